This is an optimization exercise on Yosys and OpenROAD, whose aim is small area and a short achievable clock period, not a production implementation.
At most, simulation tests tie the RTL to the original design; equivalence was not proved.
Order is by start time. A run may have started before the one above it ended, and the first run may already hold edits.
Some runs may be left out. An edit can pass the tests and still lose a function that they never use.
No functional check of the RTL was part of run 2.

[flow/config.mk]
export PLATFORM = sky130hd
export DESIGN_NAME = dll_retry_monitor
export DESIGN_NICKNAME = dll_retry_monitor
export VERILOG_FILES = /design/flow/design.v
export SDC_FILE = /design/flow/constraint.sdc
export NUM_CORES = 4
export LEC_CHECK = 0
export CAP_MARGIN = 20
export CORE_MARGIN = 2
export CORE_UTILIZATION = 50
export SETUP_SLACK_MARGIN = 0.3
export SLEW_MARGIN = 20
[flow/constraint.sdc]
create_clock -name core_clock -period 8.0 [get_ports {sclk}]
set_input_delay 1.6000 -clock core_clock [delete_from_list [all_inputs] [get_ports {sclk}]]
set_output_delay 1.6000 -clock core_clock [all_outputs]
set_load 0.01 [all_outputs]
[flow/design.v]
module dll_retry_monitor #(
  parameter int DEPTH          = 16,
  parameter int REPLAY_TIMEOUT = 1024
) (
  input  logic                 sclk,
  input  logic                 srst,
  input  logic [1:0]           dlcm_state_i,
  input  logic                 tl2dll_valid_i,
  input  logic [255:0]         tl2dll_data_i,
  output logic                 tl2dll_ready_o,
  input  logic [15:0]          acknak_seq_num_i,
  input  logic [1:0]           acknak_seq_en_i,
  output logic                 tlp_valid_o,
  output logic [255:0]         tlp_data_o,
  output logic [11:0]          tlp_seq_o,
  input  logic                 arb_ready_i,
  output logic                 replay_rollover_o,
  output logic [$clog2(DEPTH):0] buf_count_o
);
  localparam int AW = $clog2(DEPTH);
  localparam int PW = AW + 1;
  localparam int TW = $clog2(REPLAY_TIMEOUT + 1);
  localparam logic [TW-1:0] TLAST = TW'(REPLAY_TIMEOUT - 1);
  typedef enum logic {
    NORMAL,
    REPLAY
  } state_t;
  state_t state, state_nx;
  logic [255:0] mem [DEPTH];
  logic [PW-1:0] head, head_nx;
  logic [PW-1:0] send, send_nx;
  logic [PW-1:0] tail, tail_nx;
  logic [PW-1:0] rend, rend_nx;
  logic [11:0]   ackd, ackd_nx;
  logic [TW-1:0] timer, timer_nx;
  logic [1:0]    rnum, rnum_nx, rbase;
  logic          roll, roll_nx;
  logic          dl_active;
  logic          ready, valid;
  logic          acc, hs;
  logic [PW-1:0] count, sent, lim;
  logic [PW-1:0] n_p, send_adv, left;
  logic [11:0]   seq_in, n;
  logic          ack_ev, nak_ev;
  logic          in_win, purge, nak_ok, pass;
  logic          counting, tmo, rstart;
  logic          unused_hi;
  assign unused_hi = ^acknak_seq_num_i[15:12];
  assign dl_active = dlcm_state_i == 2'd3;
  assign count     = tail - head;
  assign sent      = send - head;
  assign ready = ~srst & dl_active & ~count[PW-1]
               & (state == NORMAL);
  assign valid = ~srst & dl_active & (send != tail);
  assign acc = ready & tl2dll_valid_i;
  assign hs  = valid & arb_ready_i;
  assign seq_in = acknak_seq_num_i[11:0];
  assign ack_ev = acknak_seq_en_i == 2'b01;
  assign nak_ev = acknak_seq_en_i == 2'b10;
  assign n      = seq_in - ackd;
  assign lim = (state == REPLAY) ? rend - head : sent;
  assign in_win = n <= 12'(lim);
  assign purge  = (ack_ev | nak_ev) & in_win & (n != 12'd0);
  assign nak_ok = nak_ev & in_win;
  assign n_p    = purge ? PW'(n) : '0;
  assign pass     = n_p > sent;
  assign send_adv = pass ? head + n_p : send + PW'(hs);
  assign counting = (state == NORMAL) & (sent != '0);
  assign tmo      = counting & (timer == TLAST);
  always_comb begin
    head_nx  = head + n_p;
    tail_nx  = tail + PW'(acc);
    ackd_nx  = purge ? seq_in : ackd;
    left     = (state == REPLAY) ? rend - head_nx
                                 : send_adv - head_nx;
    rstart   = (nak_ok & (left != '0)) | (tmo & ~purge);
    send_nx  = rstart ? head_nx : send_adv;
    rend_nx  = (rstart & (state == NORMAL)) ? send_adv : rend;
    timer_nx = timer;
    if (rstart | purge) begin
      timer_nx = '0;
    end else if (counting) begin
      timer_nx = timer + TW'(1);
    end
    rbase   = purge ? 2'd0 : rnum;
    rnum_nx = rstart ? rbase + 2'd1 : rbase;
    roll_nx = rstart & (rbase == 2'd3);
  end
  always_comb begin
    state_nx = state;
    unique case (state)
      NORMAL: begin
        if (rstart) state_nx = REPLAY;
      end
      REPLAY: begin
        if (rstart) begin
          state_nx = REPLAY;
        end else if (send_nx == rend) begin
          state_nx = NORMAL;
        end
      end
      default: state_nx = NORMAL;
    endcase
  end
  always_ff @(posedge sclk) begin
    if (srst) begin
      state <= NORMAL;
      head  <= '0;
      send  <= '0;
      tail  <= '0;
      rend  <= '0;
      ackd  <= 12'hFFF;
      timer <= '0;
      rnum  <= '0;
      roll  <= 1'b0;
    end else begin
      state <= state_nx;
      head  <= head_nx;
      send  <= send_nx;
      tail  <= tail_nx;
      rend  <= rend_nx;
      ackd  <= ackd_nx;
      timer <= timer_nx;
      rnum  <= rnum_nx;
      roll  <= roll_nx;
    end
  end
  always_ff @(posedge sclk) begin
    if (acc) begin
      mem[tail[AW-1:0]] <= tl2dll_data_i;
    end
  end
  assign tl2dll_ready_o    = ready;
  assign tlp_valid_o       = valid;
  assign tlp_data_o        = valid ? mem[send[AW-1:0]]
                                       : '0;
  assign tlp_seq_o         = valid ? ackd + 12'd1 + 12'(sent)
                                       : 12'd0;
  assign replay_rollover_o = roll & ~srst;
  assign buf_count_o       = srst ? '0 : count;
endmodule
[flow/run.sh]
#!/bin/bash
# synth_recipe.tcl (not shown) runs the flow's synth.tcl, then flattens the netlist and writes it again
# the make line also repeats each setting of config.mk as NAME=value (left out here)
make -C /OpenROAD-flow-scripts/flow DESIGN_CONFIG=/design/flow/config.mk WORK_HOME=/design/flow/orfs CLKGATE_MAP_FILE= SYNTH_SCRIPT=/design/flow/synth_recipe.tcl finish
==> flow_summary.ini, run 1 <==
[yosys]
synth_edf_count = 4096
ys_warn_count = 1
async_flop_share = 0
synthFlopType = edfxtp_1
ys_ff_latch = 4143
yosys.cell_types.count = 71
seq_area_frac_synth = 0.772
netlist_area_um2 = 161000
syn_inst = 8182
syn_area_per_cell_um2 = 19.6

[route]
drc = 0
dr.pass1.iters = 5
routed_via_density = 6.09
num_vias = 83200
wl_per_cell_um = 30.1
drtIter0Drc = 8332
drt_wl_total_mm = 411
ant_nets = 0

[setup_path]
crit_path_start_kind = primary input
worstSetupPathType = in -> reg
path_max_fanout = 7
slowest_delay_ns = 0.45
required_ns = 8.80
crit_arrival_ns = 8.28
critPathCaptureType = flop
slowest_stage = a221o_2

[outcome]
status = complete, no violations

[layout]
final_nets = 9322
fillers = 23500
multi_input_area_um2 = 35100
syn2layout_area_growth_pct = 16.5
ff_latch_area_um2 = 124000
final_util = 0.584
drive_above_1_share = 0.187

[global_route]
grt_max_degree = 136
first_global_vias = 83500
grt_first_pass_wirelength_mm = 590
gr-usage-all-layers = 0.249
grt_antenna_before_repair = 95
overflow = 0

[floorplanning]
coreArea_um2 = 320000
dieArea_um2 = 326000
rows = 208
start_util = 0.501
pin_count = 556
die_w_um = 571
die_h_um = 571

[sta]
min_period_ns = 7.48
period_share = 0.935
setup_violations = 0
tightest_slew_ns = 1.18
finalHoldViolCount = 0
skew_ns = 0.0697
clock.fmax_mhz = 134
grt_setup_unrepaired = no
max_slew_margin = 0.212
drv_slew = 0

[job]
maxCapViolations = 0

[cts]
clock_sinks = 4143
holdBufCountCts = 0
htreeDepth = 5
path_clk_slew_ns = 0.06
cts_tree = built
root_buffer = clkbuf_16
clk_latency_ns = 0.98
cts_buffers = 424
cts_buffer_depth = 4

[placed_design]
portBuffers = 551
gp_congestion = 0.789
post-dp-hpwl_mm = 211

[min_path]
timing.hold.worst.class = reg -> reg
==> repair_timing <==
action / 4_1_cts / 5_1_grt
setup buffers: 14 / 6
endpoints found under the hold margin: 0 / 0
gates cloned: 0 / 1
pin swaps: 18 / 15
endpoints found under the setup margin: 97 / 52
gates resized for setup: 40 / 20
==> critical path: cells and delay by family <==
family                   cells  cell delay (ns)
AND/OR/NAND/NOR             12             1.98
AO/OA/AOI/OAI               11             1.89
adder cells (fa/ha/maj)      5             1.34
multiplexers                 2             0.70
buffers and inverters        4             0.56
XOR/XNOR                     1             0.22
==> kinds of logic (layout without fill, tap and decap cells) <==
logic type,count (synthesis),in the layout,synth area share
xor+xnor,54,54,0.00299
compound gates,1382,1382,0.0564
mux,1557,1557,0.139
simple gates,472,472,0.0129
other cells,0,35,0
buf+inv,517,1662,0.0121
fa+ha+maj,57,57,0.00467
flops,4143,4143,0.772
==> placed cells by master, fill, tap and decap left out, types with 12 or more instances in the layout <==
master	Yosys	final
a211oi_1	257	256
a21o_1	20	20
a21oi_1	275	273
buf_12	0	81
buf_4	0	193
buf_6	1	18
bufinv_16	0	33
clkbuf_1	370	91
clkbuf_16	0	432
clkdlybuf4s50_1	0	549
clkinv_1	0	93
clkinv_2	0	83
clkinvlp_4	0	12
dfxtp_1	47	42
diode_2	0	35
edfxtp_1	4096	4096
ha_1	52	46
inv_1	44	41
mux2_2	262	260
mux2i_1	778	778
mux4_2	515	515
nand2_1	291	289
nand3_1	18	17
nor2_1	65	53
nor2_4	1	13
nor2b_1	19	17
nor3_1	17	12
o211ai_1	15	15
o21ai_0	273	269
o221ai_1	255	255
o22ai_1	257	257
xnor2_1	32	32
xor2_1	21	19
==> cells in the mapped netlist (3+ instances only) <==
master,instances,area (um^2)
dfxtp_1,47,941
mux2i_1,778,7790
mux2_2,262,2950
nand4_1,4,25.0
o21ai_0,273,1370
and3_1,4,25.0
o211ai_1,15,113
o31ai_1,4,30.0
a31oi_1,4,25.0
o22ai_1,257,1610
a21oi_1,275,1380
a211oi_1,257,1930
edfxtp_1,4096,123000
nand3_1,18,90.1
xor2_1,21,184
nor3_1,17,85.1
nor2_2,10,62.6
xnor2_1,32,280
and2_1,9,56.3
clkbuf_1,370,1390
fa_1,5,100
nor4_1,8,50.1
nor2b_1,19,119
or2_2,3,18.8
nor2_1,65,244
buf_1,100,375
inv_1,44,165
o221ai_1,255,2230
or3_1,5,31.3
ha_1,52,651
mux4_2,515,11600
nand2b_1,7,43.8
a21o_1,20,150
nand2_1,291,1090
==> worst paths after layout <==
path                                          start  endpoint  slack, ns  depth (start not counted)
worst max register to register              head[1]   send[1]       0.60                         34
worst min register to register             timer[7]  timer[7]       0.52                          2
worst min-delay path                       timer[7]  timer[7]       0.52                          2
worst max-delay path            acknak_seq_num_i[0]   send[1]       0.52                         35
==> layer usage <==
metal  GRT usage  vias to the layer above  share of wire
met5           0                        -         0.0011
met3      0.0380                      671          0.066
met4      0.0677                       66          0.025
met2       0.411                     2782           0.49
li1            -                    35600              -
met1       0.348                    44000           0.42
==> sequential cells by signal (all words and copies together), names as in the netlist <==
signal and cells:
head 5, timer 11, send 5, roll 1
mem 4096, ackd 12, rnum 2, tail 5
state 1, rend 5
==> through the flow <==
step | std cells | hold slack, ns | TNS (ns) | setup slack (ns) | area [um^2]
3_5_place_dp | 12800 | 0.510 | -23.54 | -1.13 | 173000
4_1_cts | 13600 | 0.525 | 0 | 0.306 | 187000
3_3_place_gp | 12800 | 0.491 | -24.64 | -1.14 | 173000
5_1_grt | 13600 | 0.558 | 0 | 0.238 | 187000
6_report | 13700 | 0.519 | 0 | 0.519 | 187000
2_1_floorplan | 8182 | 0.475 | -5879.12 | -1.68 | 161000
==> layout make-up <==
class	count	share of cell area
flip-flops and latches	4143	0.662
multi-input cells	3522	0.188
clock buffers	523	0.0595
repair buffers	850	0.0479
well taps	4305	0.0288
clock inverters	245	0.0125
inverters	44	0.000923
diodes	35	0.000468
Power of run 1 is not shown: the default activity estimate is doubtful for this run.
==> run 2, diff against run 1 <==
==> flow/design.v (replaced) <==
module dll_retry_monitor #(
  parameter int DEPTH          = 16,
  parameter int REPLAY_TIMEOUT = 1024
) (
  input  logic                 sclk,
  input  logic                 srst,
  input  logic [1:0]           dlcm_state_i,
  input  logic                 tl2dll_valid_i,
  input  logic [255:0]         tl2dll_data_i,
  output logic                 tl2dll_ready_o,
  input  logic [15:0]          acknak_seq_num_i,
  input  logic [1:0]           acknak_seq_en_i,
  output logic                 tlp_valid_o,
  output logic [255:0]         tlp_data_o,
  output logic [11:0]          tlp_seq_o,
  input  logic                 arb_ready_i,
  output logic                 replay_rollover_o,
  output logic [$clog2(DEPTH):0] buf_count_o
);
  localparam int AW = $clog2(DEPTH);
  localparam int PW = AW + 1;
  localparam int TW = $clog2(REPLAY_TIMEOUT);
  function automatic logic lt_f(input logic [PW-1:0] x, input logic [PW-1:0] y);
    logic r;
    r = 1'b0;
    for (int i = 0; i < PW; i++) begin
      r = (~x[i] & y[i]) | (~(x[i] ^ y[i]) & r);
    end
    lt_f = r;
  endfunction
  function automatic logic [11:0] inc12_f(input logic [11:0] x);
    logic [11:0] r;
    for (int i = 0; i < 12; i++) begin
      r[i] = x[i] ^ ((i == 0) ? 1'b1 : &(x | ~((12'd1 << i) - 12'd1)));
    end
    inc12_f = r;
  endfunction
  logic [255:0]  mem [DEPTH];
  logic [255:0]  dout, dout_nx, rd;
  logic          rep, rep_nx;           
  logic [11:0]   ackd, ackd_nx;
  logic [6:0]    ahp1, ahp1_nx;         
  logic [PW-1:0] sm1, sm1_nx;           
  logic [PW-1:0] rm1, rm1_nx;           
  logic [PW-1:0] tm1, tm1_nx;           
  logic [PW-1:0] count, count_nx;       
  logic [TW-1:0] timer, timer_nx;
  logic [1:0]    rnum, rnum_nx, rbase;
  logic          roll, roll_nx;
  logic          rdy, rdy_nx;           
  logic          vld, vld_nx;           
  logic [11:0]   tseq, tseq_nx;
  logic          dl_active, ready, valid, acc, hs;
  logic [11:0]   seq_in;
  logic [PW-1:0] v, a, sm1p1, sadv, xw;
  logic          ack_ev, nak_ev, bor, hi_ok, le_w, in_w, le_s, in_s;
  logic          wrap_r, wrap_s, purge, nak_ok, pass, rstart, rsel;
  logic          eq_x, eq_a, counting, tmo, byp;
  logic [AW-1:0] sidx_nx;
  logic [DEPTH-1:0] oh;
  logic          unused_hi;
  assign unused_hi = ^acknak_seq_num_i[15:12];
  assign dl_active = dlcm_state_i == 2'd3;
  assign ready     = ~srst & dl_active & rdy;
  assign valid     = ~srst & dl_active & vld;
  assign acc       = ready & tl2dll_valid_i;
  assign hs        = valid & arb_ready_i;
  assign seq_in = acknak_seq_num_i[11:0];
  assign ack_ev = acknak_seq_en_i == 2'b01;
  assign nak_ev = acknak_seq_en_i == 2'b10;
  assign v = seq_in[PW-1:0];
  assign a = ackd[PW-1:0];              
  assign bor    = lt_f(v, a);
  assign hi_ok  = bor ? (seq_in[11:5] == ahp1) : (seq_in[11:5] == ackd[11:5]);
  assign wrap_r = lt_f(rm1, a);
  assign wrap_s = lt_f(sm1, a);
  assign le_w   = rep ? ~lt_f(rm1, v) : ~lt_f(sm1, v);
  assign in_w   = hi_ok & ((rep ? wrap_r : wrap_s) ? (~bor | le_w) : (~bor & le_w));
  assign eq_a   = v == a;
  assign purge  = (ack_ev | nak_ev) & in_w & ~eq_a;
  assign nak_ok = nak_ev & in_w;
  assign le_s = ~lt_f(sm1, v);
  assign in_s = wrap_s ? (~bor | le_s) : (~bor & le_s);
  assign pass = rep & purge & ~in_s;
  assign sm1p1 = sm1 + PW'(1);
  assign sadv  = hs ? sm1p1 : sm1;
  assign xw     = rep ? rm1 : sadv;
  assign eq_x   = v == xw;
  assign counting = ~rep & (sm1 != a);
  assign tmo      = counting & (&timer);
  assign rstart = (nak_ok & ~eq_x) | (tmo & ~purge);
  assign rsel   = rstart | pass;
  always_comb begin
    sm1_nx   = rsel ? (purge ? v : a) : sadv;
    rm1_nx   = (rstart & ~rep) ? sadv : rm1;
    if (rep) begin
      rep_nx = rstart | ~(pass ? (v == rm1) : (sadv == rm1));
    end else begin
      rep_nx = rstart;
    end
    tm1_nx   = tm1 + PW'(acc);
    count_nx = purge ? tm1_nx - v : count + PW'(acc);
    ackd_nx  = purge ? seq_in : ackd;
    ahp1_nx  = purge ? seq_in[11:5] + 7'd1 : ahp1;
    timer_nx = timer;
    if (rstart | purge) begin
      timer_nx = '0;
    end else if (counting) begin
      timer_nx = timer + TW'(1);
    end
    rbase    = purge ? 2'd0 : rnum;
    rnum_nx  = rstart ? rbase + 2'd1 : rbase;
    roll_nx  = rstart & (rbase == 2'd3);
    rdy_nx   = ~count_nx[PW-1] & ~rep_nx;
    vld_nx   = sm1_nx != tm1_nx;
    tseq_nx  = rsel ? (purge ? inc12_f(seq_in) : ackd + 12'd1)
                    : (hs ? tseq + 12'd1 : tseq);
  end
  assign sidx_nx = rsel ? (purge ? v[AW-1:0] + AW'(1) : a[AW-1:0] + AW'(1))
                        : sadv[AW-1:0] + AW'(1);
  assign oh  = DEPTH'(1) << sidx_nx;
  assign byp = acc & (rsel ? (purge ? v[AW-1:0] == tm1[AW-1:0]
                                    : a[AW-1:0] == tm1[AW-1:0])
                           : sadv[AW-1:0] == tm1[AW-1:0]);
  always_comb begin
    rd = '0;
    for (int k = 0; k < DEPTH; k++) begin
      rd = rd | ({256{oh[k]}} & mem[k]);
    end
    dout_nx = byp ? tl2dll_data_i : rd;
  end
  always_ff @(posedge sclk) begin
    if (srst) begin
      rep   <= 1'b0;
      ackd  <= 12'hFFF;
      ahp1  <= 7'd0;
      sm1   <= '1;
      rm1   <= '1;
      tm1   <= '1;
      count <= '0;
      timer <= '0;
      rnum  <= '0;
      roll  <= 1'b0;
      rdy   <= 1'b1;
      vld   <= 1'b0;
      tseq  <= '0;
    end else begin
      rep   <= rep_nx;
      ackd  <= ackd_nx;
      ahp1  <= ahp1_nx;
      sm1   <= sm1_nx;
      rm1   <= rm1_nx;
      tm1   <= tm1_nx;
      count <= count_nx;
      timer <= timer_nx;
      rnum  <= rnum_nx;
      roll  <= roll_nx;
      rdy   <= rdy_nx;
      vld   <= vld_nx;
      tseq  <= tseq_nx;
    end
  end
  always_ff @(posedge sclk) begin
    dout <= dout_nx;
    if (acc) begin
      mem[tm1[AW-1:0] + AW'(1)] <= tl2dll_data_i;
    end
  end
  assign tl2dll_ready_o    = ready;
  assign tlp_valid_o       = valid;
  assign tlp_data_o        = dout;
  assign tlp_seq_o         = tseq;
  assign replay_rollover_o = roll & ~srst;
  assign buf_count_o       = srst ? '0 : count;
endmodule
--- a/flow/config.mk
+++ b/flow/config.mk
@@ -8,5 +8,5 @@
 export CAP_MARGIN = 20
 export CORE_MARGIN = 2
 export CORE_UTILIZATION = 50
-export SETUP_SLACK_MARGIN = 0.3
+export SETUP_SLACK_MARGIN = 4.5
 export SLEW_MARGIN = 20
==> run 2 against run 1 <==
Compared with the run above:
- critical endpoint is now dout[177]
- clock skew down 0.0093 ns
- clock-buffer cell count up 71
- area after synthesis up 1.8%
- core utilization up 8.0 points
- largest cell class unchanged
- worst hold slack worse by 0.019 ns
==> flow_summary.ini, run 2 <==
[sta]
skew_ns = 0.0604
max_slew_margin = 0.258
grt_setup_unrepaired = yes
tightest_slew_ns = 1.11
period_share = 0.750
min_period_ns = 6.00
drv_slew = 0
finalHoldViolCount = 0
clock.fmax_mhz = 167
setup_violations = 0
hold_ws_ns = 0.500

[layout]
fillers = 21500
final_util = 0.664
layout.cells.most_common = edfxtp_1
final_cell_mix = edfxtp_1 (4096), a22oi_1 (711), nand2_1 (697)
final_cell_count_no_fill = 16400
final_nets = 11900
syn2layout_area_growth_pct = 32.0
largest_reg_flops = 4096
drive_above_1_share = 0.282

[yosys]
synth_edf_count = 4096
ys_warn_count = 1
yosys.cell_count.top_type = edfxtp_1
async_flop_share = 0
yosys.cell_types.count = 83
yosysTopAreaCell = edfxtp_1
ys_ff_latch = 4419
syn_area_per_cell_um2 = 16.8
netlist_area_um2 = 163000
netlist_top_cells_area = edfxtp_1 (75%), a22oi_1 (4.3%), dfxtp_1 (4.0%)
synth_top_cell_area_share = 0.752
syn_inst = 9746
synthFlopType = edfxtp_1
seq_area_frac_synth = 0.792
synth_commonest_cells = edfxtp_1 (4096), a22oi_1 (942), nand2_1 (755)

[floorplanning]
start_util = 0.503
rows = 209
die_h_um = 576
die_w_um = 576
pin_count = 556
dieArea_um2 = 332000
coreArea_um2 = 325000

[setup_path]
path_max_fanout = 5
worst-path-buf-inv = 12
slowest_stage = or4_4
required_ns = 8.86
crit_arrival_ns = 6.87
critPathCaptureType = flop
cp_top_family = compound AO/OA/AOI/OAI gates
crit_path_start_kind = primary input
slowest_delay_ns = 0.62
r2r-start = ackd[4]
worstSetupPathType = in -> reg
worstReg2RegEnd = dout[177]
crit_top_cell = buf_6
r2r_cells = 24
r2r_slack_ns = 2.07

[cts]
path_clk_slew_ns = 0.06
cts_tree = built
cts_buffer_depth = 4
clock_sinks = 4419
cts_buffers = 444
htreeDepth = 5
clk_latency_ns = 1.01
holdBufCountCts = 0
root_buffer = clkbuf_16

[placed_design]
post-dp-hpwl_mm = 280
gp_congestion = 0.842
portBuffers = 551
dpl.cell_count = 14500

[global_route]
grt_max_degree = 113
first_global_vias = 101000
gr-usage-all-layers = 0.334
overflow = 0
grt_first_pass_wirelength_mm = 780
grt_antenna_before_repair = 122

[min_path]
hold_end = ahp1[4]
hp-start = ahp1[4]
hold_depth = 2
timing.hold.worst.class = reg -> reg

[route]
drt_wl_total_mm = 583
routed_via_density = 6.53
dr.pass1.iters = 7
drc = 0
wl_per_cell_um = 35.5
ant_nets = 0
drtIter0Drc = 16400
num_vias = 107000

[job]
maxCapViolations = 0

[outcome]
status = complete, no violations
## run 2: changes by cell type in the layout (fill, tap and decap cells not counted), sizes merged, moves of 199 or more
cell	previous run	this run
buf	298	1416
a22oi	1	942
mux4	515	0
nand2	291	757
mux2i	779	317
nor2	76	368
dfxtp	47	323
a211oi	257	26
o221ai	255	56
## run 2: cell type report
| type | count | area [um^2] | area share |
|---|---|---|---|
| timing repair buffer | 2016 | 26900 | 0.125 |
| tap | 4325 | 5410 | 0.0251 |
| multi-input combinational | 4706 | 38800 | 0.180 |
| sequential | 4419 | 130000 | 0.601 |
| clock inverter | 243 | 2540 | 0.0118 |
| inverter | 32 | 134 | 0.000621 |
| antenna | 51 | 128 | 0.000592 |
| clock buffer | 594 | 12300 | 0.0568 |
## run 2: worst max path at each step
| stage | from | end | depth (start not counted) |
|---|---|---|---|
| finish | acknak_seq_num_i[0] | dout[177] | 26 |
| global route | acknak_seq_num_i[3] | dout[177] | 26 |
| CTS | acknak_seq_num_i[3] | dout[112] | 22 |
| detailed placement | acknak_seq_num_i[4] | dout[112] | 18 |
| global placement | acknak_seq_num_i[4] | dout[176] | 17 |
| floorplan | srst | mem[1][0] | 6 |
## run 2: stage by stage
stage                      TNS, ns  area (um^2)  setup WS (ns)
after floorplan           -1216.67       164000          -1.23
after global placement      -0.691       178000         -0.306
after detailed placement    -0.513       178000         -0.126
after CTS                        0       208000           2.30
after global routing             0       216000           1.96
final                            0       216000           2.00
## run 2: cell families (layout without fill, tap and decap cells)
kind of cell	Yosys count	in the layout	share of synthesized area
DFF	4419	4419	0.792
AOI/OAI and AO/OA	2468	2469	0.109
and+or+nand+nor	1661	1666	0.0461
buffers and inverters	627	2885	0.0164
muxes	459	459	0.0292
xor gates and xnor gates	70	70	0.00375
adders and majority gates	42	42	0.00326
other	0	51	0
## run 2: repair_timing
item / in CTS / in global routing
pin swaps: 698 / 561
setup buffers: 528 / 263
endpoints found under the setup margin: 4179 / 562
cloned: 150 / 38
gates resized for setup: 1756 / 775
## run 2: worst min-delay path: cells and delay by family (launching register included)
kind	cells	cell delay, ns
AO/OA/AOI/OAI	1	0.05
flip-flops	1	0.33
AND/OR/NAND/NOR	1	0.08
## run 2: metal layers
metal  routed length [um]  share of wire  global-route usage
met4                29300          0.050               0.138
met1               215000           0.37               0.461
met3                72200           0.12              0.0787
met2               265000           0.46               0.513
met5                  523        0.00090                   0
Power of run 2 is not shown: the default activity estimate is doubtful for this run.
==> run 3, diff against run 2 <==
--- a/flow/design.v
+++ b/flow/design.v
@@ -30,13 +30,46 @@
   endfunction
   function automatic logic [11:0] inc12_f(input logic [11:0] x);
     logic [11:0] r;
+    logic        c;
+    c = 1'b1;
     for (int i = 0; i < 12; i++) begin
-      r[i] = x[i] ^ ((i == 0) ? 1'b1 : &(x | ~((12'd1 << i) - 12'd1)));
+      r[i] = x[i] ^ c;
+      c    = c & x[i];
     end
     inc12_f = r;
   endfunction
+  function automatic logic [PW-1:0] inc5_f(input logic [PW-1:0] x);
+    inc5_f = addc5_f(x, 1'b1);
+  endfunction
+  function automatic logic [PW-1:0] addc5_f(input logic [PW-1:0] x, input logic ci);
+    logic [PW-1:0] r;
+    logic          c;
+    c = ci;
+    for (int i = 0; i < PW; i++) begin
+      r[i] = x[i] ^ c;
+      c    = c & x[i];
+    end
+    addc5_f = r;
+  endfunction
+  function automatic logic [PW-1:0] sub5_f(input logic [PW-1:0] x, input logic [PW-1:0] y);
+    logic [PW-1:0] r;
+    logic          c;
+    c = 1'b1;
+    for (int i = 0; i < PW; i++) begin
+      r[i] = x[i] ^ ~y[i] ^ c;
+      c    = (x[i] & ~y[i]) | (x[i] & c) | (~y[i] & c);
+    end
+    sub5_f = r;
+  endfunction
+  function automatic logic [DEPTH-1:0] dec_f(input logic [AW-1:0] x, input int off);
+    logic [DEPTH-1:0] r;
+    for (int k = 0; k < DEPTH; k++) begin
+      r[k] = x == AW'(k - off);
+    end
+    dec_f = r;
+  endfunction
   logic [255:0]  mem [DEPTH];
-  logic [255:0]  dout, dout_nx, rd;
+  logic [255:0]  dout, dout_nx;
   logic          rep, rep_nx;           
   logic [11:0]   ackd, ackd_nx;
   logic [6:0]    ahp1, ahp1_nx;         
@@ -50,24 +83,27 @@
   logic          rdy, rdy_nx;           
   logic          vld, vld_nx;           
   logic [11:0]   tseq, tseq_nx;
-  logic          dl_active, ready, valid, acc, hs;
+  logic          dl_active, acc, hs;
   logic [11:0]   seq_in;
-  logic [PW-1:0] v, a, sm1p1, sadv, xw;
+  logic [PW-1:0] v, a, sp1, sadv;
   logic          ack_ev, nak_ev, bor, hi_ok, le_w, in_w, le_s, in_s;
   logic          wrap_r, wrap_s, purge, nak_ok, pass, rstart, rsel;
-  logic          eq_x, eq_a, counting, tmo, byp;
-  logic [AW-1:0] sidx_nx;
-  logic [DEPTH-1:0] oh;
+  logic          eq_a, eq_r, eq_s, eq_s1, eq_x, counting, tmo;
+  logic [DEPTH-1:0] ohv, oha, ohs1, ohs2, ohs, ohw;
+  logic [DEPTH:0]   cv, ca, cs;
+  logic          hi_eq0, ax_eq, rsel_p, rsel_n, pass_p, byp_v, byp_a, byp_s;
+  logic          pick_v, pick_a, pick_s;
+  logic [DEPTH:0]   sel;
+  logic [11:0]   hip1;
   logic          unused_hi;
   assign unused_hi = ^acknak_seq_num_i[15:12];
   assign dl_active = dlcm_state_i == 2'd3;
-  assign ready     = ~srst & dl_active & rdy;
-  assign valid     = ~srst & dl_active & vld;
-  assign acc       = ready & tl2dll_valid_i;
-  assign hs        = valid & arb_ready_i;
+  assign acc       = ~srst & dl_active & rdy & tl2dll_valid_i;
+  assign hs        = ~srst & dl_active & vld & arb_ready_i;
   assign seq_in = acknak_seq_num_i[11:0];
   assign ack_ev = acknak_seq_en_i == 2'b01;
   assign nak_ev = acknak_seq_en_i == 2'b10;
+  assign hip1 = inc12_f({5'd0, seq_in[11:5]});
   assign v = seq_in[PW-1:0];
   assign a = ackd[PW-1:0];              
   assign bor    = lt_f(v, a);
@@ -82,10 +118,12 @@
   assign le_s = ~lt_f(sm1, v);
   assign in_s = wrap_s ? (~bor | le_s) : (~bor & le_s);
   assign pass = rep & purge & ~in_s;
-  assign sm1p1 = sm1 + PW'(1);
-  assign sadv  = hs ? sm1p1 : sm1;
-  assign xw     = rep ? rm1 : sadv;
-  assign eq_x   = v == xw;
+  assign sp1  = inc5_f(sm1);
+  assign sadv = hs ? sp1 : sm1;
+  assign eq_r   = v == rm1;
+  assign eq_s   = v == sm1;
+  assign eq_s1  = v == sp1;
+  assign eq_x   = rep ? eq_r : (hs ? eq_s1 : eq_s);
   assign counting = ~rep & (sm1 != a);
   assign tmo      = counting & (&timer);
   assign rstart = (nak_ok & ~eq_x) | (tmo & ~purge);
@@ -94,14 +132,14 @@
     sm1_nx   = rsel ? (purge ? v : a) : sadv;
     rm1_nx   = (rstart & ~rep) ? sadv : rm1;
     if (rep) begin
-      rep_nx = rstart | ~(pass ? (v == rm1) : (sadv == rm1));
+      rep_nx = rstart | ~(pass ? eq_r : (sadv == rm1));
     end else begin
       rep_nx = rstart;
     end
-    tm1_nx   = tm1 + PW'(acc);
-    count_nx = purge ? tm1_nx - v : count + PW'(acc);
+    tm1_nx   = addc5_f(tm1, acc);
+    count_nx = purge ? sub5_f(tm1_nx, v) : addc5_f(count, acc);
     ackd_nx  = purge ? seq_in : ackd;
-    ahp1_nx  = purge ? seq_in[11:5] + 7'd1 : ahp1;
+    ahp1_nx  = purge ? hip1[6:0] : ahp1;
     timer_nx = timer;
     if (rstart | purge) begin
       timer_nx = '0;
@@ -113,22 +151,41 @@
     roll_nx  = rstart & (rbase == 2'd3);
     rdy_nx   = ~count_nx[PW-1] & ~rep_nx;
     vld_nx   = sm1_nx != tm1_nx;
-    tseq_nx  = rsel ? (purge ? inc12_f(seq_in) : ackd + 12'd1)
-                    : (hs ? tseq + 12'd1 : tseq);
-  end
-  assign sidx_nx = rsel ? (purge ? v[AW-1:0] + AW'(1) : a[AW-1:0] + AW'(1))
-                        : sadv[AW-1:0] + AW'(1);
-  assign oh  = DEPTH'(1) << sidx_nx;
-  assign byp = acc & (rsel ? (purge ? v[AW-1:0] == tm1[AW-1:0]
-                                    : a[AW-1:0] == tm1[AW-1:0])
-                           : sadv[AW-1:0] == tm1[AW-1:0]);
-  always_comb begin
-    rd = '0;
-    for (int k = 0; k < DEPTH; k++) begin
-      rd = rd | ({256{oh[k]}} & mem[k]);
-    end
-    dout_nx = byp ? tl2dll_data_i : rd;
-  end
+    tseq_nx  = rsel ? (purge ? inc12_f(seq_in) : inc12_f(ackd))
+                    : (hs ? inc12_f(tseq) : tseq);
+  end
+  assign ohv  = dec_f(v[AW-1:0], 1);
+  assign oha  = dec_f(a[AW-1:0], 1);
+  assign ohs1 = dec_f(sm1[AW-1:0], 1);
+  assign ohs2 = dec_f(sm1[AW-1:0], 2);
+  assign ohs  = hs ? ohs2 : ohs1;
+  assign hi_eq0 = seq_in[11:5] == ackd[11:5];
+  assign ax_eq  = rep ? (rm1 == a) : (sadv == a);
+  assign rsel_p = (nak_ev & ~eq_x) | pass_p;
+  assign rsel_n = (nak_ev & eq_a & hi_eq0 & ~ax_eq) | tmo;
+  assign pass_p = rep & ~in_s;
+  assign byp_v = acc & (v[AW-1:0] == tm1[AW-1:0]);
+  assign byp_a = acc & (a[AW-1:0] == tm1[AW-1:0]);
+  assign byp_s = acc & (hs ? sp1[AW-1:0] == tm1[AW-1:0] : ~vld);
+  assign cv = {byp_v, ohv & {DEPTH{~byp_v}}};
+  assign ca = {byp_a, oha & {DEPTH{~byp_a}}};
+  assign cs = {byp_s, ohs & {DEPTH{~byp_s}}};
+  assign pick_v = purge & rsel_p;
+  assign pick_a = ~purge & rsel_n;
+  assign pick_s = ~(pick_v | pick_a);
+  for (genvar k = 0; k <= DEPTH; k++) begin : g_sel
+    dll_retry_ao3 u_sel (.s({pick_v, pick_a, pick_s}), .d({cv[k], ca[k], cs[k]}),
+                         .y(sel[k]));
+  end
+  for (genvar b = 0; b < 256; b++) begin : g_rd
+    logic [DEPTH:0] col;
+    always_comb begin
+      col[DEPTH] = tl2dll_data_i[b];
+      for (int k = 0; k < DEPTH; k++) col[k] = mem[k][b];
+    end
+    dll_retry_rd_bit #(.N(DEPTH + 1)) u_rd (.sel(sel), .d(col), .y(dout_nx[b]));
+  end
+  assign ohw = dec_f(tm1[AW-1:0], 1);
   always_ff @(posedge sclk) begin
     if (srst) begin
       rep   <= 1'b0;
@@ -162,14 +219,65 @@
   end
   always_ff @(posedge sclk) begin
     dout <= dout_nx;
-    if (acc) begin
-      mem[tm1[AW-1:0] + AW'(1)] <= tl2dll_data_i;
-    end
-  end
-  assign tl2dll_ready_o    = ready;
-  assign tlp_valid_o       = valid;
-  assign tlp_data_o        = dout;
-  assign tlp_seq_o         = tseq;
-  assign replay_rollover_o = roll & ~srst;
-  assign buf_count_o       = srst ? '0 : count;
-endmodule
+    for (int k = 0; k < DEPTH; k++) begin
+      if (acc & ohw[k]) begin
+        mem[k] <= tl2dll_data_i;
+      end
+    end
+  end
+  dll_retry_ogate #(.W(1)) u_ready (.srst(srst), .dl(dlcm_state_i), .q(rdy),
+                                    .y(tl2dll_ready_o));
+  dll_retry_ogate #(.W(1)) u_valid (.srst(srst), .dl(dlcm_state_i), .q(vld),
+                                    .y(tlp_valid_o));
+  dll_retry_ogate #(.W(PW + 1), .DL(0)) u_cnt (.srst(srst), .dl(dlcm_state_i),
+                                    .q({roll, count}),
+                                    .y({replay_rollover_o, buf_count_o}));
+  assign tlp_data_o = dout;
+  assign tlp_seq_o  = tseq;
+endmodule
+module dll_retry_ogate #(
+  parameter int W  = 1,
+  parameter bit DL = 1'b1
+) (
+  input  logic         srst,
+  input  logic [1:0]   dl,
+  input  logic [W-1:0] q,
+  output logic [W-1:0] y
+);
+  if (DL) begin : g_dl
+    assign y = q & {W{~srst & dl[0] & dl[1]}};
+  end else begin : g_nodl
+    assign y = q & {W{~srst}};
+  end
+endmodule
+module dll_retry_rd_bit #(
+  parameter int N = 17
+) (
+  input  logic [N-1:0] sel,
+  input  logic [N-1:0] d,
+  output logic         y
+);
+  localparam int G = (N + 2) / 3;
+  logic [G-1:0] gn;
+  for (genvar g = 0; g < G; g++) begin : g_aoi
+    localparam int W = (3 * g + 3 <= N) ? 3 : N - 3 * g;
+    dll_retry_aoi #(.W(W)) u_aoi (.s(sel[3*g +: W]), .d(d[3*g +: W]), .yn(gn[g]));
+  end
+  assign y = ~&gn;
+endmodule
+module dll_retry_ao3 (
+  input  logic [2:0] s,
+  input  logic [2:0] d,
+  output logic       y
+);
+  assign y = |(s & d);
+endmodule
+module dll_retry_aoi #(
+  parameter int W = 3
+) (
+  input  logic [W-1:0] s,
+  input  logic [W-1:0] d,
+  output logic         yn
+);
+  assign yn = ~|(s & d);
+endmodule
--- a/flow/config.mk
+++ b/flow/config.mk
@@ -8,5 +8,7 @@
 export CAP_MARGIN = 20
 export CORE_MARGIN = 2
 export CORE_UTILIZATION = 50
-export SETUP_SLACK_MARGIN = 4.5
+export SETUP_SLACK_MARGIN = 4.0
 export SLEW_MARGIN = 20
+export SYNTH_HIERARCHICAL = 1
+export SYNTH_MINIMUM_KEEP_SIZE = 0
==> run 3 against run 2 <==
Compared with the run above:
- final area fell by 13%
- critical path type unchanged
- register-to-register slack better by 1.0 ns
- largest cell class unchanged
- worst setup slack better by 0.90 ns
- non-clock buffer count decreased by 1021
- wire length down 20%
==> flow_summary.ini, run 3 <==
[yosys]
synthFlopType = edfxtp_1
synth_top_cell_area_share = 0.801
yosys.cell_count.top_type = edfxtp_1
netlist_top_cells_area = edfxtp_1 (80%), a222oi_1 (8.5%), dfxtp_1 (4.2%)
syn_inst = 7126
seq_area_frac_synth = 0.843
synth_compound_area_frac = 0.111
synth_commonest_cells = edfxtp_1 (4096), a222oi_1 (1297), dfxtp_1 (323)
netlist_area_um2 = 154000
ys_ff_latch = 4419
synth_comb_area_leader = compound AO/OA/AOI/OAI gates
syn_area_per_cell_um2 = 21.5
synth_xor_area_frac = 0.00377
synthMuxAreaShare = 0.000685
yosys.cell_types.count = 63
synth_simple_gate_area_frac = 0.0322
synth_edf_count = 4096
async_flop_share = 0
ys_warn_count = 8
synthAdderAreaFrac = 0.00707
yosysTopAreaCell = edfxtp_1

[sta]
setup_violations = 0
clock.fmax_mhz = 196
finalHoldViolCount = 0
hold_ws_ns = 0.442
grt_setup_unrepaired = yes
period_share = 0.638
tightest_slew_ns = 1.19
min_period_ns = 5.10
max_slew_margin = 0.205
layout_setup_ws_ns = 2.90
drv_slew = 0
skew_ns = 0.0537

[placed_design]
gp_congestion = 0.798
post-place-ws_ns = 0.941
post-dp-hpwl_mm = 214
portBuffers = 551

[cts]
cts_buffer_depth = 4
path_clk_slew_ns = 0.06
clk_latency_ns = 0.99
htreeDepth = 5
holdBufCountCts = 0
root_buffer = clkbuf_16
cts_buffers = 439
cts_tree = built
clock_sinks = 4419

[floorplanning]
rows = 203
dieArea_um2 = 311000
coreArea_um2 = 306000
start_util = 0.502
pin_count = 556
die_h_um = 558
die_w_um = 558

[global_route]
gr-usage-all-layers = 0.290
overflow = 0
grt_first_pass_wirelength_mm = 642
first_global_vias = 85600
grt_max_degree = 120
grt_antenna_before_repair = 91

[job]
maxCapViolations = 0

[setup_path]
crit_path_start_kind = primary input
slowest_stage = a222oi_1
slowest_delay_ns = 0.50
cp_top_family = compound AO/OA/AOI/OAI gates
startpoint = acknak_seq_num_i[3]
worstSetupPathType = in -> reg
r2r-start = ackd[1]
r2r_cells = 18
crit_arrival_ns = 5.93
worstReg2RegEnd = dout[169]
required_ns = 8.83
worst-path-buf-inv = 9
r2r_slack_ns = 3.08
path_max_fanout = 7
crit_cells = 21
critical_path.cell_chain = buf_6 > buf_12 > clkinvlp_4 > ha_4 > a21o_1 > a221o_1 > or3b_4 > a2111oi_4 > nor2_4 > nor2_4 > nor2_4 > buf_12 > a222oi_1 > clkinvlp_4 > buf_6 > buf_16 > buf_16 > buf_16 > a22oi_2 > and4_4 > nand3_2
endpoint = dout[169]
critPathCaptureType = flop

[route]
wl_per_cell_um = 35.7
drt_wl_total_mm = 466
drtIter0Drc = 16200
ant_nets = 0
dr.pass1.iters = 10
num_vias = 88500
drc = 0
routed_via_density = 6.78

[layout]
final_nets = 8905
drive_above_1_share = 0.186
final_cell_mix = edfxtp_1 (4096), a222oi_1 (1297), clkdlybuf4s50_1 (530)
layout.cells.most_common = edfxtp_1
syn2layout_area_growth_pct = 22.5
fillers = 21200
largest_reg_flops = 4096

[outcome]
status = complete, no violations

[min_path]
timing.hold.worst.class = reg -> reg
hold_depth = 2
run 3: cell types whose count changed in the layout (fill, tap and decap cells not counted), moves of 298 or more:
cell / before / now
buf_4: 567 / 150
mux2i_1: 304 / 6
a222oi_1: 24 / 1297
nand2_1: 697 / 94
a21oi_1: 326 / 22
a22oi_1: 711 / 1
run 3: modules after synthesis (local to each module, per instance), a selection:
module             cells inside  area, um^2  flip-flops and latches  copies in the design
dll_retry_monitor          5036      134000                    4419                     1
dll_retry_ao3                 2        13.8                       0                    17
run 3: worst min-delay path by stage:
stage | startpoint | end | slack [ns]
6_report | mem[4][214] | dout[214] | 0.44
5_1_grt | mem[4][125] | dout[125] | 0.48
4_1_cts | mem[4][214] | dout[214] | 0.44
3_5_place_dp | mem[4][214] | dout[214] | 0.45
3_3_place_gp | mem[4][105] | dout[105] | 0.45
2_1_floorplan | mem[4][0] | dout[0] | 0.44
run 3: kinds of logic (layout without fill, tap and decap cells):
family	after synthesis	count (layout)
other	0	36
AO/OA/AOI/OAI	1656	1656
adder cells (fa/ha/maj)	85	85
AND/OR/NAND/NOR	813	816
buffers and inverters	77	1875
XOR/XNOR	66	66
flip-flops	4419	4419
multiplexers	10	10
run 3: final cells by class:
type | instances | area, um^2 | share of cell area
Sequential cell | 4419 | 129000 | 0.689
Multi-Input combinational cell | 2633 | 24700 | 0.132
Timing Repair Buffer | 995 | 13200 | 0.0703
Clock buffer | 565 | 12000 | 0.0638
Tap cell | 4100 | 5130 | 0.0273
Clock inverter | 263 | 2880 | 0.0153
Inverter | 43 | 380 | 0.00202
Timing Repair inverter | 9 | 123 | 0.000652
Antenna cell | 36 | 90.1 | 0.000479
run 3: worst min-delay path: cells and delay by family, from the launching register on:
family / cells / cell delay [ns]
flip-flops: 1 / 0.32
AND/OR/NAND/NOR: 1 / 0.07
AO/OA/AOI/OAI: 1 / 0.06
run 3: repair_timing:
item                                     CTS  global route
resized for setup                        428            94
setup buffers                             68            19
pin swaps                                141            89
endpoints found under the setup margin  2365           297
gates cloned                              87            20
run 3: per-layer routing:
metal,global-route usage,vias to the layer above,share of wire
met5,0,-,0.0011
met4,0.0907,82,0.029
met3,0.0618,757,0.12
met2,0.451,5376,0.46
met1,0.413,46400,0.39
li1,-,35900,-
run 3: metrics by stage:
stage,std cells,area [um^2],TNS (ns),util
6_report,13100,188000,0,0.615
5_1_grt,13000,188000,0,0.615
4_1_cts,13000,187000,0,0.612
3_5_place_dp,12000,168000,0,0.550
3_3_place_gp,12000,168000,0,0.550
2_1_floorplan,7126,154000,-5643.60,-
Power of run 3 is not shown: the default activity estimate is doubtful for this run.
==> run 4, diff against run 3 <==
--- a/flow/design.v
+++ b/flow/design.v
@@ -86,53 +86,56 @@
   logic          dl_active, acc, hs;
   logic [11:0]   seq_in;
   logic [PW-1:0] v, a, sp1, sadv;
-  logic          ack_ev, nak_ev, bor, hi_ok, le_w, in_w, le_s, in_s;
-  logic          wrap_r, wrap_s, purge, nak_ok, pass, rstart, rsel;
-  logic          eq_a, eq_r, eq_s, eq_s1, eq_x, counting, tmo;
+  logic          ack_ev, nak_ev, bor, gt_s, gt_r;
+  logic          wrap_r, wrap_s, purge, pass, rstart, rsel;
+  logic          eq_a, eq_r, eq_s, eq_s1, counting, tmo;
   logic [DEPTH-1:0] ohv, oha, ohs1, ohs2, ohs, ohw;
   logic [DEPTH:0]   cv, ca, cs;
-  logic          hi_eq0, ax_eq, rsel_p, rsel_n, pass_p, byp_v, byp_a, byp_s;
-  logic          pick_v, pick_a, pick_s;
+  logic          hi_eq0, hi_eq1, ax_eq, byp_v, byp_a, byp_s;
+  logic          pick_v, pick_a;
   logic [DEPTH:0]   sel;
   logic [11:0]   hip1;
   logic          unused_hi;
   assign unused_hi = ^acknak_seq_num_i[15:12];
   assign dl_active = dlcm_state_i == 2'd3;
-  assign acc       = ~srst & dl_active & rdy & tl2dll_valid_i;
-  assign hs        = ~srst & dl_active & vld & arb_ready_i;
+  assign acc       = dl_active & rdy & tl2dll_valid_i;
+  assign hs        = dl_active & vld & arb_ready_i;
   assign seq_in = acknak_seq_num_i[11:0];
   assign ack_ev = acknak_seq_en_i == 2'b01;
   assign nak_ev = acknak_seq_en_i == 2'b10;
   assign hip1 = inc12_f({5'd0, seq_in[11:5]});
   assign v = seq_in[PW-1:0];
   assign a = ackd[PW-1:0];              
-  assign bor    = lt_f(v, a);
-  assign hi_ok  = bor ? (seq_in[11:5] == ahp1) : (seq_in[11:5] == ackd[11:5]);
-  assign wrap_r = lt_f(rm1, a);
-  assign wrap_s = lt_f(sm1, a);
-  assign le_w   = rep ? ~lt_f(rm1, v) : ~lt_f(sm1, v);
-  assign in_w   = hi_ok & ((rep ? wrap_r : wrap_s) ? (~bor | le_w) : (~bor & le_w));
-  assign eq_a   = v == a;
-  assign purge  = (ack_ev | nak_ev) & in_w & ~eq_a;
-  assign nak_ok = nak_ev & in_w;
-  assign le_s = ~lt_f(sm1, v);
-  assign in_s = wrap_s ? (~bor | le_s) : (~bor & le_s);
-  assign pass = rep & purge & ~in_s;
   assign sp1  = inc5_f(sm1);
   assign sadv = hs ? sp1 : sm1;
-  assign eq_r   = v == rm1;
-  assign eq_s   = v == sm1;
-  assign eq_s1  = v == sp1;
-  assign eq_x   = rep ? eq_r : (hs ? eq_s1 : eq_s);
+  dll_retry_lt5 u_lva (.x(v), .y(a), .lt(bor));
+  dll_retry_lt5 u_lsv (.x(sm1), .y(v), .lt(gt_s));
+  dll_retry_lt5 u_lrv (.x(rm1), .y(v), .lt(gt_r));
+  dll_retry_eq5 u_eva (.x(v), .y(a), .eq(eq_a));
+  dll_retry_eq5 u_esv (.x(sm1), .y(v), .eq(eq_s));
+  dll_retry_eq5 u_erv (.x(rm1), .y(v), .eq(eq_r));
+  dll_retry_eq5 u_es1 (.x(sp1), .y(v), .eq(eq_s1));
+  dll_retry_eq7  u_hi0 (.x(seq_in[11:5]), .y(ackd[11:5]), .eq(hi_eq0));
+  dll_retry_eq7  u_hi1 (.x(seq_in[11:5]), .y(ahp1), .eq(hi_eq1));
+  assign wrap_r = lt_f(rm1, a);
+  assign wrap_s = lt_f(sm1, a);
+  assign ax_eq  = rep ? (rm1 == a) : (hs ? (sp1 == a) : (sm1 == a));
   assign counting = ~rep & (sm1 != a);
   assign tmo      = counting & (&timer);
-  assign rstart = (nak_ok & ~eq_x) | (tmo & ~purge);
-  assign rsel   = rstart | pass;
+  dll_retry_pick u_pick (
+    .ack(ack_ev), .nak(nak_ev), .rep(rep), .hs(hs), .tmo(tmo),
+    .bor(bor), .eq_a(eq_a), .gt_s(gt_s), .gt_r(gt_r), .eq_s(eq_s),
+    .eq_s1(eq_s1), .eq_r(eq_r), .wrap_s(wrap_s), .wrap_r(wrap_r),
+    .hi_eq0(hi_eq0), .hi_eq1(hi_eq1), .ax_eq(ax_eq),
+    .purge(purge), .pick_v(pick_v), .pick_a(pick_a), .pass(pass),
+    .rstart(rstart)
+  );
+  assign rsel   = pick_v | pick_a;
   always_comb begin
     sm1_nx   = rsel ? (purge ? v : a) : sadv;
     rm1_nx   = (rstart & ~rep) ? sadv : rm1;
     if (rep) begin
-      rep_nx = rstart | ~(pass ? eq_r : (sadv == rm1));
+      rep_nx = rstart | ~(pass ? eq_r : (hs ? (sp1 == rm1) : (sm1 == rm1)));
     end else begin
       rep_nx = rstart;
     end
@@ -159,23 +162,15 @@
   assign ohs1 = dec_f(sm1[AW-1:0], 1);
   assign ohs2 = dec_f(sm1[AW-1:0], 2);
   assign ohs  = hs ? ohs2 : ohs1;
-  assign hi_eq0 = seq_in[11:5] == ackd[11:5];
-  assign ax_eq  = rep ? (rm1 == a) : (sadv == a);
-  assign rsel_p = (nak_ev & ~eq_x) | pass_p;
-  assign rsel_n = (nak_ev & eq_a & hi_eq0 & ~ax_eq) | tmo;
-  assign pass_p = rep & ~in_s;
   assign byp_v = acc & (v[AW-1:0] == tm1[AW-1:0]);
   assign byp_a = acc & (a[AW-1:0] == tm1[AW-1:0]);
   assign byp_s = acc & (hs ? sp1[AW-1:0] == tm1[AW-1:0] : ~vld);
   assign cv = {byp_v, ohv & {DEPTH{~byp_v}}};
   assign ca = {byp_a, oha & {DEPTH{~byp_a}}};
   assign cs = {byp_s, ohs & {DEPTH{~byp_s}}};
-  assign pick_v = purge & rsel_p;
-  assign pick_a = ~purge & rsel_n;
-  assign pick_s = ~(pick_v | pick_a);
   for (genvar k = 0; k <= DEPTH; k++) begin : g_sel
-    dll_retry_ao3 u_sel (.s({pick_v, pick_a, pick_s}), .d({cv[k], ca[k], cs[k]}),
-                         .y(sel[k]));
+    dll_retry_sel3 u_sel (.pv(pick_v), .pa(pick_a), .cv(cv[k]), .ca(ca[k]),
+                          .cs(cs[k]), .y(sel[k]));
   end
   for (genvar b = 0; b < 256; b++) begin : g_rd
     logic [DEPTH:0] col;
@@ -265,12 +260,60 @@
   end
   assign y = ~&gn;
 endmodule
-module dll_retry_ao3 (
-  input  logic [2:0] s,
-  input  logic [2:0] d,
-  output logic       y
+module dll_retry_lt5 (
+  input  logic [4:0] x,
+  input  logic [4:0] y,
+  output logic       lt
+);
+  logic [4:0] l, ng;
+  assign l  = ~x & y;
+  assign ng = ~x | y;
+  assign lt = l[4] | (ng[4] & l[3]) | (&ng[4:3] & l[2]) | (&ng[4:2] & l[1])
+            | (&ng[4:1] & l[0]);
+endmodule
+module dll_retry_eq5 (
+  input  logic [4:0] x,
+  input  logic [4:0] y,
+  output logic       eq
+);
+  assign eq = x == y;
+endmodule
+module dll_retry_eq7 (
+  input  logic [6:0] x,
+  input  logic [6:0] y,
+  output logic       eq
+);
+  assign eq = x == y;
+endmodule
+module dll_retry_pick (
+  input  logic ack, nak, rep, hs, tmo,
+  input  logic bor, eq_a, gt_s, gt_r, eq_s, eq_s1, eq_r,
+  input  logic wrap_s, wrap_r, hi_eq0, hi_eq1, ax_eq,
+  output logic purge, pick_v, pick_a, pass, rstart
+);
+  logic hi_ok, le_s, le_r, in_s, in_r, in_w, eq_x;
+  assign hi_ok  = bor ? hi_eq1 : hi_eq0;
+  assign le_s   = ~gt_s;
+  assign le_r   = ~gt_r;
+  assign in_s   = wrap_s ? (~bor | le_s) : (~bor & le_s);
+  assign in_r   = wrap_r ? (~bor | le_r) : (~bor & le_r);
+  assign in_w   = hi_ok & (rep ? in_r : in_s);
+  assign purge  = (ack | nak) & in_w & ~eq_a;
+  assign pass   = rep & purge & ~in_s;
+  assign eq_x   = rep ? eq_r : (hs ? eq_s1 : eq_s);
+  assign pick_v = purge & ((nak & ~eq_x) | (rep & ~in_s));
+  assign pick_a = (nak & eq_a & hi_eq0 & ~ax_eq) | (tmo & ~purge);
+  assign rstart = (purge & nak & ~eq_x) | pick_a;
+endmodule
+module dll_retry_sel3 (
+  input  logic pv,
+  input  logic pa,
+  input  logic cv,
+  input  logic ca,
+  input  logic cs,
+  output logic y
 );
-  assign y = |(s & d);
+  assign y = pv ? cv : (pa ? ca : cs);
 endmodule
 module dll_retry_aoi #(
   parameter int W = 3
--- a/flow/config.mk
+++ b/flow/config.mk
@@ -8,7 +8,9 @@
 export CAP_MARGIN = 20
 export CORE_MARGIN = 2
 export CORE_UTILIZATION = 50
-export SETUP_SLACK_MARGIN = 4.0
+export CTS_CLUSTER_DIAMETER = 100
+export CTS_CLUSTER_SIZE = 30
+export SETUP_SLACK_MARGIN = 4.2
 export SLEW_MARGIN = 20
 export SYNTH_HIERARCHICAL = 1
 export SYNTH_MINIMUM_KEEP_SIZE = 0
==> run 4 against run 3 <==
Compared with the run above:
- still clean on timing, DRC and antenna
- sequential share of layout area grew 1.3 points
- first-iteration DRC count grew 13%
- area after synthesis grew 0.14%
- synthesized cell count increased by 0.39%
- wire length up 5.2%
- fmax grew 10%
- critical path depth unchanged
- worst setup slack gained 0.47 ns
- register-to-register slack improved by 0.38 ns
- clock-buffer cell count is 277 lower
- worst hold slack better by 0.014 ns
- cell count fell by 1.4%
- critical endpoint is now dout[102]
==> flow_summary.ini, run 4 <==
[outcome]
status = complete, no violations

[sta]
drv_slew = 0
grt_setup_unrepaired = yes
skew_ns = 0.0551
fin_tns_setup_ns = 0
setup_violations = 0
max_slew_margin = 0.152
min_period_ns = 4.63
finalHoldViolCount = 0
period_share = 0.579
tightest_slew_ns = 1.27
clock.fmax_mhz = 216

[yosys]
yosys.cell_count.top_type = edfxtp_1
yosysTopAreaCell = edfxtp_1
netlist_top_cells_area = edfxtp_1 (80%), a222oi_1 (8.3%), dfxtp_1 (4.2%)
async_flop_share = 0
ys_ff_latch = 4419
seq_area_frac_synth = 0.842
yosys.cell_types.count = 65
synth_edf_count = 4096
synth_commonest_cells = edfxtp_1 (4096), a222oi_1 (1280), dfxtp_1 (323)
synth_top_cell_area_share = 0.800
ys_warn_count = 8
synthFlopType = edfxtp_1
syn_area_per_cell_um2 = 21.5
syn_inst = 7154
netlist_area_um2 = 154000

[setup_path]
r2r_slack_ns = 3.46
cp_top_family = buffers and inverters
worstReg2RegEnd = dout[102]
r2r-start = sm1[1]
critPathCaptureType = flop
worst-path-buf-inv = 9
crit_top_cell = buf_12
r2r_cells = 20
slowest_delay_ns = 0.35
endpoint = dout[102]
crit_arrival_ns = 5.40
critical_path.cell_chain = buf_6 > nand4_4 > clkinv_4 > buf_4 > xnor2_4 > a21oi_2 > xnor2_1 > nor4_2 > and4b_2 > o21bai_4 > buf_12 > buf_6 > mux2i_4 > o21ai_4 > buf_12 > buf_12 > buf_12 > buf_16 > a222oi_1 > and4_1 > nand3_2
slowest_stage = nor4_2
startpoint = dlcm_state_i[0]
crit_cells = 21
crit_path_start_kind = primary input
path_max_fanout = 7
required_ns = 8.76
worstSetupPathType = in -> reg

[global_route]
gr-usage-all-layers = 0.301
grt_antenna_before_repair = 86
overflow = 0
grt_max_degree = 103
grt_first_pass_wirelength_mm = 661
first_global_vias = 84000

[cts]
clk_latency_ns = 0.94
path_clk_slew_ns = 0.11
root_buffer = clkbuf_16
cts_buffer_depth = 4
cts_tree = built
clock_sinks = 4419
htreeDepth = 4
cts_buffers = 173

[route]
routed_via_density = 6.96
drc = 0
wl_per_cell_um = 38.0
met1_length_mm = 191
drtIter0Drc = 18200
ant_nets = 0
top_layer_used = met5
drt_wl_total_mm = 490
num_vias = 89600
dr.pass1.iters = 13
wl_met3_mm = 64.0
met2_length_mm = 221

[layout]
final_cell_count_no_fill = 12900
final_cell_mix = edfxtp_1 (4096), a222oi_1 (1280), clkdlybuf4s50_1 (526)
fillers = 21700
syn2layout_area_growth_pct = 20.2
layout.cells.most_common = edfxtp_1
final_util = 0.604
largest_reg_flops = 4096
multi_input_area_um2 = 25500
ff_latch_area_um2 = 129000
final_area_um2 = 185000
final_nets = 8965
drive_above_1_share = 0.172

[placed_design]
post-dp-hpwl_mm = 215
dpl.cell_count = 12000
placed_area_um2 = 168000
portBuffers = 551
gp_congestion = 0.797

[floorplanning]
rows = 203
coreArea_um2 = 306000
dieArea_um2 = 312000
die_h_um = 558
start_util = 0.503
pin_count = 556
die_w_um = 558

[min_path]
timing.hold.worst.class = reg -> reg

[job]
maxCapViolations = 0
-- run 4: final cells by class --
cell class	instances	area share
Antenna cell	37	0.000501
Tap cell	4100	0.0278
Clock inverter	20	0.00140
Sequential cell	4419	0.701
Multi-Input combinational cell	2666	0.138
Clock buffer	288	0.0262
Timing Repair Buffer	1315	0.104
Inverter	39	0.000921
-- run 4: per-layer routing --
layer | up-vias | global-route usage
li1 | 35700 | -
met1 | 47200 | 0.446
met2 | 5986 | 0.456
met3 | 708 | 0.0635
met4 | 70 | 0.0782
met5 | - | 0
-- run 4: repair_timing --
item | 4_1_cts | 5_1_grt
cloned | 172 | 35
hold buffers | 0 | 0
endpoints found under the setup margin | 2915 | 856
setup buffers | 203 | 85
gates resized for setup | 765 | 155
hold endpoints to repair | 0 | 0
pin swaps | 641 | 402
-- run 4: worst min-delay path by stage --
stage,to,slack (ns),cells past startpoint,startpoint
floorplan,dout[0],0.44,2,mem[4][0]
global placement,dout[210],0.45,2,mem[4][210]
detailed placement,dout[40],0.45,2,mem[4][40]
CTS,dout[71],0.46,2,mem[4][71]
global route,dout[128],0.47,2,mem[4][128]
finish,dout[40],0.46,2,mem[4][40]
-- run 4: kinds of logic (layout without fill, tap and decap cells) --
family | after synthesis | in the layout | synth area share
AO/OA/AOI/OAI | 1645 | 1646 | 0.110
XOR/XNOR | 78 | 78 | 0.00453
adder cells (fa/ha/maj) | 75 | 75 | 0.00616
buffers and inverters | 72 | 1662 | 0.00183
flip-flops | 4419 | 4419 | 0.842
multiplexers | 42 | 42 | 0.00274
other | 0 | 37 | 0
AND/OR/NAND/NOR | 823 | 825 | 0.0329
-- run 4: Yosys stat by module (local to each module, per instance), a selection --
| module | cells inside | copies in the design | area (um^2) |
|---|---|---|---|
| dll_retry_pick | 25 | 1 | 166 |
| dll_retry_eq5 | 7 | 4 | 58.8 |
| dll_retry_eq7 | 9 | 2 | 80.1 |
| dll_retry_monitor | 4940 | 1 | 133000 |
| dll_retry_sel3 | 3 | 17 | 18.8 |
| dll_retry_lt5 | 12 | 3 | 83.8 |
-- run 4: worst register-to-register path, stage by stage (launching register included) --
cell      delay, ns
dfxtp_4        0.39
ha_1           0.22
ha_2           0.18
ha_2           0.39
mux2i_4        0.11
a22oi_1        0.20
nand4_1        0.14
nor4_2         0.24
and4b_2        0.29
o21bai_4       0.23
buf_12         0.19
buf_6          0.12
mux2i_4        0.19
o21ai_4        0.18
buf_12         0.20
buf_12         0.14
buf_12         0.15
buf_16         0.15
a222oi_1       0.26
and4_1         0.29
nand3_2        0.13
-- run 4: metrics by stage --
| stage | hold slack, ns | setup WS, ns |
|---|---|---|
| floorplan | 0.440 | -11.65 |
| global placement | 0.450 | 1.23 |
| detailed placement | 0.451 | 1.21 |
| CTS | 0.457 | 3.48 |
| global route | 0.472 | 3.32 |
| finish | 0.456 | 3.37 |
Power of run 4 is not shown: the default activity estimate is doubtful for this run.
==> run 5, diff against run 4 <==
--- a/flow/design.v
+++ b/flow/design.v
@@ -74,6 +74,9 @@
   logic [11:0]   ackd, ackd_nx;
   logic [6:0]    ahp1, ahp1_nx;         
   logic [PW-1:0] sm1, sm1_nx;           
+  logic [PW-1:0] snd, snd_nx;           
+  logic [DEPTH-1:0] ohsnd, ohsnd_nx;    
+  logic [DEPTH-1:0] ohhd, ohhd_nx;      
   logic [PW-1:0] rm1, rm1_nx;           
   logic [PW-1:0] tm1, tm1_nx;           
   logic [PW-1:0] count, count_nx;       
@@ -92,7 +95,9 @@
   logic [DEPTH-1:0] ohv, oha, ohs1, ohs2, ohs, ohw;
   logic [DEPTH:0]   cv, ca, cs;
   logic          hi_eq0, hi_eq1, ax_eq, byp_v, byp_a, byp_s;
-  logic          pick_v, pick_a;
+  logic          eq_ra, eq_sa, eq_s1a;
+  logic          pick_v, pick_a, pick_v1, pick_a1, pick_v0, pick_a0;
+  logic          purge1, purge0, pass1, pass0, rstart1, rstart0;
   logic [DEPTH:0]   sel;
   logic [11:0]   hip1;
   logic          unused_hi;
@@ -106,7 +111,7 @@
   assign hip1 = inc12_f({5'd0, seq_in[11:5]});
   assign v = seq_in[PW-1:0];
   assign a = ackd[PW-1:0];              
-  assign sp1  = inc5_f(sm1);
+  assign sp1  = snd;
   assign sadv = hs ? sp1 : sm1;
   dll_retry_lt5 u_lva (.x(v), .y(a), .lt(bor));
   dll_retry_lt5 u_lsv (.x(sm1), .y(v), .lt(gt_s));
@@ -119,20 +124,39 @@
   dll_retry_eq7  u_hi1 (.x(seq_in[11:5]), .y(ahp1), .eq(hi_eq1));
   assign wrap_r = lt_f(rm1, a);
   assign wrap_s = lt_f(sm1, a);
-  assign ax_eq  = rep ? (rm1 == a) : (hs ? (sp1 == a) : (sm1 == a));
+  dll_retry_eq5 u_era (.x(rm1), .y(a), .eq(eq_ra));
+  dll_retry_eq5 u_esa (.x(sm1), .y(a), .eq(eq_sa));
+  dll_retry_eq5 u_e1a (.x(sp1), .y(a), .eq(eq_s1a));
+  assign ax_eq  = rep ? eq_ra : (hs ? eq_s1a : eq_sa);
   assign counting = ~rep & (sm1 != a);
   assign tmo      = counting & (&timer);
-  dll_retry_pick u_pick (
+  dll_retry_pick #(.BOR(1'b1)) u_pick1 (
     .ack(ack_ev), .nak(nak_ev), .rep(rep), .hs(hs), .tmo(tmo),
-    .bor(bor), .eq_a(eq_a), .gt_s(gt_s), .gt_r(gt_r), .eq_s(eq_s),
+    .eq_a(1'b0), .gt_s(gt_s), .gt_r(gt_r), .eq_s(eq_s),
     .eq_s1(eq_s1), .eq_r(eq_r), .wrap_s(wrap_s), .wrap_r(wrap_r),
-    .hi_eq0(hi_eq0), .hi_eq1(hi_eq1), .ax_eq(ax_eq),
-    .purge(purge), .pick_v(pick_v), .pick_a(pick_a), .pass(pass),
-    .rstart(rstart)
+    .hi_eq(hi_eq1), .ax_eq(ax_eq),
+    .purge(purge1), .pick_v(pick_v1), .pick_a(pick_a1), .pass(pass1),
+    .rstart(rstart1)
   );
+  dll_retry_pick #(.BOR(1'b0)) u_pick0 (
+    .ack(ack_ev), .nak(nak_ev), .rep(rep), .hs(hs), .tmo(tmo),
+    .eq_a(eq_a), .gt_s(gt_s), .gt_r(gt_r), .eq_s(eq_s),
+    .eq_s1(eq_s1), .eq_r(eq_r), .wrap_s(wrap_s), .wrap_r(wrap_r),
+    .hi_eq(hi_eq0), .ax_eq(ax_eq),
+    .purge(purge0), .pick_v(pick_v0), .pick_a(pick_a0), .pass(pass0),
+    .rstart(rstart0)
+  );
+  assign purge  = bor ? purge1  : purge0;
+  assign pick_v = bor ? pick_v1 : pick_v0;
+  assign pick_a = bor ? pick_a1 : pick_a0;
+  assign pass   = bor ? pass1   : pass0;
+  assign rstart = bor ? rstart1 : rstart0;
   assign rsel   = pick_v | pick_a;
   always_comb begin
     sm1_nx   = rsel ? (purge ? v : a) : sadv;
+    snd_nx   = rsel ? (purge ? inc5_f(v) : inc5_f(a)) : (hs ? inc5_f(snd) : snd);
+    ohsnd_nx = rsel ? (purge ? ohv : oha) : ohs;
+    ohhd_nx  = purge ? ohv : ohhd;
     rm1_nx   = (rstart & ~rep) ? sadv : rm1;
     if (rep) begin
       rep_nx = rstart | ~(pass ? eq_r : (hs ? (sp1 == rm1) : (sm1 == rm1)));
@@ -158,18 +182,19 @@
                     : (hs ? inc12_f(tseq) : tseq);
   end
   assign ohv  = dec_f(v[AW-1:0], 1);
-  assign oha  = dec_f(a[AW-1:0], 1);
-  assign ohs1 = dec_f(sm1[AW-1:0], 1);
-  assign ohs2 = dec_f(sm1[AW-1:0], 2);
+  assign oha  = ohhd;
+  assign ohs1 = ohsnd;
+  assign ohs2 = {ohsnd[DEPTH-2:0], ohsnd[DEPTH-1]};
   assign ohs  = hs ? ohs2 : ohs1;
   assign byp_v = acc & (v[AW-1:0] == tm1[AW-1:0]);
-  assign byp_a = acc & (a[AW-1:0] == tm1[AW-1:0]);
+  assign byp_a = acc & (count == '0);
   assign byp_s = acc & (hs ? sp1[AW-1:0] == tm1[AW-1:0] : ~vld);
   assign cv = {byp_v, ohv & {DEPTH{~byp_v}}};
   assign ca = {byp_a, oha & {DEPTH{~byp_a}}};
   assign cs = {byp_s, ohs & {DEPTH{~byp_s}}};
   for (genvar k = 0; k <= DEPTH; k++) begin : g_sel
-    dll_retry_sel3 u_sel (.pv(pick_v), .pa(pick_a), .cv(cv[k]), .ca(ca[k]),
+    dll_retry_sel6 u_sel (.bor(bor), .pv1(pick_v1), .pa1(pick_a1),
+                          .pv0(pick_v0), .pa0(pick_a0), .cv(cv[k]), .ca(ca[k]),
                           .cs(cs[k]), .y(sel[k]));
   end
   for (genvar b = 0; b < 256; b++) begin : g_rd
@@ -187,6 +212,9 @@
       ackd  <= 12'hFFF;
       ahp1  <= 7'd0;
       sm1   <= '1;
+      snd   <= '0;
+      ohsnd <= DEPTH'(1);
+      ohhd  <= DEPTH'(1);
       rm1   <= '1;
       tm1   <= '1;
       count <= '0;
@@ -201,6 +229,9 @@
       ackd  <= ackd_nx;
       ahp1  <= ahp1_nx;
       sm1   <= sm1_nx;
+      snd   <= snd_nx;
+      ohsnd <= ohsnd_nx;
+      ohhd  <= ohhd_nx;
       rm1   <= rm1_nx;
       tm1   <= tm1_nx;
       count <= count_nx;
@@ -285,26 +316,46 @@
 );
   assign eq = x == y;
 endmodule
-module dll_retry_pick (
+module dll_retry_pick #(
+  parameter bit BOR = 1'b0
+) (
   input  logic ack, nak, rep, hs, tmo,
-  input  logic bor, eq_a, gt_s, gt_r, eq_s, eq_s1, eq_r,
-  input  logic wrap_s, wrap_r, hi_eq0, hi_eq1, ax_eq,
+  input  logic eq_a, gt_s, gt_r, eq_s, eq_s1, eq_r,
+  input  logic wrap_s, wrap_r, hi_eq, ax_eq,
   output logic purge, pick_v, pick_a, pass, rstart
 );
-  logic hi_ok, le_s, le_r, in_s, in_r, in_w, eq_x;
-  assign hi_ok  = bor ? hi_eq1 : hi_eq0;
-  assign le_s   = ~gt_s;
-  assign le_r   = ~gt_r;
-  assign in_s   = wrap_s ? (~bor | le_s) : (~bor & le_s);
-  assign in_r   = wrap_r ? (~bor | le_r) : (~bor & le_r);
-  assign in_w   = hi_ok & (rep ? in_r : in_s);
+  logic in_s, in_r, in_w, eq_x;
+  if (BOR) begin : g_b
+    assign in_s = wrap_s & ~gt_s;
+    assign in_r = wrap_r & ~gt_r;
+  end else begin : g_nb
+    assign in_s = wrap_s | ~gt_s;
+    assign in_r = wrap_r | ~gt_r;
+  end
+  assign in_w   = hi_eq & (rep ? in_r : in_s);
   assign purge  = (ack | nak) & in_w & ~eq_a;
   assign pass   = rep & purge & ~in_s;
   assign eq_x   = rep ? eq_r : (hs ? eq_s1 : eq_s);
   assign pick_v = purge & ((nak & ~eq_x) | (rep & ~in_s));
-  assign pick_a = (nak & eq_a & hi_eq0 & ~ax_eq) | (tmo & ~purge);
+  assign pick_a = (nak & eq_a & hi_eq & ~ax_eq) | (tmo & ~purge);
   assign rstart = (purge & nak & ~eq_x) | pick_a;
 endmodule
+module dll_retry_sel6 (
+  input  logic bor,
+  input  logic pv1,
+  input  logic pa1,
+  input  logic pv0,
+  input  logic pa0,
+  input  logic cv,
+  input  logic ca,
+  input  logic cs,
+  output logic y
+);
+  logic y1, y0;
+  dll_retry_sel3 u_s1 (.pv(pv1), .pa(pa1), .cv(cv), .ca(ca), .cs(cs), .y(y1));
+  dll_retry_sel3 u_s0 (.pv(pv0), .pa(pa0), .cv(cv), .ca(ca), .cs(cs), .y(y0));
+  assign y = bor ? y1 : y0;
+endmodule
 module dll_retry_sel3 (
   input  logic pv,
   input  logic pa,
--- a/flow/config.mk
+++ b/flow/config.mk
@@ -9,8 +9,9 @@
 export CORE_MARGIN = 2
 export CORE_UTILIZATION = 50
 export CTS_CLUSTER_DIAMETER = 100
-export CTS_CLUSTER_SIZE = 30
+export CTS_CLUSTER_SIZE = 25
 export SETUP_SLACK_MARGIN = 4.2
 export SLEW_MARGIN = 20
 export SYNTH_HIERARCHICAL = 1
 export SYNTH_MINIMUM_KEEP_SIZE = 0
+export TNS_END_PERCENT = 10
==> run 5 against run 4 <==
Compared with the run above:
- still clean on timing, DRC and antenna
- sequential cell count increased by 37
- cell count up 1.5%
- core utilization decreased by 0.58 points
- wire length is 5.9% higher
- worst setup slack worse by 0.0012 ns
- via count rose by 1.9%
- final area is 0.18% higher
- synthesized cell count up 2.9%
- sequential share of layout area up 0.27 points
- critical path type unchanged
- critical endpoint is now dout[252]
- highest routed layer unchanged
==> flow_summary.ini, run 5 <==
[outcome]
status = complete, no violations

[global_route]
gr-usage-all-layers = 0.319
overflow = 0
grtUsageMet1 = 0.462
grt_antenna_before_repair = 99
grt_first_pass_wirelength_mm = 703
first_global_vias = 86500
grt_use_met2 = 0.489
met3_usage = 0.0675
grt_max_degree = 124
grt_busiest_layer = met2

[placed_design]
placed_area_um2 = 170000
post-dp-hpwl_mm = 224
gp_congestion = 0.777
post-place-ws_ns = 0.973
portBuffers = 551

[setup_path]
cp_top_family = compound AO/OA/AOI/OAI gates
path_max_fanout = 7
crit_arrival_ns = 5.43
required_ns = 8.80
worstSetupPathType = in -> reg
crit_path_start_kind = primary input
crit_top_cell = buf_16
critPathCaptureType = flop
critical_path.cell_chain = buf_16 > a22oi_2 > o221ai_2 > maj3_2 > or3b_4 > a211oi_4 > nor2_2 > buf_6 > buf_12 > mux2i_4 > o21ai_4 > mux2_8 > buf_16 > buf_16 > buf_12 > a222oi_1 > and4_1 > nand3_1
slowest_delay_ns = 0.42
worst-path-buf-inv = 6
slowest_stage = mux2_8

[sta]
min_period_ns = 4.63
finalHoldViolCount = 0
grt_setup_unrepaired = yes
skew_ns = 0.0577
max_slew_margin = 0.226
hold_ws_ns = 0.450
tightest_slew_ns = 1.16
layout_setup_ws_ns = 3.37
clock.fmax_mhz = 216
period_share = 0.579
drv_slew = 0
setup_violations = 0

[yosys]
synth_top_cell_area_share = 0.790
netlist_top_cells_area = edfxtp_1 (79%), a222oi_1 (8.2%), dfxtp_1 (4.6%)
yosysTopAreaCell = edfxtp_1
syn_inst = 7365
synth_edf_count = 4096
synthFlopType = edfxtp_1
netlist_area_um2 = 156000
yosys.cell_count.top_type = edfxtp_1
ys_ff_latch = 4456
synth_commonest_cells = edfxtp_1 (4096), a222oi_1 (1280), dfxtp_1 (360)
seq_area_frac_synth = 0.836
syn_area_per_cell_um2 = 21.1
ys_warn_count = 8
async_flop_share = 0
yosys.cell_types.count = 69

[job]
maxCapViolations = 0

[floorplanning]
start_util = 0.503
coreArea_um2 = 309000
die_h_um = 562
die_w_um = 562
pin_count = 556
dieArea_um2 = 316000
rows = 204

[cts]
htreeDepth = 4
root_buffer = clkbuf_16
cts_tree = built
holdBufCountCts = 0
cts_buffer_depth = 4
clk_latency_ns = 0.96
cts_buffers = 203
path_clk_slew_ns = 0.10
clock_sinks = 4456

[layout]
final_area_um2 = 185000
layout.cells.most_common = edfxtp_1
final_util = 0.598
syn2layout_area_growth_pct = 18.9
final_nets = 9079
drive_above_1_share = 0.155
final_cell_mix = edfxtp_1 (4096), a222oi_1 (1280), clkdlybuf4s50_1 (526)
largest_reg_flops = 4096

[route]
routed_via_density = 6.99
wl_per_cell_um = 39.7
drtIter0Drc = 17800
num_vias = 91400
ant_nets = 0
dr.pass1.iters = 14
drc = 0
drt_wl_total_mm = 519

[min_path]
timing.hold.worst.class = reg -> reg
==> run 5: changes by cell type in the layout (fill, tap and decap cells not counted), sizes merged, moves of 10 or more <==
cell	delta
mux2i	+33
nand3b	+10
bufbuf	-13
and3	+23
dfxtp	+37
nand2	+45
buf	-141
and2	+14
a21oi	+25
mux2	+69
diode	+10
o21ai	+21
clkbuf	+55
==> run 5: Yosys stat by module, one instance, submodules excluded, excerpt <==
module             cells inside  flops+latches  cell area [um^2]
dll_retry_eq7                 9              0              80.1
dll_retry_sel3                3              0              18.8
dll_retry_sel6                1              0              15.0
dll_retry_lt5                12              0              83.8
dll_retry_eq5                 7              0              58.8
dll_retry_monitor          5049           4456            134000
==> run 5: tightest hold or removal path, stage by stage, from the launching register on <==
cell and delay, ns:
edfxtp_1 0.33, a222oi_1 0.06, nand3_1 0.06
==> run 5: repair_timing <==
| action | CTS | global route |
|---|---|---|
| setup endpoints to repair | 4314 | 342 |
| resized for setup | 583 | 44 |
| pin swaps | 562 | 90 |
| cloned | 129 | 14 |
| setup buffers | 219 | 22 |
==> run 5: path summary, 6_finish.rpt <==
path                                           from   endpoint  slack [ns]  cells after the start
worst max-delay path            acknak_seq_num_i[1]  dout[252]        3.37                     18
worst min register to register          mem[4][144]  dout[144]        0.45                      2
worst max register to register               sm1[2]  dout[252]        3.47                     20
worst min-delay path                    mem[4][144]  dout[144]        0.45                      2
==> run 5: logic make-up (layout without fill, tap and decap cells) <==
group           count (synthesis)  in the layout  share of synthesized area
buf+inv                        74           1562                    0.00196
flops                        4456           4456                      0.836
fa+ha+maj                      67             68                    0.00546
compound gates               1690           1692                      0.110
xor+xnor                       84             84                    0.00473
other cells                     1             49                  0.0000241
mux                            94            144                    0.00669
simple gates                  899            899                     0.0352
==> run 5: per-layer routing <==
| layer | share of wire | wire length [um] |
|---|---|---|
| met3 | 0.12 | 64700 |
| met2 | 0.46 | 237000 |
| met4 | 0.031 | 15900 |
| met1 | 0.39 | 201000 |
| met5 | 0.00093 | 485 |
==> run 5: per-stage QoR <==
stage	setup TNS (ns)	cells
floorplan	-835.10	7366
global placement	0	12300
detailed placement	0	12300
CTS	0	13000
global route	0	13000
finish	0	13100
==> run 5: area by class of cell <==
cell class,count,area [um^2]
flip-flops and latches,4456,130000
fillers,22200,124000
multi-input cells,2889,27700
repair buffers,1150,15700
clock buffers,357,5720
well taps,4120,5150
clock inverters,20,279
inverters,35,138
diodes,47,118
Power of run 5 is not shown: the default activity estimate is doubtful for this run.
==> run 6, diff against run 5 <==
--- a/flow/design.v
+++ b/flow/design.v
@@ -314,7 +314,19 @@
   input  logic [6:0] y,
   output logic       eq
 );
-  assign eq = x == y;
+  logic ne_lo, ne_hi;
+  dll_retry_ne #(.W(4)) u_lo (.x(x[3:0]), .y(y[3:0]), .ne(ne_lo));
+  dll_retry_ne #(.W(3)) u_hi (.x(x[6:4]), .y(y[6:4]), .ne(ne_hi));
+  assign eq = ~(ne_lo | ne_hi);
+endmodule
+module dll_retry_ne #(
+  parameter int W = 4
+) (
+  input  logic [W-1:0] x,
+  input  logic [W-1:0] y,
+  output logic         ne
+);
+  assign ne = x != y;
 endmodule
 module dll_retry_pick #(
   parameter bit BOR = 1'b0
==> run 6 against run 5 <==
Compared with the run above:
- worst setup slack lost 0.11 ns
- global-route usage grew 0.87 points
- cell count grew 0.96%
- register-to-register slack lost 0.12 ns
- clock-buffer cell count shrank 2
- worst hold slack gained 0.012 ns
- via count grew 1.5%
- sequential share of layout area shrank 1.0 points
- critical path depth grew 1
- sequential cell count is the same
- critical path type unchanged
==> flow_summary.ini, run 6 <==
[layout]
final_nets = 9204
layout.cells.most_common = edfxtp_1
syn2layout_area_growth_pct = 20.7
fillers = 21800
multi_input_area_um2 = 28300
ff_latch_area_um2 = 130000
largest_reg_flops = 4096
final_cell_mix = edfxtp_1 (4096), a222oi_1 (1280), clkdlybuf4s50_1 (529)
drive_above_1_share = 0.169
final_area_um2 = 188000

[global_route]
overflow = 0
first_global_vias = 86500
grt_antenna_before_repair = 108
grt_max_degree = 103
grt_first_pass_wirelength_mm = 717
gr-usage-all-layers = 0.328

[setup_path]
worstSetupPathType = in -> reg
worst-path-buf-inv = 6
critical_path.cell_chain = buf_8 > buf_8 > nand2b_4 > o221ai_2 > o221ai_2 > maj3_2 > or3b_4 > a211oi_4 > nor2_4 > buf_12 > buf_12 > buf_6 > mux2i_4 > o21ai_4 > mux2_8 > buf_12 > a222oi_1 > and4_1 > nand3_2
path_max_fanout = 40
required_ns = 8.75
slowest_stage = mux2_8
slowest_delay_ns = 0.41
crit_arrival_ns = 5.49
crit_path_start_kind = primary input
critPathCaptureType = flop
crit_top_cell = buf_12
cp_top_family = simple AND/OR/NAND/NOR gates

[floorplanning]
rows = 204
pin_count = 556
start_util = 0.503
die_w_um = 562
die_h_um = 562
dieArea_um2 = 316000
coreArea_um2 = 309000

[sta]
clock.fmax_mhz = 211
max_slew_margin = 0.0738
tightest_slew_ns = 1.39
finalHoldViolCount = 0
fin_tns_setup_ns = 0
drv_slew = 0
min_period_ns = 4.74
layout_setup_ws_ns = 3.26
period_share = 0.592
grt_setup_unrepaired = yes
skew_ns = 0.0529
setup_violations = 0

[cts]
htreeDepth = 4
path_clk_slew_ns = 0.10
root_buffer = clkbuf_16
cts_buffers = 201
clk_latency_ns = 0.95
clock_sinks = 4456
cts_tree = built
cts_buffer_depth = 4

[placed_design]
post-place-ws_ns = 0.909
post-dp-hpwl_mm = 226
gp_congestion = 0.804
portBuffers = 551
placed_area_um2 = 170000

[yosys]
synth_edf_count = 4096
ys_ff_latch = 4456
synthFlopType = edfxtp_1
syn_inst = 7365
netlist_area_um2 = 156000
netlist_top_cells_area = edfxtp_1 (79%), a222oi_1 (8.2%), dfxtp_1 (4.6%)
yosys.cell_count.top_type = edfxtp_1
synth_top_cell_area_share = 0.790
async_flop_share = 0
synth_commonest_cells = edfxtp_1 (4096), a222oi_1 (1280), dfxtp_1 (360)
syn_area_per_cell_um2 = 21.1
seq_area_frac_synth = 0.836
yosysTopAreaCell = edfxtp_1
yosys.cell_types.count = 68
ys_warn_count = 8

[route]
ant_nets = 0
drt_wl_total_mm = 531
drtIter0Drc = 18900
num_vias = 92700
wl_per_cell_um = 40.3
routed_via_density = 7.03
drc = 0
dr.pass1.iters = 10

[min_path]
timing.hold.worst.class = reg -> reg

[job]
maxCapViolations = 0

[outcome]
status = complete, no violations
==> run 6: cell types whose count changed after synthesis, sizes merged <==
| cell | previous run | this run |
|---|---|---|
| mux2i | 74 | 75 |
| xnor2 | 52 | 58 |
| nand3 | 270 | 272 |
| nand3b | 12 | 13 |
| xor2 | 32 | 26 |
| nand2 | 122 | 121 |
| nor4 | 3 | 1 |
| a21oi | 38 | 37 |
==> run 6: path summary, 6_finish.rpt <==
kind              cells after the start         to  slack [ns]                start
setup / recovery                     19  dout[168]        3.26  acknak_seq_num_i[3]
hold / removal                        2  dout[118]        0.46          mem[4][118]
setup reg to reg                     18  dout[123]        3.35               sm1[3]
hold reg to reg                       2  dout[118]        0.46          mem[4][118]
==> run 6: what timing repair did <==
action,4_1_cts,5_1_grt
hold buffers,0,0
pin swaps,628,184
setup buffers,252,31
gates resized for setup,684,42
setup endpoints to repair,3221,1045
gates cloned,217,8
==> run 6: layout make-up <==
cell class / instances / share of cell area
multi-input combinational: 2911 / 0.151
tap: 4120 / 0.0274
clock buffer: 355 / 0.0302
sequential: 4456 / 0.693
antenna: 51 / 0.000679
inverter: 35 / 0.000713
timing repair buffer: 1255 / 0.0957
clock inverter: 16 / 0.00127
==> run 6: cell families (layout without fill, tap and decap cells) <==
family,after synthesis,in the layout,synth area share
adder cells (fa/ha/maj),67,68,0.00546
AND/OR/NAND/NOR,899,899,0.0351
flip-flops,4456,4456,0.836
XOR/XNOR,84,84,0.00473
AO/OA/AOI/OAI,1689,1692,0.110
buffers and inverters,74,1661,0.00196
multiplexers,95,166,0.00675
other,1,53,0.0000241
==> run 6: worst register-to-register path: stages, from the launching register on <==
cell      delay, ns
dfxtp_2        0.43
inv_1          0.10
ha_1           0.29
and3_1         0.22
a31oi_4        0.32
nand3_2        0.17
nor3_4         0.25
buf_4          0.16
a32o_4         0.26
mux2i_1        0.36
o21ai_4        0.21
mux2_8         0.40
buf_6          0.15
buf_12         0.13
buf_12         0.14
buf_12         0.16
a222oi_1       0.35
and4_1         0.29
nand3_1        0.11
==> run 6: layer usage <==
layer | wire, um | up-vias | GRT usage | part of all wire
li1 | - | 36700 | - | -
met1 | 200000 | 48600 | 0.466 | 0.38
met2 | 238000 | 6395 | 0.490 | 0.45
met3 | 69900 | 1015 | 0.0799 | 0.13
met4 | 22800 | 80 | 0.130 | 0.043
met5 | 509 | - | 0 | 0.00096
==> run 6: per-module statistics from Yosys, one instance, submodules excluded, excerpt <==
module,cells,times used,flops+latches
dll_retry_lt5,12,3,0
dll_retry_eq5,7,7,0
dll_retry_monitor,5047,1,4456
dll_retry_sel3,3,34,0
dll_retry_eq7,1,2,0
dll_retry_sel6,1,17,0
==> run 6: per-stage QoR <==
| step | hold slack (ns) | std cells | util |
|---|---|---|---|
| 2_1_floorplan | 0.440 | 7366 | - |
| 3_3_place_gp | 0.449 | 12300 | 0.550 |
| 3_5_place_dp | 0.453 | 12300 | 0.550 |
| 4_1_cts | 0.474 | 13100 | 0.605 |
| 5_1_grt | 0.481 | 13200 | 0.607 |
| 6_report | 0.462 | 13200 | 0.607 |
Power of run 6 is not shown: the default activity estimate is doubtful for this run.
==> run 7, diff against run 6 <==
==> flow/flow/run.sh (new file) <==
#!/bin/bash
# Standard layout, with the port buffers made of buf_2 cells instead of the
# delay buffers buffer_ports picks by default. Full tool output goes to
# run.log in this folder (ORFS's per-step logs stay under orfs/logs).
set -o pipefail
export BUFFER_PORTS_ARGS="-buffer_cell sky130_fd_sc_hd__buf_2"
bash standard.sh > run.log 2>&1
==> flow/standard.sh (new file) <==
#!/bin/bash
# synth_recipe.tcl (not shown) runs the flow's synth.tcl, then flattens the netlist and writes it again
# the make line also repeats each setting of config.mk as NAME=value (left out here)
make -C /OpenROAD-flow-scripts/flow DESIGN_CONFIG=/design/flow/config.mk WORK_HOME=/design/flow/orfs CLKGATE_MAP_FILE= SYNTH_SCRIPT=/design/flow/synth_recipe.tcl "${@:-finish}"
removed: flow/run.sh
==> run 7 against run 6 <==
Compared with the run above:
- synthesized cell count is the same
- clock skew grew 0.018 ns
- core utilization shrank 1.1 points
- critical path depth is the same
- final area shrank 1.8%
==> flow_summary.ini, run 7 <==
[outcome]
status = complete, no violations

[floorplanning]
die_w_um = 562
rows = 204
pin_count = 556
dieArea_um2 = 316000
coreArea_um2 = 309000
die_h_um = 562
start_util = 0.503

[layout]
final_cell_count_no_fill = 13200
largest_reg_flops = 4096
final_cell_mix = edfxtp_1 (4096), a222oi_1 (1280), buf_2 (545)
final_nets = 9153
final_util = 0.596
syn2layout_area_growth_pct = 18.5
drive_above_1_share = 0.220
final_area_um2 = 184000
layout.cells.most_common = edfxtp_1

[global_route]
grt_max_degree = 105
grt_first_pass_wirelength_mm = 723
overflow = 0
first_global_vias = 86200
gr-usage-all-layers = 0.332
grt_antenna_before_repair = 145

[route]
drt_wl_total_mm = 552
routed_via_density = 7.14
dr.pass1.iters = 8
wl_per_cell_um = 41.9
ant_nets = 0
drtIter0Drc = 20900
num_vias = 94000
drc = 0

[sta]
tightest_slew_ns = 1.30
drv_slew = 0
grt_setup_unrepaired = yes
skew_ns = 0.0706
setup_violations = 0
fin_tns_setup_ns = 0
period_share = 0.587
min_period_ns = 4.69
max_slew_margin = 0.135
finalHoldViolCount = 0
clock.fmax_mhz = 213

[setup_path]
critPathCaptureType = flop
crit_path_start_kind = primary input
slowest_delay_ns = 0.41
crit_arrival_ns = 5.45
path_max_fanout = 6
crit_top_cell = buf_16
r2r_cells = 19
slowest_stage = or3b_4
critical_path.cell_chain = buf_16 > nand2b_4 > o221ai_4 > o221ai_2 > maj3_2 > or3b_4 > a211oi_4 > nor2_4 > buf_12 > buf_16 > mux2i_4 > o21ai_4 > mux2_8 > buf_16 > buf_4 > buf_8 > a222oi_1 > and4_1 > nand3_4
worstSetupPathType = in -> reg
required_ns = 8.75

[min_path]
timing.hold.worst.class = reg -> reg
hold_depth = 2

[placed_design]
post-dp-hpwl_mm = 228
portBuffers = 551
gp_congestion = 0.790
dpl.cell_count = 12200
placed_area_um2 = 167000

[yosys]
synth_edf_count = 4096
yosysTopAreaCell = edfxtp_1
synthFlopType = edfxtp_1
synth_commonest_cells = edfxtp_1 (4096), a222oi_1 (1280), dfxtp_1 (360)
ys_warn_count = 8
seq_area_frac_synth = 0.836
synth_top_cell_area_share = 0.790
netlist_top_cells_area = edfxtp_1 (79%), a222oi_1 (8.2%), dfxtp_1 (4.6%)
syn_area_per_cell_um2 = 21.1
yosys.cell_count.top_type = edfxtp_1
yosys.cell_types.count = 68
async_flop_share = 0
syn_inst = 7365
netlist_area_um2 = 156000
ys_ff_latch = 4456

[cts]
clk_latency_ns = 0.96
clock_sinks = 4456
cts_buffer_depth = 4
root_buffer = clkbuf_16
path_clk_slew_ns = 0.10
htreeDepth = 4
cts_tree = built
cts_buffers = 205

[job]
maxCapViolations = 0
run 7: cell count changes in the layout (fill, tap and decap cells not counted), sizes merged, moves of 5 or more:
cell           delta
clkdlybuf4s50   -529
buf             +461
diode            +29
clkbuf           +27
mux2             -13
dlygate4sd2       -8
inv               +6
bufbuf            +5
run 7: worst max-delay path, delay by kind of cell:
kind / cells / cell delay, ns
compound gates: 5 / 0.94
buf+inv: 6 / 0.88
simple gates: 5 / 1.08
mux: 2 / 0.54
fa+ha+maj: 1 / 0.36
run 7: kinds of logic (layout without fill, tap and decap cells):
| kind of cell | Yosys count | count (layout) | synth area share |
|---|---|---|---|
| flops | 4456 | 4456 | 0.836 |
| compound gates | 1689 | 1692 | 0.110 |
| simple gates | 899 | 899 | 0.0351 |
| mux | 95 | 152 | 0.00675 |
| xor+xnor | 84 | 84 | 0.00473 |
| buf+inv | 74 | 1615 | 0.00196 |
| fa+ha+maj | 67 | 67 | 0.00546 |
| other cells | 1 | 82 | 0.0000241 |
run 7: stage by stage:
stage	setup slack (ns)	hold WS [ns]
6_report	3.31	0.442
5_1_grt	3.23	0.477
4_1_cts	3.43	0.454
3_5_place_dp	1.47	0.452
3_3_place_gp	1.56	0.450
2_1_floorplan	-0.918	0.440
run 7: area by class of cell:
| type | instances | area (um^2) |
|---|---|---|
| antenna | 80 | 200 |
| clock buffer | 347 | 5790 |
| clock inverter | 18 | 248 |
| fill | 22200 | 125000 |
| inverter | 35 | 131 |
| multi-input combinational | 2896 | 27700 |
| sequential | 4456 | 130000 |
| tap | 4120 | 5150 |
| timing repair buffer | 1215 | 15000 |
run 7: metal layers:
layer  global-route usage  vias up  part of all wire  routed length, um
met1                0.477    49000              0.37             205000
met2                0.490     7351              0.44             240000
met3               0.0871     1032              0.15              83700
li1                     -    36600                 -                  -
met4                0.122       78             0.041              22600
met5                    0        -           0.00092                510
run 7: Yosys stat by module, one instance, submodules excluded, a selection:
module | cell area, um^2 | copies in the design | cells inside
dll_retry_sel3 | 18.8 | 34 | 3
dll_retry_monitor | 134000 | 1 | 5047
dll_retry_sel6 | 15.0 | 17 | 1
dll_retry_lt5 | 83.8 | 3 | 12
dll_retry_eq7 | 3.75 | 2 | 1
dll_retry_eq5 | 58.8 | 7 | 7
run 7: repair_timing:
action | in CTS | in global routing
hold buffers | 0 | 0
setup endpoints to repair | 1230 | 1868
resized for setup | 492 | 121
gates cloned | 177 | 51
pin swaps | 306 | 368
setup buffers | 205 | 57
run 7: path summary, 6_finish.rpt:
check | endpoint | start | slack [ns]
setup / recovery | dout[48] | acknak_seq_num_i[3] | 3.31
hold / removal | dout[67] | mem[4][67] | 0.44
setup reg to reg | dout[48] | sm1[3] | 3.44
hold reg to reg | dout[67] | mem[4][67] | 0.44
Power of run 7 is not shown: the default activity estimate is doubtful for this run.
==> run 8, diff against run 7 <==
==> flow/design.v: back to that of run 4 <==
--- a/flow/config.mk
+++ b/flow/config.mk
@@ -9,7 +9,7 @@
 export CORE_MARGIN = 2
 export CORE_UTILIZATION = 50
 export CTS_CLUSTER_DIAMETER = 100
-export CTS_CLUSTER_SIZE = 25
+export CTS_CLUSTER_SIZE = 28
 export SETUP_SLACK_MARGIN = 4.2
 export SLEW_MARGIN = 20
 export SYNTH_HIERARCHICAL = 1
==> run 8 against run 7 <==
Compared with the run above:
- now fails the layout checks on slew limit
- sequential share of layout area increased by 3.6 points
- cell count is 4.7% lower
- final area down 5.4%
- first-iteration DRC count fell by 22%
- area after synthesis is 1.3% lower
- sequential cell count decreased by 37
- clock skew is 0.016 ns lower
- global-route usage shrank 5.7 points
- non-clock buffer count decreased by 270
- wire length is 19% lower
- critical path type unchanged
- critical endpoint is now dout[200]
- highest routed layer unchanged
==> flow_summary.ini, run 8 <==
[setup_path]
slowest_stage = a222oi_1
required_ns = 8.74
crit_top_cell = buf_12
crit_cells = 17
crit_arrival_ns = 5.36
slowest_delay_ns = 0.61
critPathCaptureType = flop
critical_path.cell_chain = buf_8 > nand4_4 > clkinv_4 > buf_12 > buf_12 > mux2i_1 > buf_4 > a211o_1 > nand4_1 > nor4_2 > and4b_2 > o21bai_4 > mux2i_1 > o21ai_4 > buf_12 > a222oi_1 > nand3_1
cp_top_family = compound AO/OA/AOI/OAI gates
crit_path_start_kind = primary input
path_max_fanout = 93
worstSetupPathType = in -> reg
r2r_cells = 13
worst-path-buf-inv = 6

[placed_design]
portBuffers = 551
post-dp-hpwl_mm = 215
gp_congestion = 0.788

[sta]
finalHoldViolCount = 0
tightest_slew_ns = 1.58
setup_violations = 0
clock.fmax_mhz = 217
fin_tns_setup_ns = 0
max_slew_margin = -0.0508
drv_slew = 27
grt_setup_unrepaired = yes
period_share = 0.577
min_period_ns = 4.62
skew_ns = 0.0542

[layout]
final_nets = 8603
largest_reg_flops = 4096
syn2layout_area_growth_pct = 13.5
layout.cells.most_common = edfxtp_1
final_cell_mix = edfxtp_1 (4096), a222oi_1 (1280), buf_2 (545)
drive_above_1_share = 0.186

[route]
wl_per_cell_um = 35.7
dr.pass1.iters = 9
drt_wl_total_mm = 448
num_vias = 85800
routed_via_density = 6.83
drc = 0
drtIter0Drc = 16300
ant_nets = 0

[yosys]
synthFlopType = edfxtp_1
yosysTopAreaCell = edfxtp_1
syn_area_per_cell_um2 = 21.5
ys_ff_latch = 4419
netlist_top_cells_area = edfxtp_1 (80%), a222oi_1 (8.3%), dfxtp_1 (4.2%)
synth_edf_count = 4096
async_flop_share = 0
netlist_area_um2 = 154000
yosys.cell_types.count = 65
ys_warn_count = 8
yosys.cell_count.top_type = edfxtp_1
synth_commonest_cells = edfxtp_1 (4096), a222oi_1 (1280), dfxtp_1 (323)
seq_area_frac_synth = 0.842
synth_top_cell_area_share = 0.800
syn_inst = 7154

[outcome]
failed_checks = slew limit
status = finished with violations

[floorplanning]
rows = 203
dieArea_um2 = 312000
pin_count = 556
die_w_um = 558
coreArea_um2 = 306000
start_util = 0.503
die_h_um = 558

[global_route]
gr-usage-all-layers = 0.275
overflow = 0
first_global_vias = 82400
grt_max_degree = 104
grt_antenna_before_repair = 127
grt_first_pass_wirelength_mm = 614

[cts]
cts_buffers = 182
clock_sinks = 4419
root_buffer = clkbuf_16
cts_tree = built
cts_buffer_depth = 4
clk_latency_ns = 0.94
path_clk_slew_ns = 0.11
htreeDepth = 4
holdBufCountCts = 0

[min_path]
timing.hold.worst.class = reg -> reg
hold_depth = 2

[job]
maxCapViolations = 0
-- run 8: worst register-to-register path, delay by kind of cell (launching register included) --
| kind | cells | cell delay [ns] |
|---|---|---|
| AOI/OAI and AO/OA | 3 | 1.40 |
| buffers and inverters | 1 | 0.19 |
| muxes | 3 | 0.76 |
| xor gates and xnor gates | 1 | 0.10 |
| and+or+nand+nor | 3 | 0.90 |
| adders and majority gates | 2 | 0.62 |
| DFF | 1 | 0.41 |
-- run 8: cell type report --
class / instances / area (um^2)
Sequential cell: 4419 / 129000
Clock buffer: 310 / 5170
Tap cell: 4100 / 5130
Clock inverter: 14 / 174
Inverter: 39 / 168
Timing Repair Buffer: 945 / 9420
Fill cell: 22700 / 131000
Antenna cell: 58 / 145
Multi-Input combinational cell: 2665 / 24800
-- run 8: per-layer routing --
metal / wire length [um] / global-route usage / vias to the layer above
li1: - / - / 34900
met1: 179000 / 0.400 / 45200
met2: 208000 / 0.433 / 5023
met3: 48900 / 0.0475 / 589
met4: 11600 / 0.0754 / 80
met5: 498 / 0 / -
-- run 8: logic make-up (layout without fill, tap and decap cells) --
kind of cell               after synthesis  after routing  share of synthesized area
AOI/OAI and AO/OA                     1645           1647                      0.110
xor gates and xnor gates                78             78                    0.00453
adders and majority gates               75             75                    0.00616
buffers and inverters                   72           1308                    0.00183
DFF                                   4419           4419                      0.842
muxes                                   42             42                    0.00274
other                                    0             58                          0
and+or+nand+nor                        823            823                     0.0329
-- run 8: path summary, 6_finish.rpt --
kind | start | to | slack [ns]
hold / removal | mem[4][123] | dout[123] | 0.45
hold reg to reg | mem[4][123] | dout[123] | 0.45
setup reg to reg | sm1[0] | dout[200] | 3.47
setup / recovery | dlcm_state_i[1] | dout[200] | 3.38
-- run 8: Yosys stat by module (local to each module, per instance), a selection --
module,cell area [um^2],copies in the design
dll_retry_sel3,18.8,17
dll_retry_monitor,133000,1
dll_retry_lt5,83.8,3
dll_retry_eq5,58.8,4
dll_retry_eq7,80.1,2
dll_retry_pick,166,1
-- run 8: through the flow --
stage | util | setup WS, ns | cell area, um^2 | hold WS [ns] | std cells
floorplan | - | -11.65 | 154000 | 0.440 | 7154
global placement | 0.541 | 1.79 | 165000 | 0.451 | 12000
detailed placement | 0.541 | 1.70 | 165000 | 0.451 | 12000
CTS | 0.566 | 3.57 | 173000 | 0.444 | 12400
global route | 0.570 | 3.39 | 174000 | 0.473 | 12500
finish | 0.571 | 3.38 | 175000 | 0.450 | 12600
-- run 8: what timing repair did --
item / CTS / global route
setup endpoints to repair: 1111 / 1803
setup buffers: 59 / 24
cloned: 35 / 27
gates resized for setup: 187 / 94
pin swaps: 162 / 176
endpoints found under the hold margin: 0 / 0
Power of run 8 is not shown: the default activity estimate is doubtful for this run.
==> run 9, diff against run 8 <==
==> flow/design.v: back to that of run 5 <==
==> run 9 against run 8 <==
Compared with the run above:
- now clean on timing, DRC and antenna
- synthesized cell count is 2.9% higher
- register-to-register slack worse by 0.02 ns
- fmax is 0.21% lower
- largest cell class unchanged
- area after synthesis is 1.3% higher
- global-route usage is 3.4 points higher
- clock skew is 0.012 ns lower
- worst hold slack better by 0.013 ns
- via count is 5.7% higher
- sequential cell count is 37 higher
- core utilization is 0.87 points higher
- die area is 1.3% higher
==> flow_summary.ini, run 9 <==
[placed_design]
gp_congestion = 0.799
portBuffers = 551
dpl.cell_count = 12200
post-dp-hpwl_mm = 217
post-place-ws_ns = 1.49

[setup_path]
r2r_cells = 21
r2r-start = sm1[2]
critPathCaptureType = flop
worstSetupPathType = in -> reg
r2r_slack_ns = 3.45
crit_arrival_ns = 5.41
required_ns = 8.78
worstReg2RegEnd = dout[79]
crit_path_start_kind = primary input
path_max_fanout = 10

[route]
ant_nets = 0
dr.pass1.iters = 10
drt_wl_total_mm = 513
routed_via_density = 7.01
wl_per_cell_um = 39.6
drtIter0Drc = 18900
drc = 0
num_vias = 90700

[min_path]
hold_depth = 2
hold_end = dout[91]
timing.hold.worst.class = reg -> reg
hp-start = mem[4][91]

[sta]
min_period_ns = 4.63
drv_slew = 0
hold_ws_ns = 0.462
setup_violations = 0
max_slew_margin = 0.265
tightest_slew_ns = 1.10
clock.fmax_mhz = 216
layout_setup_ws_ns = 3.37
finalHoldViolCount = 0
grt_setup_unrepaired = yes
skew_ns = 0.0423
period_share = 0.578

[global_route]
grt_max_degree = 116
grt_use_met2 = 0.473
met3_usage = 0.0587
grtUsageMet1 = 0.452
grt_busiest_layer = met2
grt_antenna_before_repair = 142
grt_first_pass_wirelength_mm = 684
gr-usage-all-layers = 0.309
overflow = 0
first_global_vias = 85900

[cts]
cts_buffer_depth = 4
holdBufCountCts = 0
path_clk_slew_ns = 0.11
root_buffer = clkbuf_16
cts_tree = built
clk_latency_ns = 0.93
cts_buffers = 186
htreeDepth = 4
clock_sinks = 4456

[outcome]
status = complete, no violations

[yosys]
async_flop_share = 0
seq_area_frac_synth = 0.836
yosysTopAreaCell = edfxtp_1
yosys.cell_count.top_type = edfxtp_1
yosys.cell_types.count = 69
netlist_top_cells_area = edfxtp_1 (79%), a222oi_1 (8.2%), dfxtp_1 (4.6%)
ys_ff_latch = 4456
synth_edf_count = 4096
synthFlopType = edfxtp_1
syn_area_per_cell_um2 = 21.1
netlist_area_um2 = 156000
syn_inst = 7365
synth_commonest_cells = edfxtp_1 (4096), a222oi_1 (1280), dfxtp_1 (360)
synth_top_cell_area_share = 0.790
ys_warn_count = 8

[floorplanning]
pin_count = 556
dieArea_um2 = 316000
start_util = 0.503
coreArea_um2 = 309000
die_w_um = 562
die_h_um = 562
rows = 204

[layout]
largest_reg_flops = 4096
layout.cells.most_common = edfxtp_1
final_util = 0.579
final_cell_mix = edfxtp_1 (4096), a222oi_1 (1280), buf_2 (542)
final_nets = 8959
fillers = 22900
drive_above_1_share = 0.200
syn2layout_area_growth_pct = 15.1
final_cell_count_no_fill = 12900

[job]
maxCapViolations = 0
## run 9: worst max-delay path: stages
cell	delay, ns
buf_16	0.10
nand2b_4	0.13
o221ai_4	0.09
o221ai_2	0.19
maj3_2	0.23
buf_4	0.13
nand2b_4	0.06
o2111ai_4	0.33
a32o_4	0.37
mux2i_4	0.31
o21ai_4	0.20
mux2_8	0.39
buf_12	0.16
buf_6	0.13
buf_12	0.15
a222oi_1	0.38
and4_1	0.29
nand3_1	0.11
## run 9: repair_timing
| item | 4_1_cts | 5_1_grt |
|---|---|---|
| pin swaps | 144 | 162 |
| setup buffers | 158 | 43 |
| endpoints found under the setup margin | 581 | 711 |
| gates resized for setup | 287 | 149 |
| cloned | 76 | 42 |
## run 9: per-stage QoR
stage / setup TNS, ns / instance area [um^2]
after global placement: 0 / 167000
after detailed placement: 0 / 167000
final: 0 / 179000
after CTS: 0 / 177000
after floorplan: -835.10 / 156000
after global routing: 0 / 179000
## run 9: cell families (layout without fill, tap and decap cells)
group           count (synthesis)  after routing  share of synthesized area
mux                            94            149                    0.00669
other cells                     1             55                  0.0000241
flops                        4456           4456                      0.836
compound gates               1690           1692                      0.110
simple gates                  899            899                     0.0352
xor+xnor                       84             84                    0.00473
buf+inv                        74           1405                    0.00196
fa+ha+maj                      67             67                    0.00546
## run 9: worst max path at each step
stage,startpoint,to,cells after the start
2_1_floorplan,dlcm_state_i[0],mem[1][0],3
3_3_place_gp,acknak_seq_num_i[2],dout[134],15
3_5_place_dp,acknak_seq_num_i[3],dout[60],16
4_1_cts,acknak_seq_num_i[3],dout[89],18
5_1_grt,acknak_seq_num_i[3],dout[6],18
6_report,acknak_seq_num_i[3],dout[79],18
## run 9: modules after synthesis (local to each module, per instance), excerpt
| module | cell area, um^2 | flops+latches |
|---|---|---|
| dll_retry_sel3 | 18.8 | 0 |
| dll_retry_monitor | 134000 | 4456 |
| dll_retry_eq7 | 80.1 | 0 |
| dll_retry_sel6 | 15.0 | 0 |
| dll_retry_eq5 | 58.8 | 0 |
| dll_retry_lt5 | 83.8 | 0 |
## run 9: layer usage
metal | vias up | wire length, um
met1 | 47600 | 195000
met4 | 84 | 17800
met2 | 6205 | 234000
met5 | - | 557
li1 | 36000 | -
met3 | 824 | 65700
## run 9: final cells by class
class / instances / area (um^2) / share of cell area
flip-flops and latches: 4456 / 130000 / 0.727
diodes: 53 / 133 / 0.000740
multi-input cells: 2893 / 27600 / 0.154
clock buffers: 310 / 5250 / 0.0293
well taps: 4120 / 5150 / 0.0288
repair buffers: 1043 / 10500 / 0.0586
inverters: 35 / 131 / 0.000733
clock inverters: 17 / 246 / 0.00138
Power of run 9 is not shown: the default activity estimate is doubtful for this run.
==> run 10, diff against run 9 <==
==> flow/design.v: back to that of run 4 <==
--- a/flow/config.mk
+++ b/flow/config.mk
@@ -5,13 +5,13 @@
 export SDC_FILE = /design/flow/constraint.sdc
 export NUM_CORES = 4
 export LEC_CHECK = 0
-export CAP_MARGIN = 20
+export CAP_MARGIN = 25
 export CORE_MARGIN = 2
 export CORE_UTILIZATION = 50
 export CTS_CLUSTER_DIAMETER = 100
 export CTS_CLUSTER_SIZE = 28
 export SETUP_SLACK_MARGIN = 4.2
-export SLEW_MARGIN = 20
+export SLEW_MARGIN = 35
 export SYNTH_HIERARCHICAL = 1
 export SYNTH_MINIMUM_KEEP_SIZE = 0
 export TNS_END_PERCENT = 10
==> run 10 against run 9 <==
Compared with the run above:
- die area fell by 1.3%
- core utilization rose by 0.20 points
- clock-buffer cell count is 5 higher
- highest routed layer unchanged
- still clean
- sequential cell count down 37
- clock skew decreased by 0.0052 ns
- critical endpoint is now dout[58]
- worst setup slack improved by 0.062 ns
==> flow_summary.ini, run 10 <==
[layout]
syn2layout_area_growth_pct = 15.7
final_nets = 8750
drive_above_1_share = 0.198
final_cell_mix = edfxtp_1 (4096), a222oi_1 (1280), buf_2 (545)
layout.cells.most_common = edfxtp_1
largest_reg_flops = 4096
final_util = 0.581

[cts]
path_clk_slew_ns = 0.11
holdBufCountCts = 0
clock_sinks = 4419
clk_latency_ns = 0.92
cts_tree = built
root_buffer = clkbuf_16
cts_buffers = 181
htreeDepth = 4
cts_buffer_depth = 4

[sta]
drv_slew = 0
min_period_ns = 4.57
tightest_slew_ns = 1.05
max_slew_margin = 0.297
layout_setup_ws_ns = 3.43
finalHoldViolCount = 0
fin_tns_setup_ns = 0
grt_setup_unrepaired = yes
period_share = 0.571
skew_ns = 0.0370
clock.fmax_mhz = 219
setup_violations = 0

[yosys]
ys_ff_latch = 4419
seq_area_frac_synth = 0.842
async_flop_share = 0
syn_inst = 7154
netlist_top_cells_area = edfxtp_1 (80%), a222oi_1 (8.3%), dfxtp_1 (4.2%)
ys_warn_count = 8
netlist_area_um2 = 154000
yosys.cell_count.top_type = edfxtp_1
yosysTopAreaCell = edfxtp_1
synth_commonest_cells = edfxtp_1 (4096), a222oi_1 (1280), dfxtp_1 (323)
synthFlopType = edfxtp_1
synth_top_cell_area_share = 0.800
syn_area_per_cell_um2 = 21.5
yosys.cell_types.count = 65
synth_edf_count = 4096

[route]
drt_wl_total_mm = 481
routed_via_density = 6.94
drtIter0Drc = 18000
drc = 0
ant_nets = 0
dr.pass1.iters = 9
wl_per_cell_um = 37.9
num_vias = 88200

[global_route]
grt_max_degree = 104
grt_first_pass_wirelength_mm = 630
first_global_vias = 82300
grt_antenna_before_repair = 130
gr-usage-all-layers = 0.285
overflow = 0

[setup_path]
required_ns = 8.77
crit_path_start_kind = primary input
critical_path.cell_chain = buf_8 > nand4_4 > clkinv_4 > buf_12 > buf_12 > mux2i_1 > buf_4 > a211o_1 > nand4_1 > nor4_2 > and4b_2 > o21bai_4 > buf_12 > mux2i_4 > o21ai_4 > buf_12 > buf_16 > a222oi_1 > and4_1 > nand3_1
worstSetupPathType = in -> reg
crit_cells = 20
critPathCaptureType = flop
startpoint = dlcm_state_i[0]
slowest_delay_ns = 0.42
path_max_fanout = 9
worstReg2RegEnd = dout[194]
crit_top_cell = buf_12
endpoint = dout[58]
r2r-start = ackd[1]
slowest_stage = a222oi_1
crit_arrival_ns = 5.33
r2r_cells = 19
r2r_slack_ns = 3.55
cp_top_family = buffers and inverters
worst-path-buf-inv = 8

[min_path]
hold_depth = 2
timing.hold.worst.class = reg -> reg

[placed_design]
post-place-ws_ns = 1.69
portBuffers = 551
gp_congestion = 0.788
post-dp-hpwl_mm = 215

[outcome]
status = complete, no violations

[floorplanning]
dieArea_um2 = 312000
coreArea_um2 = 306000
start_util = 0.503
die_h_um = 558
pin_count = 556
rows = 203
die_w_um = 558

[job]
maxCapViolations = 0
run 10: through the flow:
stage          instances  hold WS [ns]  instance area [um^2]
4_1_cts            12500         0.474                175000
6_report           12700         0.467                178000
3_5_place_dp       12000         0.451                165000
5_1_grt            12700         0.488                178000
3_3_place_gp       12000         0.451                165000
2_1_floorplan       7154         0.440                154000
run 10: kinds of logic (layout without fill, tap and decap cells):
logic type / after synthesis / after routing / synth area share
simple gates: 823 / 823 / 0.0329
buf+inv: 72 / 1462 / 0.00183
mux: 42 / 42 / 0.00274
xor+xnor: 78 / 78 / 0.00453
fa+ha+maj: 75 / 75 / 0.00616
compound gates: 1645 / 1646 / 0.110
flops: 4419 / 4419 / 0.842
other cells: 0 / 58 / 0
run 10: timing repair:
action / CTS / global route
gates cloned: 76 / 78
endpoints found under the setup margin: 1003 / 1509
pin swaps: 167 / 297
setup buffers: 85 / 49
endpoints found under the hold margin: 0 / 0
gates resized for setup: 243 / 140
run 10: area by class of cell:
class,count,area [um^2]
Multi-Input combinational cell,2664,24800
Timing Repair Buffer,1094,12800
Antenna cell,58,145
Inverter,39,164
Sequential cell,4419,129000
Clock inverter,14,205
Clock buffer,315,5140
Tap cell,4100,5130
Fill cell,22400,128000
run 10: worst min-delay path by stage:
stage,start,end
after detailed placement,mem[4][230],dout[230]
after global placement,mem[4][150],dout[150]
final,mem[4][160],dout[160]
after global routing,mem[4][10],dout[10]
after floorplan,mem[4][0],dout[0]
after CTS,mem[4][160],dout[160]
run 10: per-layer routing:
layer  vias up  GRT usage  wire (um)
met5         -          0        460
met4        72     0.0671      12200
met3       634     0.0550      61800
met2      5932      0.447     220000
met1     46200      0.416     187000
li1      35300          -          -
run 10: worst register-to-register path, stage by stage (launching register included):
cell	delay, ns
dfxtp_4	0.48
ha_1	0.27
and3b_1	0.16
o21a_1	0.17
o21a_1	0.16
o21ai_0	0.15
nand2b_1	0.10
and2b_2	0.21
o21ai_2	0.18
a211oi_4	0.06
buf_4	0.15
buf_4	0.15
o21bai_4	0.36
mux2i_2	0.34
o21ai_4	0.15
buf_12	0.19
buf_12	0.16
buf_16	0.15
a222oi_1	0.51
nand3_4	0.17
run 10: modules after synthesis, one instance, submodules excluded, a selection:
| module | area, um^2 | times used | flops+latches |
|---|---|---|---|
| dll_retry_eq5 | 58.8 | 4 | 0 |
| dll_retry_sel3 | 18.8 | 17 | 0 |
| dll_retry_monitor | 133000 | 1 | 4419 |
| dll_retry_eq7 | 80.1 | 2 | 0 |
| dll_retry_lt5 | 83.8 | 3 | 0 |
| dll_retry_pick | 166 | 1 | 0 |
Power of run 10 is not shown: the default activity estimate is doubtful for this run.
==> run 11, diff against run 10 <==
==> flow/run.sh (new file) <==
#!/bin/bash
# synth_recipe.tcl (not shown) runs the flow's synth.tcl, then flattens the netlist and writes it again
# the make line also repeats each setting of config.mk as NAME=value (left out here)
make -C /OpenROAD-flow-scripts/flow DESIGN_CONFIG=/design/flow/config.mk WORK_HOME=/design/flow/orfs CLKGATE_MAP_FILE= SYNTH_SCRIPT=/design/flow/synth_recipe.tcl finish
removed: flow/flow/run.sh
removed: flow/standard.sh
==> run 11 against run 10 <==
Compared with the run above:
- non-clock buffer count increased by 5
- fmax decreased by 2.7%
- core utilization increased by 0.97 points
- worst hold slack improved by 0.0073 ns
- cell count about the same
- via count decreased by 1.0%
- synthesized cell count unchanged
- sequential cell count unchanged
- final area increased by 1.7%
- critical path type unchanged
==> flow_summary.ini, run 11 <==
[floorplanning]
dieArea_um2 = 312000
die_w_um = 558
pin_count = 556
die_h_um = 558
coreArea_um2 = 306000
rows = 203
start_util = 0.503

[layout]
fillers = 22200
final_cell_mix = edfxtp_1 (4096), a222oi_1 (1280), clkdlybuf4s50_1 (535)
final_util = 0.591
drive_above_1_share = 0.145
final_nets = 8759
syn2layout_area_growth_pct = 17.6
layout.cells.most_common = edfxtp_1
largest_reg_flops = 4096

[route]
dr.pass1.iters = 12
num_vias = 87200
met1_length_mm = 185
wl_per_cell_um = 36.7
routed_via_density = 6.87
met2_length_mm = 212
wl_met3_mm = 56.7
drt_wl_total_mm = 466
ant_nets = 0
drtIter0Drc = 17900
top_layer_used = met5
drc = 0

[yosys]
syn_inst = 7154
synth_comb_area_leader = compound AO/OA/AOI/OAI gates
seq_area_frac_synth = 0.842
synthMuxAreaShare = 0.00274
synth_xor_area_frac = 0.00453
syn_area_per_cell_um2 = 21.5
synth_edf_count = 4096
synth_compound_area_frac = 0.110
yosysTopAreaCell = edfxtp_1
yosys.cell_types.count = 65
netlist_area_um2 = 154000
yosys.cell_count.top_type = edfxtp_1
ys_warn_count = 8
synth_top_cell_area_share = 0.800
ys_ff_latch = 4419
netlist_top_cells_area = edfxtp_1 (80%), a222oi_1 (8.3%), dfxtp_1 (4.2%)
synth_simple_gate_area_frac = 0.0329
synthAdderAreaFrac = 0.00616
synthFlopType = edfxtp_1
synth_commonest_cells = edfxtp_1 (4096), a222oi_1 (1280), dfxtp_1 (323)
async_flop_share = 0

[cts]
htreeDepth = 4
cts_buffers = 183
cts_tree = built
root_buffer = clkbuf_16
path_clk_slew_ns = 0.11
cts_buffer_depth = 4
holdBufCountCts = 0
clk_latency_ns = 0.95
clock_sinks = 4419

[placed_design]
portBuffers = 551
gp_congestion = 0.797
post-place-ws_ns = 1.20
post-dp-hpwl_mm = 216

[setup_path]
r2r_slack_ns = 3.46
worstSetupPathType = in -> reg
r2r_cells = 22
worstReg2RegEnd = dout[62]
startpoint = acknak_seq_num_i[2]
critPathCaptureType = flop
path_max_fanout = 7
crit_path_start_kind = primary input
r2r-start = sm1[2]
crit_arrival_ns = 5.51
required_ns = 8.81

[sta]
min_period_ns = 4.69
grt_setup_unrepaired = yes
max_slew_margin = 0.280
period_share = 0.587
skew_ns = 0.0731
fin_tns_setup_ns = 0
hold_ws_ns = 0.474
clock.fmax_mhz = 213
finalHoldViolCount = 0
layout_setup_ws_ns = 3.31
setup_violations = 0
drv_slew = 0
tightest_slew_ns = 1.08

[global_route]
first_global_vias = 82600
grt_antenna_before_repair = 90
gr-usage-all-layers = 0.290
overflow = 0
grt_max_degree = 103
grt_first_pass_wirelength_mm = 641

[outcome]
status = complete, no violations

[min_path]
hold_depth = 2
timing.hold.worst.class = reg -> reg
hp-start = mem[4][127]
hold_end = dout[127]

[job]
maxCapViolations = 0
## run 11: cell counts after synthesis
No cell type changed its count.
## run 11: worst max path at each step
stage                      to  slack [ns]  cells after the start
2_1_floorplan         dout[0]      -11.65                     13
3_3_place_gp        dout[193]        1.23                     16
3_5_place_dp        dout[193]        1.20                     17
4_1_cts        buf_count_o[1]        3.42                      4
5_1_grt              dout[62]        3.21                     22
6_report             dout[62]        3.31                     22
## run 11: area by class of cell
type | count | area [um^2] | area share
tap | 4100 | 5130 | 0.0284
sequential | 4419 | 129000 | 0.716
clock buffer | 310 | 5140 | 0.0284
inverter | 39 | 166 | 0.000920
antenna | 40 | 100 | 0.000554
multi-input combinational | 2666 | 25200 | 0.139
timing repair buffer | 1099 | 15400 | 0.0850
clock inverter | 18 | 206 | 0.00114
## run 11: kinds of logic (layout without fill, tap and decap cells)
family | Yosys count | after routing
buf+inv | 72 | 1466
other cells | 0 | 40
xor+xnor | 78 | 78
simple gates | 823 | 823
mux | 42 | 42
compound gates | 1645 | 1648
flops | 4419 | 4419
fa+ha+maj | 75 | 75
## run 11: repair_timing
item / in CTS / in global routing
setup buffers: 125 / 25
endpoints found under the setup margin: 2924 / 1024
gates resized for setup: 546 / 62
pin swaps: 458 / 154
gates cloned: 106 / 20
## run 11: through the flow
step,area [um^2],instances
2_1_floorplan,154000,7154
3_3_place_gp,168000,12000
3_5_place_dp,168000,12000
4_1_cts,180000,12600
5_1_grt,181000,12700
6_report,181000,12700
## run 11: Yosys stat by module (local to each module, per instance), excerpt
module,times used,flops+latches
dll_retry_eq5,4,0
dll_retry_eq7,2,0
dll_retry_lt5,3,0
dll_retry_sel3,17,0
dll_retry_pick,1,0
dll_retry_monitor,1,4419
## run 11: worst max-delay path, cell delays in order
cell      delay (ns)
buf_12          0.09
buf_12          0.11
inv_4           0.03
o221ai_2        0.16
o221ai_2        0.12
maj3_2          0.36
mux2i_2         0.18
or3_4           0.36
a211oi_4        0.25
buf_4           0.16
o21bai_4        0.06
buf_12          0.16
mux2i_4         0.20
o21ai_4         0.10
buf_12          0.14
buf_16          0.15
buf_16          0.17
buf_6           0.14
buf_16          0.15
a222oi_1        0.39
and4_1          0.26
nand3_1         0.08
## run 11: metal layers
layer,track usage,up-vias
li1,-,35300
met1,0.434,45900
met2,0.443,5433
met3,0.0545,556
met4,0.0718,64
met5,0,-
Power of run 11 is not shown: the default activity estimate is doubtful for this run.

what the ideal ports hide:
The results above use ideal ports. As a check the final layouts listed here were re-extracted and re-timed, cells and wires unchanged. Step 1, drivers: a clkbuf_16 drives sclk and a buf_2 each remaining input, both assumed. Step 2 moves the port delays by t, midway between the first and last clock arrival at a register: inputs arrive t later, outputs are due t later. That takes back most of the time a late clock gives input paths. Three values: no drivers, after step 1, after step 2; two values: the first two.
run	t, ns	setup slack, ns	clock arrival spread, ns
run 1	1.052	0.519 / 0.441 / -0.455	0.082 / 0.082
run 2	1.090	1.997 / 2.065 / 0.975	0.064 / 0.064
run 3	1.073	2.899 / 2.955 / 1.882	0.054 / 0.054
run 4	1.014	3.367 / 3.435 / 2.421	0.055 / 0.056
run 5	1.047	3.366 / 3.394 / 2.347	0.058 / 0.058
run 6	1.046	3.260 / 3.334 / 2.289	0.067 / 0.067
run 7	1.042	3.308 / 3.288 / 2.246	0.071 / 0.071
run 8	1.007	3.382 / 3.442 / 2.435	0.060 / 0.059
run 9	1.034	3.372 / 3.282 / 2.249	0.057 / 0.057
run 10	1.012	3.434 / 3.402 / 2.391	0.049 / 0.049
run 11	1.030	3.307 / 3.348 / 2.318	0.074 / 0.074
With both steps, setup timing fails in run 1, where it was met with ideal ports. For run 9, which loses most, drivers alone change the setup slack by -0.090 ns; drivers and shift together by -1.123 ns.
